Source: an optimization exercise on an open RTL-to-GDS flow (aim: small area). Production flows keep margins and buffers that such runs may drop. Where RTL was checked, it was by simulation tests only, not by an equivalence proof against the original. Order is by start time. A run may have started before the one above it ended, and the first run may already hold edits. Not every run is shown, and edits may drop behaviour that the tests do not exercise. Function not checked in run 6: the RTL went through the layout flow alone. Power is estimated from default activity; no workload was simulated.

`config.mk`:
```
export PLATFORM = sky130hd
export DESIGN_NAME = com_store_buffer
export DESIGN_NICKNAME = com_store_buffer
export VERILOG_FILES = /design/flow/design.v
export SDC_FILE = /design/flow/constraint.sdc
export NUM_CORES = 4
export LEC_CHECK = 0
export CAP_MARGIN = 20
export CORE_MARGIN = 2
export CORE_UTILIZATION = 40
export SLEW_MARGIN = 20
```
`constraint.sdc`:
```
create_clock -name core_clock -period 8.0 [get_ports {CLK}]
set_input_delay 1.6000 -clock core_clock [delete_from_list [all_inputs] [get_ports {CLK}]]
set_output_delay 1.6000 -clock core_clock [all_outputs]
set_load 0.01 [all_outputs]
```
`design.v`:
```
module com_store_buffer #(
    parameter int COM_ENTRY_SIZE = 192,
    parameter int DEPTH          = 8,
    parameter int PTR_W          = 3
) (
    input  logic                      CLK,
    input  logic                      RESET,
    input  logic                      FREEZE,
    input  logic [COM_ENTRY_SIZE-1:0] com_entry,
    input  logic                      dmem_ack,
    input  logic [31:0]               fwd_addr,
    input  logic                      debug,
    output logic                      dmem_req,
    output logic [31:0]               dmem_addr,
    output logic [31:0]               dmem_wdata,
    output logic                      fwd_hit,
    output logic [31:0]               fwd_data,
    output logic                      flush_fCOM,
    output logic                      sb_empty,
    output logic [31:0]               commit_count
);
    typedef enum logic {
        IDLE,
        REQ
    } state_t;
    localparam logic [PTR_W:0] CNT_FULL = (PTR_W + 1)'(DEPTH);
    localparam logic [PTR_W:0] CNT_ONE  = (PTR_W + 1)'(1);
    state_t           state;
    logic [PTR_W-1:0] wr_ptr;
    logic [PTR_W-1:0] rd_ptr;
    logic [PTR_W-1:0] nxt_rd;
    logic [PTR_W:0]   count;
    logic [31:0]      addr_q [DEPTH];
    logic [31:0]      data_q [DEPTH];
    logic [31:0] inst;
    logic [31:0] pc4;
    logic [31:0] st_data;
    logic [31:0] st_addr;
    logic        mem_write;
    logic        valid;
    logic        accept;
    logic        push;
    logic        pop;
    logic        unused_bits;
    assign inst      = com_entry[31:0];
    assign pc4       = com_entry[63:32];
    assign st_data   = com_entry[95:64];
    assign st_addr   = com_entry[127:96];
    assign mem_write = com_entry[133];
    assign unused_bits = ^{com_entry[COM_ENTRY_SIZE-1:134],
                           com_entry[132:128], pc4, debug};
    assign valid      = (inst != 32'd0);
    assign flush_fCOM = (count == CNT_FULL);
    assign accept     = valid & ~FREEZE & ~flush_fCOM;
    assign push       = accept & mem_write;
    assign pop        = (state == REQ) & dmem_ack;
    assign nxt_rd     = rd_ptr + PTR_W'(1);
    assign sb_empty   = (count == '0) & (state == IDLE);
    always_ff @(posedge CLK) begin
        if (push) begin
            addr_q[wr_ptr] <= st_addr;
            data_q[wr_ptr] <= st_data;
        end
    end
    always_ff @(posedge CLK or negedge RESET) begin
        if (!RESET) begin
            wr_ptr       <= '0;
            rd_ptr       <= '0;
            count        <= '0;
            commit_count <= '0;
        end else begin
            if (push) wr_ptr <= wr_ptr + PTR_W'(1);
            if (pop) rd_ptr <= nxt_rd;
            unique case ({push, pop})
                2'b10:   count <= count + CNT_ONE;
                2'b01:   count <= count - CNT_ONE;
                default: count <= count;
            endcase
            if (accept) commit_count <= commit_count + 32'd1;
        end
    end
    always_ff @(posedge CLK or negedge RESET) begin
        if (!RESET) begin
            state      <= IDLE;
            dmem_req   <= 1'b0;
            dmem_addr  <= '0;
            dmem_wdata <= '0;
        end else begin
            unique case (state)
                IDLE: begin
                    if (count != '0) begin
                        dmem_req   <= 1'b1;
                        dmem_addr  <= addr_q[rd_ptr];
                        dmem_wdata <= data_q[rd_ptr];
                        state      <= REQ;
                    end
                end
                REQ: begin
                    if (dmem_ack) begin
                        if (count != CNT_ONE) begin
                            dmem_addr  <= addr_q[nxt_rd];
                            dmem_wdata <= data_q[nxt_rd];
                        end else begin
                            dmem_req <= 1'b0;
                            state    <= IDLE;
                        end
                    end
                end
                default: state <= IDLE;
            endcase
        end
    end
    always_comb begin
        logic [PTR_W-1:0] idx;
        idx      = '0;
        fwd_hit  = 1'b0;
        fwd_data = '0;
        for (int k = 0; k < DEPTH; k++) begin
            idx = rd_ptr + PTR_W'(k);
            if (((PTR_W + 1)'(k) < count) && (addr_q[idx] == fwd_addr)) begin
                fwd_hit  = 1'b1;
                fwd_data = data_q[idx];
            end
        end
    end
endmodule
```
`run.sh`:
```
#!/bin/bash
# synth_recipe.tcl (not shown) runs the flow's synth.tcl, then flattens the netlist and writes it again
# the make line also repeats each setting of config.mk as NAME=value (left out here)
make -C /OpenROAD-flow-scripts/flow DESIGN_CONFIG=/design/flow/config.mk WORK_HOME=/design/flow/orfs CLKGATE_MAP_FILE= SYNTH_SCRIPT=/design/flow/synth_recipe.tcl finish
```
==> impl_metrics.py, run 1 <==
metrics = {
    "power_and_ir_drop": {
        "p_comb_frac": 0.703,
        "clkPwrFrac": 0.130,
        "p_seq_frac": 0.166,
        "vdd_drop_max_mv": 0.4808,
        "p_per_area_nw_per_um2": 470.8,
        "internal_power_mw": 13.51,
        "power_leakage_nw": 19.32,
        "p_sw_frac": 0.4803,
        "p_switching_mw": 12.49,
    },
    "timing": {
        "fin_crit_sh": 0.9811,
        "fin_skew_ns": 0.03667,
        "tightest_slew_ns": 1.161,
        "setup-violations-final": 0,
        "fin_tns_setup_ns": 0,
        "fmax_mhz": 127.4,
        "whs_ns": 0.4707,
        "fin_ws_ns": 0.1510,
        "drv_slew": 0,
        "relSlewSlack": 0.2258,
        "post-route-min-period_ns": 7.849,
        "hold_viol": 0,
        "rsz0062_at_grt": "no",
    },
    "setup_path": {
        "worst_ep_arrival_time_ns": 6.25,
        "cpLargestDelayFamily": "buffers and inverters",
        "required_ns": 6.40,
        "crit_buf_inv": 7,
        "slowest_delay_ns": 0.64,
        "crit_type": "reg -> out",
        "slowest_stage": "clkdlybuf4s50_1",
        "startpoint_type": "flop",
        "end_kind": "primary output",
        "critPathMostFrequentCell": "buf_4",
        "cp_max_fo": 32,
        "worstPathCellList": "clkinvlp_4 > ha_4 > buf_4 > buf_4 > mux4_2 > xor2_1 > nor2_1 > o221a_2 > nand4_1 > buf_4 > buf_4 > or2_2 > buf_6 > a31oi_1 > o311ai_2 > clkdlybuf4s50_1",
    },
    "route": {
        "drc": 0,
        "drtIter0Drc": 4832,
        "drt-pass1-iter-count": 9,
        "vias_per_cell": 6.852,
        "post_drt_wl_per_cell_microns": 34.17,
        "num_vias": 37370,
        "ant_nets": 0,
        "wl_mm": 186.3,
    },
    "global_route": {
        "grt_max_degree": 152,
        "antenna_found_initial": 18,
        "grt_usage": 0.2971,
        "grt_pass1_vias": 35310,
        "grt_pass1_wl_mm": 261.3,
        "overflow": 0,
    },
    "clock_network": {
        "cts_tree": "done",
        "cts_buffers": 72,
        "clock_path_buffers": 3,
        "cts.sink_count": 620,
        "clk_pin_slew_ns": 0.06,
        "clk_latency_ns": 0.68,
        "cts-root-buf": "clkbuf_16",
        "htree_levels": 3,
    },
    "finish": {
        "final_util": 0.4677,
        "areaGrowthSynthToFinish_pct": 15.95,
        "final_nets": 4095,
        "drive_above_1_share": 0.2459,
        "stdcell_count": 5454,
    },
    "synth": {
        "synth-edff-count": 512,
        "netlist_area_sq_um": 47630,
        "synth_warnings": 1,
        "synth-async-reset-ratio": 0.1742,
        "synthDistinctLibCells": 83,
        "synth_cells": 3645,
        "synthTopCellsByArea": "edfxtp_1 (32%), mux4_2 (23%), mux2i_1 (11%)",
        "yosysSeqAreaShare": 0.3796,
        "synth.top_cell.area_share": 0.3228,
        "synth-seq-cells": 620,
        "yosys_most_used_dff": "edfxtp_1",
        "synth_top_cell_by_area": "edfxtp_1",
        "syn_nets": 3882,
        "avgSynthCellArea_sq_um": 13.07,
    },
    "placement": {
        "dp_slack_ns": -0.06727,
        "io_buffers": 264,
        "gp_congestion": 1.047,
        "dp_cells": 5308,
        "post-dp-hpwl_mm": 126.2,
    },
    "floorplan": {
        "die_x_microns": 349.1,
        "coreArea_sq_um": 118100,
        "start_util": 0.4033,
        "die_h_microns": 349.1,
        "top_level_ports": 361,
        "num_rows": 126,
        "die_area_sq_um": 121800,
    },
    "hold_path": {
        "hp-class": "reg -> reg",
    },
    "status": {
        "status": "finished clean",
    },
    "flow_run": {
        "drv_cap": 0,
    },
}
-- timing repair --
action	4_1_cts	5_1_grt
setup buffers	6	1
hold buffers	0	0
endpoints found under the setup margin	33	32
gates resized for setup	12	18
cloned	1	5
pin swaps	1	1
endpoints found under the hold margin	0	0
-- cell usage after synthesis, types with 33 or more instances --
cell type,count
mux4_2,487
xnor2_1,243
edfxtp_1,512
nand4_1,134
dfrtp_1,108
a21o_1,36
a31oi_1,45
clkbuf_1,137
nand2_1,313
buf_1,57
nand3_1,76
o21ai_0,34
a211oi_1,37
xor2_1,38
nor3_1,57
mux2i_1,524
and3_1,33
buf_2,103
mux2_2,72
nor2_1,87
nor4_1,34
o22ai_1,46
a21oi_1,56
mux4_1,35
-- cells by family after synthesis --
family                   count (synthesis)  share of synthesized area
multiplexers                          1118                     0.3768
flip-flops                             620                     0.3796
XOR/XNOR                               281                    0.05168
adder cells (fa/ha/maj)                  8                   0.002102
AND/OR/NAND/NOR                        814                    0.08494
buffers and inverters                  387                    0.04180
AO/OA/AOI/OAI                          417                    0.06316
-- registers in the layout, indices dropped and copies added, names as in the netlist, 3 cells and up --
signal,count
dmem_addr,32
wr_ptr,3
dmem_wdata,32
data_q,256
commit_count,32
count,4
addr_q,256
rd_ptr,3
-- stage by stage --
step / power (mW) / area, sq um
3_3_place_gp: 21.73 / 52450
6_report: 26.00 / 55220
2_1_floorplan: 16.40 / 47640
3_5_place_dp: 21.78 / 52450
4_1_cts: 25.42 / 55030
5_1_grt: 26.89 / 55220
-- cell type report --
cell class | instances | area (sq um)
flip-flops and latches | 620 | 18090
fillers | 10430 | 62860
well taps | 1536 | 1922
clock buffers | 90 | 1931
multi-input cells | 2638 | 27840
repair buffers | 486 | 4793
clock inverters | 42 | 483.0
inverters | 40 | 160.2
diodes | 2 | 5.005
-- metal layers --
| metal | share of wire | track usage |
|---|---|---|
| met4 | 0.037 | 0.09711 |
| met1 | 0.40 | 0.4176 |
| met2 | 0.45 | 0.4533 |
| met3 | 0.12 | 0.06989 |
| met5 | 0.00086 | 0.0008003 |
-- power by group through the flow --
stage                     sequential (mW)  clock [mW]  combinational [mW]
after floorplan                      4.33           0                12.1
after global routing                 4.38        3.57                18.9
final                                4.32        3.39                18.3
after detailed placement             4.37           0                17.4
after global placement               4.35           0                17.4
after CTS                            4.31        3.45                17.7
-- worst paths after layout --
kind | end | startpoint | cells past startpoint | slack [ns]
worst max-delay path | fwd_data[26] | rd_ptr[1] | 16 | 0.15
worst min-delay path | commit_count[31] | commit_count[31] | 1 | 0.47
worst max register to register | addr_q[6][24] | count[0] | 11 | 3.70
worst min register to register | commit_count[31] | commit_count[31] | 1 | 0.47
max in group asynchronous | rd_ptr[1] | RESET | 2 | 5.90
min in group asynchronous | dmem_addr[21] | RESET | 1 | 0.98
-- layout by cell type, fill, tap and decap left out, drive strengths merged, types with 87 or more instances in the layout --
master         Yosys  routed
mux2i            524     524
mux4             522     522
edfxtp           512     512
nand2            313     313
clkdlybuf4s50      0     262
xnor2            243     243
buf              210     217
nand4            135     135
dfrtp            108     108
clkbuf           137      95
nor2              87      87
==> inputs of run 2 (changes only) <==
==> design.v (replaced) <==
module com_store_buffer #(
    parameter int COM_ENTRY_SIZE = 192,
    parameter int DEPTH          = 8,
    parameter int PTR_W          = 3
) (
    input  logic                      CLK,
    input  logic                      RESET,
    input  logic                      FREEZE,
    input  logic [COM_ENTRY_SIZE-1:0] com_entry,
    input  logic                      dmem_ack,
    input  logic [31:0]               fwd_addr,
    input  logic                      debug,
    output logic                      dmem_req,
    output logic [31:0]               dmem_addr,
    output logic [31:0]               dmem_wdata,
    output logic                      fwd_hit,
    output logic [31:0]               fwd_data,
    output logic                      flush_fCOM,
    output logic                      sb_empty,
    output logic [31:0]               commit_count
);
    logic [PTR_W:0]   count;
    logic             sent;           
    logic [31:0]      addr_q [DEPTH];
    logic [31:0]      data_q [DEPTH];
    logic [31:0] inst;
    logic [31:0] pc4;
    logic [31:0] st_data;
    logic [31:0] st_addr;
    logic        mem_write;
    logic        valid;
    logic        accept;
    logic        push;
    logic        pop;
    logic        unused_bits;
    assign inst      = com_entry[31:0];
    assign pc4       = com_entry[63:32];
    assign st_data   = com_entry[95:64];
    assign st_addr   = com_entry[127:96];
    assign mem_write = com_entry[133];
    assign unused_bits = ^{com_entry[COM_ENTRY_SIZE-1:134],
                           com_entry[132:128], pc4, debug};
    assign valid      = (inst != 32'd0);
    assign flush_fCOM = count[PTR_W];
    assign accept     = valid & ~FREEZE & ~flush_fCOM;
    assign push       = accept & mem_write;
    assign pop        = dmem_req & dmem_ack;
    assign sb_empty   = (count == '0) & ~dmem_req;
    always_ff @(posedge CLK) begin
        if (push) begin
            addr_q[0] <= st_addr;
            data_q[0] <= st_data;
            for (int i = 1; i < DEPTH; i++) begin
                addr_q[i] <= addr_q[i-1];
                data_q[i] <= data_q[i-1];
            end
        end
    end
    always_ff @(posedge CLK or negedge RESET) begin
        if (!RESET) begin
            count        <= '0;
            dmem_req     <= 1'b0;
            sent         <= 1'b0;
            commit_count <= '0;
        end else begin
            if (push & ~pop) count <= count + 1'b1;
            else if (pop & ~push) count <= count - 1'b1;
            if (!dmem_req) dmem_req <= (count != '0);
            else if (dmem_ack) dmem_req <= (count != 1);
            sent <= sent | dmem_req;
            if (accept) commit_count <= commit_count + 32'd1;
        end
    end
    logic [DEPTH-1:0] rd_sel;
    always_comb begin
        for (int i = 0; i < DEPTH; i++)
            rd_sel[i] = (count == (PTR_W + 1)'(i + 1)) & (dmem_req | (i != 0)) |
                        (~dmem_req & sent & (count == (PTR_W + 1)'(i)));
    end
    always_comb begin
        dmem_addr  = '0;
        dmem_wdata = '0;
        for (int i = 0; i < DEPTH; i++) begin
            dmem_addr  = dmem_addr  | ({32{rd_sel[i]}} & addr_q[i]);
            dmem_wdata = dmem_wdata | ({32{rd_sel[i]}} & data_q[i]);
        end
    end
    logic [DEPTH-1:0] match;
    logic [DEPTH-1:0] first;
    always_comb begin
        logic seen;
        seen = 1'b0;
        for (int i = 0; i < DEPTH; i++) begin
            match[i] = ((PTR_W + 1)'(i) < count) && (addr_q[i] == fwd_addr);
            first[i] = match[i] & ~seen;
            seen     = seen | match[i];
        end
        fwd_hit  = seen;
        fwd_data = '0;
        for (int i = 0; i < DEPTH; i++)
            fwd_data = fwd_data | ({32{first[i]}} & data_q[i]);
    end
endmodule
==> impl_metrics.py, run 2 <==
metrics = {
    "status": {
        "status": "finished clean",
    },
    "floorplan": {
        "coreArea_sq_um": 63080,
        "num_rows": 92,
        "top_level_ports": 361,
        "die_h_microns": 256.5,
        "die_x_microns": 256.5,
        "start_util": 0.4042,
        "die_area_sq_um": 65780,
    },
    "finish": {
        "top_regs": "addr_q (256), data_q (256), commit_count (32)",
        "mostFrequentLayoutCells": "edfxtp_1 (512), clkdlybuf4s50_1 (263), xor2_1 (178)",
        "final_util": 0.4905,
        "final-seq-area_sq_um": 16330,
        "areaGrowthSynthToFinish_pct": 21.34,
        "drive_above_1_share": 0.08460,
        "design_area_sq_um": 30940,
        "multi_input_area_sq_um": 8458,
        "fillers": 5470,
        "final_nets": 2362,
        "final_common_cell": "edfxtp_1",
    },
    "clock_network": {
        "ctsResizeCount": 0,
        "cts-root-buf": "clkbuf_16",
        "cts.sink_count": 550,
        "htree_levels": 2,
        "clock_path_buffers": 3,
        "clk_latency_ns": 0.65,
        "cts_tree": "done",
        "cts_setup_buffers": 0,
        "cts_buffers": 59,
        "cts_hold_buffers": 0,
        "clk_pin_slew_ns": 0.06,
    },
    "route": {
        "wl_met2_mm": 37.56,
        "drt-pass1-iter-count": 8,
        "wl_met1_mm": 35.14,
        "drtIter0Drc": 2998,
        "wl_mm": 83.66,
        "wl_met3_mm": 8.047,
        "vias_per_cell": 6.092,
        "drc": 0,
        "num_vias": 18420,
        "post_drt_wl_per_cell_microns": 27.67,
        "ant_nets": 0,
        "top_layer_used": "met5",
    },
    "timing": {
        "drv_slew": 0,
        "fin_skew_ns": 0.02339,
        "fin_ws_ns": 0.4956,
        "rsz0062_at_grt": "no",
        "hold_viol": 0,
        "tightest_slew_ns": 1.232,
        "fin_tns_setup_ns": 0,
        "relSlewSlack": 0.1785,
        "post-route-min-period_ns": 7.504,
        "setup-violations-final": 0,
        "fmax_mhz": 133.3,
        "fin_crit_sh": 0.9381,
    },
    "hold_path": {
        "hp-class": "reg -> reg",
        "worstHoldStart": "commit_count[31]",
        "hold_depth": 1,
        "hold_end": "commit_count[31]",
    },
    "setup_path": {
        "worstPathCellList": "clkdlybuf4s50_1 > xor2_1 > nor4_1 > nand4_1 > nor3_4 > buf_4 > nor2_1 > nand4_1 > buf_4 > o2111ai_1 > clkdlybuf4s50_1",
        "end_kind": "primary output",
        "startpoint_type": "primary input",
        "rr_endpoint": "data_q[4][11]",
        "reg2reg_from": "count[3]",
        "slowest_delay_ns": 0.77,
        "crit_buf_inv": 4,
        "worst_ep_arrival_time_ns": 5.90,
        "cp_num_cells": 11,
        "cp_max_fo": 66,
        "ff2ff_path_depth": 5,
        "crit_type": "in -> out",
        "slowest_stage": "clkdlybuf4s50_1",
        "reg2reg_slack_ns": 4.08,
        "required_ns": 6.40,
        "cpLargestDelayFamily": "buffers and inverters",
    },
    "power_and_ir_drop": {
        "power_leakage_nw": 10.13,
        "vdd_drop_max_mv": 0.2493,
        "fin_total_pwr_mw": 9.066,
        "p_per_area_nw_per_um2": 293.0,
    },
    "global_route": {
        "grt_usage": 0.2462,
        "overflow": 0,
        "antenna_found_initial": 4,
        "grt_max_degree": 172,
        "grt_pass1_vias": 17890,
        "grt_pass1_wl_mm": 121.5,
    },
    "synth": {
        "post-synth-top-count-cell": "edfxtp_1",
        "syn_nets": 2122,
        "synthTopCellsByArea": "edfxtp_1 (60%), xor2_1 (6.1%), xnor2_1 (3.9%)",
        "synth_common_cells": "edfxtp_1 (512), xor2_1 (178), a22oi_1 (130)",
        "synth-async-reset-ratio": 0.06909,
        "synth_warnings": 3,
        "synthDistinctLibCells": 59,
        "avgSynthCellArea_sq_um": 13.52,
        "synth.top_cell.area_share": 0.6029,
        "netlist_area_sq_um": 25500,
        "yosys_most_used_dff": "edfxtp_1",
        "yosysSeqAreaShare": 0.6402,
        "synth_top_cell_by_area": "edfxtp_1",
        "synth_cells": 1886,
        "synth-seq-cells": 550,
        "synth-edff-count": 512,
    },
    "placement": {
        "io_buffers": 264,
        "dp_slack_ns": 0.5593,
        "post-dp-hpwl_mm": 52.33,
        "gp_congestion": 0.9232,
        "placedInstanceArea_sq_um": 29110,
    },
    "flow_run": {
        "drv_cap": 0,
    },
}
==> run 2: cell count changes after synthesis, sizes merged, moves of 45 or more <==
| cell | change |
|---|---|
| a21oi | -48 |
| a222oi | +62 |
| a22oi | +102 |
| buf | -148 |
| clkbuf | -59 |
| dfrtp | -70 |
| mux2 | -71 |
| mux2i | -523 |
| mux4 | -522 |
| nand2 | -198 |
| o22ai | -45 |
| xnor2 | -130 |
| xor2 | +140 |
==> run 2: layer usage <==
metal | track usage | vias up
li1 | - | 7887
met1 | 0.3550 | 9299
met2 | 0.3725 | 1064
met3 | 0.04725 | 165
met4 | 0.08414 | 2
met5 | 0 | -
==> run 2: worst max-delay path by stage <==
stage	start	endpoint	slack (ns)
after floorplan	com_entry[28]	count[2]	1.38
after global placement	fwd_addr[7]	fwd_data[3]	0.60
after detailed placement	fwd_addr[7]	fwd_data[15]	0.56
after CTS	fwd_addr[7]	fwd_data[3]	0.54
after global routing	fwd_addr[7]	fwd_data[3]	0.32
final	fwd_addr[7]	fwd_data[3]	0.50
==> run 2: layout make-up <==
type / count / share of cell area
Multi-Input combinational cell: 1152 / 0.2734
Timing Repair Buffer: 319 / 0.1002
Clock buffer: 79 / 0.05111
Antenna cell: 2 / 0.0001618
Inverter: 44 / 0.005338
Clock inverter: 31 / 0.007966
Sequential cell: 550 / 0.5276
Tap cell: 846 / 0.03421
==> run 2: kinds of logic after synthesis <==
kind of cell / synth area share
AO/OA/AOI/OAI: 0.1065
XOR/XNOR: 0.09995
adder cells (fa/ha/maj): 0.003435
buffers and inverters: 0.03234
flip-flops: 0.6402
multiplexers: 0.0008341
AND/OR/NAND/NOR: 0.1167
==> run 2: report_power, final <==
| part | total (mW) | internal [mW] | leakage, nW | switching [mW] |
|---|---|---|---|---|
| registers | 3.83 | 3.56 | 5.18 | 0.271 |
| clock network | 2.64 | 1.45 | 0.887 | 1.19 |
| logic | 2.59 | 1.07 | 4.06 | 1.52 |
==> run 2: stage by stage <==
step           std cells  hold WS [ns]
2_1_floorplan       1886        0.4278
3_3_place_gp        2911        0.4432
3_5_place_dp        2911        0.4484
4_1_cts             3021        0.4640
5_1_grt             3021        0.4773
6_report            3023        0.4673
==> inputs of run 3 (changes only) <==
--- a/config.mk
+++ b/config.mk
@@ -8,4 +8,5 @@
 export CAP_MARGIN = 20
 export CORE_MARGIN = 2
-export CORE_UTILIZATION = 40
+export CORE_UTILIZATION = 60
+export CTS_BUF_LIST = sky130_fd_sc_hd__clkbuf_4
 export SLEW_MARGIN = 20
==> impl_metrics.py, run 3 <==
metrics = {
    "status": {
        "status": "finished clean",
    },
    "finish": {
        "final_nets": 2437,
        "areaGrowthSynthToFinish_pct": 19.69,
        "fillers": 2881,
        "final_common_cell": "edfxtp_1",
        "top_regs": "addr_q (256), data_q (256), commit_count (32)",
        "stdcell_count": 2855,
        "mostFrequentLayoutCells": "edfxtp_1 (512), clkdlybuf4s50_1 (263), clkbuf_4 (212)",
        "drive_above_1_share": 0.1389,
        "final_util": 0.7276,
    },
    "clock_network": {
        "clock_path_buffers": 3,
        "cts_setup_buffers": 0,
        "cts.sink_count": 550,
        "htree_levels": 4,
        "cts-root-buf": "clkbuf_4",
        "clk_pin_slew_ns": 0.05,
        "ctsResizeCount": 0,
        "clk_latency_ns": 1.04,
        "cts_hold_buffers": 0,
        "cts_tree": "done",
        "cts_buffers": 147,
    },
    "placement": {
        "post-dp-hpwl_mm": 48.21,
        "gp_congestion": 0.9813,
        "io_buffers": 264,
        "dp_cells": 2589,
        "dp_slack_ns": 0.6342,
    },
    "synth": {
        "synthDistinctLibCells": 59,
        "synth_cells": 1886,
        "syn_nets": 2122,
        "post-synth-top-count-cell": "edfxtp_1",
        "synth-edff-count": 512,
        "avgSynthCellArea_sq_um": 13.52,
        "synth_compound_area_frac": 0.1065,
        "synth_warnings": 3,
        "netlist_area_sq_um": 25500,
        "synth_xor_area_frac": 0.09995,
        "yosys.area_share.simple": 0.1167,
        "synth_comb_area_leader": "simple AND/OR/NAND/NOR gates",
        "synth_top_cell_by_area": "edfxtp_1",
        "yosys_most_used_dff": "edfxtp_1",
        "synth_common_cells": "edfxtp_1 (512), xor2_1 (178), a22oi_1 (130)",
        "synth-seq-cells": 550,
        "synth-adder-area-share": 0.003435,
        "synthTopCellsByArea": "edfxtp_1 (60%), xor2_1 (6.1%), xnor2_1 (3.9%)",
        "yosysSeqAreaShare": 0.6402,
        "synth-async-reset-ratio": 0.06909,
        "synthMuxAreaShare": 0.0008342,
        "synth.top_cell.area_share": 0.6029,
    },
    "global_route": {
        "grt_max_degree": 203,
        "grt_pass1_wl_mm": 115.2,
        "met1_usage": 0.5018,
        "grt_pass1_vias": 18550,
        "antenna_found_initial": 6,
        "met3_usage": 0.1100,
        "overflow": 0,
        "grt_usage": 0.3544,
        "grt-busiest-layer": "met2",
        "use_met2": 0.5100,
    },
    "setup_path": {
        "crit_start": "fwd_addr[13]",
        "cpLargestDelayFamily": "buffers and inverters",
        "reg2reg_from": "count[3]",
        "slowest_delay_ns": 0.68,
        "cp_max_fo": 34,
        "worstPathCellList": "clkdlybuf4s50_1 > xnor2_1 > nand4_1 > nor4_1 > and3_1 > buf_12 > nor2_2 > nand4_1 > buf_4 > o2111ai_1 > clkdlybuf4s50_1",
        "startpoint_type": "primary input",
        "crit_buf_inv": 4,
        "slowest_stage": "clkdlybuf4s50_1",
        "required_ns": 6.40,
        "crit_type": "in -> out",
        "end_kind": "primary output",
        "worst_ep_arrival_time_ns": 5.93,
    },
    "power_and_ir_drop": {
        "vdd_drop_max_mv": 0.2096,
        "p_sw_frac": 0.3313,
        "internal_power_mw": 5.948,
        "p_seq_frac": 0.430,
        "p_switching_mw": 2.947,
        "p_per_area_nw_per_um2": 291.4,
        "power_leakage_nw": 10.29,
        "clkPwrFrac": 0.284,
        "p_comb_frac": 0.285,
    },
    "floorplan": {
        "num_rows": 75,
        "die_area_sq_um": 44170,
        "coreArea_sq_um": 41950,
        "die_h_microns": 210.2,
        "start_util": 0.6079,
        "top_level_ports": 361,
        "die_x_microns": 210.2,
    },
    "flow_run": {
        "drv_cap": 0,
    },
    "hold_path": {
        "worstHoldStart": "commit_count[31]",
        "hp-class": "reg -> reg",
    },
    "timing": {
        "post-route-min-period_ns": 7.527,
        "fmax_mhz": 132.8,
        "hold_viol": 0,
        "whs_ns": 0.4659,
        "fin_skew_ns": 0.05993,
        "tightest_slew_ns": 1.200,
        "fin_ws_ns": 0.4727,
        "fin_tns_setup_ns": 0,
        "drv_slew": 0,
        "fin_crit_sh": 0.9409,
        "relSlewSlack": 0.2003,
        "setup-violations-final": 0,
        "rsz0062_at_grt": "no",
    },
    "route": {
        "vias_per_cell": 6.698,
        "drc": 0,
        "num_vias": 19120,
        "drtIter0Drc": 3007,
        "ant_nets": 0,
        "wl_mm": 78.30,
        "post_drt_wl_per_cell_microns": 27.42,
        "drt-pass1-iter-count": 10,
    },
}
-- run 3: layer usage --
metal / wire (microns) / part of all wire
met4: 2724 / 0.035
met5: 16 / 0.00020
met1: 30980 / 0.40
met3: 9956 / 0.13
met2: 34620 / 0.44
-- run 3: path summary, 6_finish.rpt --
check	end	slack (ns)	cells past startpoint
max	fwd_data[5]	0.47	11
min	commit_count[31]	0.47	1
min in group asynchronous	commit_count[19]	0.71	1
max reg2reg	data_q[1][17]	4.95	4
min reg2reg	commit_count[31]	0.47	1
max in group asynchronous	commit_count[17]	6.75	1
-- run 3: cells by family (layout without fill, tap and decap cells) --
group	Yosys count	in the layout
flip-flops	550	550
AND/OR/NAND/NOR	514	514
AO/OA/AOI/OAI	338	338
XOR/XNOR	291	291
buffers and inverters	184	601
adder cells (fa/ha/maj)	7	7
multiplexers	2	2
other	0	13
-- run 3: area by class of cell --
type / instances / area, sq um / share of cell area
sequential: 550 / 16330 / 0.5349
multi-input combinational: 1152 / 8457 / 0.2771
timing repair buffer: 306 / 3043 / 0.09970
clock buffer: 212 / 1592 / 0.05215
tap: 539 / 674.4 / 0.02210
clock inverter: 39 / 231.5 / 0.007584
inverter: 44 / 165.2 / 0.005411
antenna: 13 / 32.53 / 0.001066
-- run 3: worst reg2reg max path, cell delays in order, from the launching register on --
cell and delay (ns):
dfrtp_1 0.56, nor2_1 0.18, o21a_1 0.25, and2_4 0.66
buf_12 0.81
-- run 3: power groups by stage --
stage	combinational [mW]	sequential [mW]	clock (mW)
after global placement	2.45	3.86	0
after CTS	2.48	3.82	2.55
after floorplan	1.18	3.82	0
after global routing	2.64	3.86	2.69
after detailed placement	2.47	3.88	0
final	2.54	3.83	2.53
-- run 3: metrics by stage --
stage	instance area (sq um)	power, mW
final	30520	8.894
after global routing	30500	9.190
after CTS	30440	8.858
after detailed placement	28620	6.349
after global placement	28590	6.312
after floorplan	25500	5.009
==> inputs of run 4 (changes only) <==
==> flow/run.sh (new file) <==
#!/bin/bash
set -euo pipefail
here=$(pwd)
export MY_ABC_SCRIPT=$here/flow/abc_area.script
export BUFFER_PORTS_ARGS="-buffer_cell sky130_fd_sc_hd__buf_1"
export CTS_ARGS="-sink_clustering_enable -repair_clock_nets -dont_use_dummy_load -buf_list {sky130_fd_sc_hd__clkbuf_4 sky130_fd_sc_hd__clkbuf_8} -sink_clustering_size 16 -sink_clustering_max_diameter 60"
bash standard.sh SYNTH_SCRIPT=$here/flow/synth.tcl finish > $here/make_finish.log 2>&1
==> flow/abc_area.script (new file) <==
&get -n
&st
&dch -f
&nf -R 1000
&st
&dch -f
&nf -R 1000
&put
==> flow/synth.tcl (new file) <==
# The standard synthesis script, with abc given an area-oriented
# mapping script in place of ORFS's delay-oriented one. Everything before
# abc (and so every register and its name) is the same as the standard run.
proc synth {args} { yosys synth -nofsm -noshare {*}$args }
proc abc {args} {
  set i [lsearch -exact $args -script]
  if {$i >= 0} {
    set args [lreplace $args [expr {$i + 1}] [expr {$i + 1}] $::env(MY_ABC_SCRIPT)]
  }
  yosys abc {*}$args
}
source $::env(SCRIPTS_DIR)/synth.tcl
# left out here: clear keep_hierarchy, flatten, clean up, hide names made inside functions, write 1_2_yosys.v
==> standard.sh (new file) <==
#!/bin/bash
# synth_recipe.tcl (not shown) runs the flow's synth.tcl, then flattens the netlist and writes it again
# the make line also repeats each setting of config.mk as NAME=value (left out here)
make -C /OpenROAD-flow-scripts/flow DESIGN_CONFIG=/design/flow/config.mk WORK_HOME=/design/flow/orfs CLKGATE_MAP_FILE= SYNTH_SCRIPT=/design/flow/synth_recipe.tcl "${@:-finish}"
--- a/config.mk
+++ b/config.mk
@@ -8,5 +8,4 @@
 export CAP_MARGIN = 20
 export CORE_MARGIN = 2
-export CORE_UTILIZATION = 60
-export CTS_BUF_LIST = sky130_fd_sc_hd__clkbuf_4
+export CORE_UTILIZATION = 50
 export SLEW_MARGIN = 20
removed: run.sh
==> impl_metrics.py, run 4 <==
metrics = {
    "finish": {
        "final_nets": 2133,
        "fillers": 3814,
        "top_regs": "addr_q (256), data_q (256), commit_count (32)",
        "areaGrowthSynthToFinish_pct": 12.52,
        "final_common_cell": "edfxtp_1",
        "drive_above_1_share": 0.06174,
        "final-seq-area_sq_um": 16330,
        "multi_input_area_sq_um": 6938,
        "design_area_sq_um": 26450,
        "mostFrequentLayoutCells": "edfxtp_1 (512), buf_1 (263), a222oi_1 (162)",
        "final_util": 0.5692,
    },
    "route": {
        "wl_mm": 79.64,
        "post_drt_wl_per_cell_microns": 31.81,
        "vias_per_cell": 7.030,
        "drc": 0,
        "ant_nets": 0,
        "drtIter0Drc": 3174,
        "num_vias": 17600,
        "drt-pass1-iter-count": 11,
    },
    "placement": {
        "gp_congestion": 1.021,
        "placedInstanceArea_sq_um": 25820,
        "io_buffers": 264,
        "post-dp-hpwl_mm": 52.28,
    },
    "synth": {
        "synth_cells": 1531,
        "synth.top_cell.area_share": 0.6541,
        "syn_nets": 1767,
        "synth-seq-cells": 550,
        "synth_common_cells": "edfxtp_1 (512), a222oi_1 (162), xor2_1 (100)",
        "synthTopCellsByArea": "edfxtp_1 (65%), a222oi_1 (6.9%), dfrtp_1 (4.0%)",
        "synth-edff-count": 512,
        "netlist_area_sq_um": 23500,
        "post-synth-top-count-cell": "edfxtp_1",
        "synth_warnings": 3,
        "yosys_most_used_dff": "edfxtp_1",
        "synth_top_cell_by_area": "edfxtp_1",
        "yosysSeqAreaShare": 0.6946,
        "synthDistinctLibCells": 39,
        "avgSynthCellArea_sq_um": 15.35,
        "synth-async-reset-ratio": 0.06909,
    },
    "power_and_ir_drop": {
        "clkPwrFrac": 0.192,
        "vdd_drop_max_mv": 0.2412,
        "internal_power_mw": 4.694,
        "p_switching_mw": 2.614,
        "p_comb_frac": 0.279,
        "p_seq_frac": 0.529,
        "p_per_area_nw_per_um2": 276.4,
        "fin_total_pwr_mw": 7.308,
        "p_sw_frac": 0.3577,
        "power_leakage_nw": 8.382,
    },
    "floorplan": {
        "die_x_microns": 220.8,
        "top_level_ports": 361,
        "die_area_sq_um": 48760,
        "die_h_microns": 220.8,
        "start_util": 0.5059,
        "num_rows": 79,
        "coreArea_sq_um": 46460,
    },
    "clock_network": {
        "cts_setup_buffers": 0,
        "clk_pin_slew_ns": 0.09,
        "cts.sink_count": 550,
        "cts_buffers": 45,
        "cts_hold_buffers": 0,
        "clock_path_buffers": 3,
        "ctsResizeCount": 0,
        "cts-root-buf": "clkbuf_8",
        "cts_tree": "done",
        "clk_latency_ns": 0.70,
        "htree_levels": 2,
    },
    "timing": {
        "tightest_slew_ns": 1.158,
        "fin_crit_sh": 0.9092,
        "post-route-min-period_ns": 7.273,
        "rsz0062_at_grt": "no",
        "fin_tns_setup_ns": 0,
        "fin_skew_ns": 0.06308,
        "fmax_mhz": 137.5,
        "drv_slew": 0,
        "hold_viol": 0,
        "relSlewSlack": 0.2282,
        "setup-violations-final": 0,
    },
    "global_route": {
        "grt_pass1_wl_mm": 115.7,
        "grt_usage": 0.3181,
        "grt_pass1_vias": 16860,
        "antenna_found_initial": 5,
        "grt_max_degree": 188,
        "overflow": 0,
    },
    "setup_path": {
        "cp_max_fo": 12,
        "ff2ff_path_depth": 7,
        "crit_type": "in -> out",
        "required_ns": 6.40,
        "startpoint_type": "primary input",
        "worst_ep_arrival_time_ns": 5.67,
        "end_kind": "primary output",
    },
    "flow_run": {
        "drv_cap": 0,
    },
    "status": {
        "status": "finished clean",
    },
    "hold_path": {
        "hp-class": "reg -> reg",
        "hold_depth": 0,
    },
}
-- run 4: area by class of cell --
cell class,count,share of cell area
Timing Repair Buffer,319,0.05408
Multi-Input combinational cell,883,0.2623
Antenna cell,2,0.0001893
Clock buffer,45,0.02342
Tap cell,607,0.02872
Inverter,98,0.01391
Sequential cell,550,0.6173
-- run 4: worst max-delay path: stages --
cell,delay (ns)
buf_1,0.57
clkinv_1,0.36
a22o_1,0.29
a221oi_1,0.31
nand4_1,0.15
nor4_1,0.51
nand4_1,0.25
nor2_2,0.72
buf_4,0.37
a221o_1,0.19
a221o_1,0.14
buf_1,0.19
-- run 4: through the flow --
| step | hold WS [ns] | cells | worst slack [ns] |
|---|---|---|---|
| 5_1_grt | 0.4570 | 2503 | 0.7509 |
| 3_5_place_dp | 0.4617 | 2457 | 0.9204 |
| 3_3_place_gp | 0.4538 | 2457 | 0.9414 |
| 6_report | 0.4518 | 2504 | 0.7268 |
| 2_1_floorplan | 0.4415 | 1531 | 0.4908 |
| 4_1_cts | 0.4449 | 2502 | 0.9089 |
-- run 4: power by group through the flow --
stage | combinational, mW | sequential [mW] | clock [mW]
after floorplan | 1.13 | 3.85 | 0
after global placement | 2.02 | 3.91 | 0
after detailed placement | 2.03 | 3.92 | 0
after CTS | 2.03 | 3.86 | 1.43
after global routing | 2.17 | 3.90 | 1.52
final | 2.04 | 3.87 | 1.40
-- run 4: kinds of logic (layout without fill, tap and decap cells) --
kind of cell    count (synthesis)  count (layout)  share of synthesized area
other cells                     0               2                          0
buf+inv                        98             462                    0.01565
compound gates                476             476                     0.1732
fa+ha+maj                       7               7                   0.003726
xor+xnor                      155             155                    0.05776
simple gates                  245             245                    0.05510
flops                         550             550                     0.6946
-- run 4: worst paths after layout --
check,startpoint,end,slack (ns)
setup / recovery,fwd_addr[16],fwd_data[30],0.73
hold / removal,data_q[4][12],data_q[5][12],0.45
setup reg to reg,count[3],addr_q[7][7],4.35
hold reg to reg,data_q[4][12],data_q[5][12],0.45
max in group asynchronous,RESET,commit_count[16],6.38
min in group asynchronous,RESET,count[0],1.07
-- run 4: layer usage --
layer,GRT usage,routed length (microns),vias to the layer above
met3,0.07024,9220,165
met5,0,35,-
li1,-,-,7372
met1,0.4424,30670,8756
met2,0.4976,36890,1305
met4,0.1115,2828,6
==> inputs of run 5 (changes only) <==
==> flow/run.sh (replaced) <==
#!/bin/bash
set -euo pipefail
here=$(pwd)
export MY_ABC_SCRIPT=$here/flow/abc_area.script
export BUFFER_PORTS_ARGS="-buffer_cell sky130_fd_sc_hd__buf_1"
export CTS_ARGS="-sink_clustering_enable -repair_clock_nets -dont_use_dummy_load -buf_list {sky130_fd_sc_hd__clkbuf_4 sky130_fd_sc_hd__clkbuf_8} -sink_clustering_size 16 -sink_clustering_max_diameter 60"
# standard.sh with its synthesis script replaced by flow/synth.tcl
sed "s|SYNTH_SCRIPT=[^ ]*|SYNTH_SCRIPT=$here/flow/synth.tcl|" standard.sh > my_standard.sh
grep -q "SYNTH_SCRIPT=$here/flow/synth.tcl" my_standard.sh
bash my_standard.sh finish > $here/make_finish.log 2>&1
==> impl_metrics.py, run 5 <==
metrics = {
    "status": {
        "status": "finished clean",
    },
    "power_and_ir_drop": {
        "vdd_drop_max_mv": 0.2412,
        "p_per_area_nw_per_um2": 276.4,
        "p_comb_frac": 0.279,
        "internal_power_mw": 4.694,
        "p_seq_frac": 0.529,
        "p_switching_mw": 2.614,
        "power_leakage_nw": 8.382,
        "p_sw_frac": 0.3577,
        "clkPwrFrac": 0.192,
    },
    "timing": {
        "fin_crit_sh": 0.9092,
        "setup-violations-final": 0,
        "rsz0062_at_grt": "no",
        "tightest_slew_ns": 1.158,
        "hold_viol": 0,
        "post-route-min-period_ns": 7.273,
        "fin_tns_setup_ns": 0,
        "relSlewSlack": 0.2282,
        "fmax_mhz": 137.5,
        "whs_ns": 0.4518,
        "fin_skew_ns": 0.06308,
        "drv_slew": 0,
    },
    "synth": {
        "yosysSeqAreaShare": 0.6946,
        "synth_warnings": 3,
        "synth_top_cell_by_area": "edfxtp_1",
        "synth_common_cells": "edfxtp_1 (512), a222oi_1 (162), xor2_1 (100)",
        "synth-async-reset-ratio": 0.06909,
        "synthTopCellsByArea": "edfxtp_1 (65%), a222oi_1 (6.9%), dfrtp_1 (4.0%)",
        "yosys_most_used_dff": "edfxtp_1",
        "synth_compound_area_frac": 0.1732,
        "yosys.area_share.simple": 0.05510,
        "syn_nets": 1767,
        "synth-adder-area-share": 0.003726,
        "avgSynthCellArea_sq_um": 15.35,
        "synth-seq-cells": 550,
        "synth_comb_area_leader": "compound AO/OA/AOI/OAI gates",
        "synth.top_cell.area_share": 0.6541,
        "synth_xor_area_frac": 0.05776,
        "synthMuxAreaShare": 0,
        "synth-edff-count": 512,
        "synth_cells": 1531,
        "post-synth-top-count-cell": "edfxtp_1",
        "synthDistinctLibCells": 39,
        "netlist_area_sq_um": 23500,
    },
    "route": {
        "wl_met1_mm": 30.67,
        "vias_per_cell": 7.030,
        "ant_nets": 0,
        "drtIter0Drc": 3174,
        "post_drt_wl_per_cell_microns": 31.81,
        "drt-pass1-iter-count": 11,
        "drc": 0,
        "wl_met2_mm": 36.89,
        "wl_mm": 79.64,
        "top_layer_used": "met5",
        "num_vias": 17600,
        "wl_met3_mm": 9.220,
    },
    "clock_network": {
        "clk_latency_ns": 0.70,
        "cts.sink_count": 550,
        "cts_buffers": 45,
        "clk_pin_slew_ns": 0.09,
        "clock_path_buffers": 3,
        "cts-root-buf": "clkbuf_8",
        "ctsResizeCount": 0,
        "cts_setup_buffers": 0,
        "cts_hold_buffers": 0,
        "cts_tree": "done",
        "htree_levels": 2,
    },
    "global_route": {
        "grt_pass1_vias": 16860,
        "overflow": 0,
        "grt_max_degree": 188,
        "antenna_found_initial": 5,
        "grt_pass1_wl_mm": 115.7,
        "grt_usage": 0.3181,
    },
    "setup_path": {
        "required_ns": 6.40,
        "slowest_delay_ns": 0.72,
        "startpoint_type": "primary input",
        "crit_type": "in -> out",
        "slowest_stage": "nor2_2",
        "cp_max_fo": 12,
        "worst_ep_arrival_time_ns": 5.67,
        "worstPathCellList": "buf_1 > clkinv_1 > a22o_1 > a221oi_1 > nand4_1 > nor4_1 > nand4_1 > nor2_2 > buf_4 > a221o_1 > a221o_1 > buf_1",
        "end_kind": "primary output",
    },
    "floorplan": {
        "die_x_microns": 220.8,
        "coreArea_sq_um": 46460,
        "die_h_microns": 220.8,
        "num_rows": 79,
        "die_area_sq_um": 48760,
        "start_util": 0.5059,
        "top_level_ports": 361,
    },
    "flow_run": {
        "drv_cap": 0,
    },
    "finish": {
        "fillers": 3814,
        "final_util": 0.5692,
        "final_common_cell": "edfxtp_1",
        "top_regs": "addr_q (256), data_q (256), commit_count (32)",
        "design_area_sq_um": 26450,
        "areaGrowthSynthToFinish_pct": 12.52,
        "final-seq-area_sq_um": 16330,
        "mostFrequentLayoutCells": "edfxtp_1 (512), buf_1 (263), a222oi_1 (162)",
        "final_nets": 2133,
        "drive_above_1_share": 0.06174,
        "multi_input_area_sq_um": 6938,
    },
    "placement": {
        "io_buffers": 264,
        "gp_congestion": 1.021,
        "placedInstanceArea_sq_um": 25820,
        "post-dp-hpwl_mm": 52.28,
    },
    "hold_path": {
        "hp-class": "reg -> reg",
    },
}
-- run 5: final cells by class --
cell class                 instances  share of cell area
antenna                            2           0.0001893
clock buffer                      45             0.02342
inverter                          98             0.01391
multi-input combinational        883              0.2623
sequential                       550              0.6173
tap                              607             0.02872
timing repair buffer             319             0.05408
-- run 5: path summary, 6_finish.rpt --
check,from,to,slack [ns],cells past startpoint
max,fwd_addr[16],fwd_data[30],0.73,12
min,data_q[4][12],data_q[5][12],0.45,0
max reg2reg,count[3],addr_q[7][7],4.35,7
min reg2reg,data_q[4][12],data_q[5][12],0.45,0
max in group asynchronous,RESET,commit_count[16],6.38,1
min in group asynchronous,RESET,count[0],1.07,1
-- run 5: kinds of logic after synthesis --
kind of cell | count (synthesis)
flops | 550
compound gates | 476
simple gates | 245
xor+xnor | 155
buf+inv | 98
fa+ha+maj | 7
-- run 5: per-layer routing --
metal  track usage  up-vias
li1              -     7372
met1        0.4424     8756
met2        0.4976     1305
met3       0.07024      165
met4        0.1115        6
met5             0        -
-- run 5: power by group through the flow --
stage	Sequential (mW)	Combinational, mW	Clock, mW
final	3.87	2.04	1.40
after floorplan	3.85	1.13	0
after global routing	3.90	2.17	1.52
after CTS	3.86	2.03	1.43
after global placement	3.91	2.02	0
after detailed placement	3.92	2.03	0
-- run 5: critical path: cells and delay by family --
family          cells  cell delay [ns]
simple gates        4             1.63
buf+inv             4             1.49
compound gates      4             0.93
-- run 5: metrics by stage --
step | worst slack, ns | total power, mW | cells
after CTS | 0.9089 | 7.319 | 2502
after detailed placement | 0.9204 | 5.943 | 2457
after global routing | 0.7509 | 7.597 | 2503
after floorplan | 0.4908 | 4.986 | 1531
final | 0.7268 | 7.308 | 2504
after global placement | 0.9414 | 5.927 | 2457
==> inputs of run 6 (changes only) <==
==> design.v (replaced) <==
module com_store_buffer #(
    parameter int COM_ENTRY_SIZE = 192,
    parameter int DEPTH          = 8,
    parameter int PTR_W          = 3
) (
    input  logic                      CLK,
    input  logic                      RESET,
    input  logic                      FREEZE,
    input  logic [COM_ENTRY_SIZE-1:0] com_entry,
    input  logic                      dmem_ack,
    input  logic [31:0]               fwd_addr,
    input  logic                      debug,
    output logic                      dmem_req,
    output logic [31:0]               dmem_addr,
    output logic [31:0]               dmem_wdata,
    output logic                      fwd_hit,
    output logic [31:0]               fwd_data,
    output logic                      flush_fCOM,
    output logic                      sb_empty,
    output logic [31:0]               commit_count
);
    localparam int QD = DEPTH - 1;
    logic [PTR_W-1:0] qcnt;           
    logic [31:0]      addr_q [QD];
    logic [31:0]      data_q [QD];
    logic [31:0] inst;
    logic [31:0] pc4;
    logic [31:0] st_data;
    logic [31:0] st_addr;
    logic        mem_write;
    logic        valid;
    logic        accept;
    logic        push;
    logic        load;
    logic        unused_bits;
    assign inst      = com_entry[31:0];
    assign pc4       = com_entry[63:32];
    assign st_data   = com_entry[95:64];
    assign st_addr   = com_entry[127:96];
    assign mem_write = com_entry[133];
    assign unused_bits = ^{com_entry[COM_ENTRY_SIZE-1:134],
                           com_entry[132:128], pc4, debug};
    assign valid      = (inst != 32'd0);
    assign flush_fCOM = dmem_req & (qcnt == PTR_W'(QD));
    assign accept     = valid & ~FREEZE & ~flush_fCOM;
    assign push       = accept & mem_write;
    assign load       = (qcnt != '0) & (~dmem_req | dmem_ack);
    assign sb_empty   = (qcnt == '0) & ~dmem_req;
    always_ff @(posedge CLK) begin
        if (push) begin
            addr_q[0] <= st_addr;
            data_q[0] <= st_data;
            for (int i = 1; i < QD; i++) begin
                addr_q[i] <= addr_q[i-1];
                data_q[i] <= data_q[i-1];
            end
        end
    end
    logic [QD-1:0] head;
    always_comb
        for (int i = 0; i < QD; i++) head[i] = (qcnt == PTR_W'(i + 1));
    logic [31:0] head_addr;
    logic [31:0] head_data;
    always_comb begin
        head_addr = '0;
        head_data = '0;
        for (int i = 0; i < QD; i++) begin
            head_addr = head_addr | ({32{head[i]}} & addr_q[i]);
            head_data = head_data | ({32{head[i]}} & data_q[i]);
        end
    end
    always_ff @(posedge CLK or negedge RESET) begin
        if (!RESET) begin
            qcnt         <= '0;
            dmem_req     <= 1'b0;
            dmem_addr    <= '0;
            dmem_wdata   <= '0;
            commit_count <= '0;
        end else begin
            if (push & ~load) qcnt <= qcnt + 1'b1;
            else if (load & ~push) qcnt <= qcnt - 1'b1;
            dmem_req <= (qcnt != '0) | (dmem_req & ~dmem_ack);
            if (load) begin
                dmem_addr  <= head_addr;
                dmem_wdata <= head_data;
            end
            if (accept) commit_count <= commit_count + 32'd1;
        end
    end
    logic [DEPTH-1:0] match;
    logic [DEPTH-1:0] first;
    logic [31:0]      cand [DEPTH];
    always_comb begin
        logic seen;
        for (int i = 0; i < QD; i++) begin
            match[i] = (PTR_W'(i) < qcnt) && (addr_q[i] == fwd_addr);
            cand[i]  = data_q[i];
        end
        match[QD] = dmem_req && (dmem_addr == fwd_addr);
        cand[QD]  = dmem_wdata;
        seen = 1'b0;
        for (int i = 0; i < DEPTH; i++) begin
            first[i] = match[i] & ~seen;
            seen     = seen | match[i];
        end
        fwd_hit  = seen;
        fwd_data = '0;
        for (int i = 0; i < DEPTH; i++)
            fwd_data = fwd_data | ({32{first[i]}} & cand[i]);
    end
endmodule
--- a/config.mk
+++ b/config.mk
@@ -9,3 +9,4 @@
 export CORE_MARGIN = 2
 export CORE_UTILIZATION = 50
+export GPL_TIMING_DRIVEN = 0
 export SLEW_MARGIN = 20
==> impl_metrics.py, run 6 <==
metrics = {
    "clock_network": {
        "cts_hold_buffers": 0,
        "cts_setup_buffers": 0,
        "cts-root-buf": "clkbuf_8",
        "cts.sink_count": 548,
        "htree_levels": 2,
        "cts_tree": "done",
        "clk_pin_slew_ns": 0.10,
        "ctsResizeCount": 0,
        "cts_buffers": 45,
        "clock_path_buffers": 3,
        "clk_latency_ns": 0.68,
    },
    "synth": {
        "synthTopCellsByArea": "edfxtp_1 (58%), dfrtp_1 (11%), a222oi_1 (4.7%)",
        "synth_xor_area_frac": 0.04657,
        "syn_nets": 1849,
        "synth.top_cell.area_share": 0.5769,
        "synth-async-reset-ratio": 0.1825,
        "synth_top_cell_by_area": "edfxtp_1",
        "netlist_area_sq_um": 23320,
        "synth-adder-area-share": 0.004292,
        "synth_warnings": 4,
        "synth_compound_area_frac": 0.1876,
        "yosys.area_share.simple": 0.05655,
        "yosys_most_used_dff": "edfxtp_1",
        "synth-seq-cells": 548,
        "synth_cells": 1612,
        "synth_comb_area_leader": "compound AO/OA/AOI/OAI gates",
        "synth-edff-count": 448,
        "avgSynthCellArea_sq_um": 14.47,
        "yosysSeqAreaShare": 0.6842,
        "post-synth-top-count-cell": "edfxtp_1",
        "synthDistinctLibCells": 37,
        "synth_common_cells": "edfxtp_1 (448), clkinv_1 (129), a221oi_1 (110)",
        "synthMuxAreaShare": 0,
    },
    "timing": {
        "fmax_mhz": 128.8,
        "fin_tns_setup_ns": 0,
        "drv_slew": 0,
        "hold_viol": 0,
        "post-route-min-period_ns": 7.762,
        "fin_crit_sh": 0.9702,
        "fin_skew_ns": 0.06945,
        "setup-violations-final": 0,
        "relSlewSlack": 0.3417,
        "tightest_slew_ns": 0.9875,
        "rsz0062_at_grt": "no",
    },
    "global_route": {
        "grt_usage": 0.3509,
        "overflow": 0,
        "grt_pass1_vias": 17090,
        "grt_max_degree": 78,
        "grt_pass1_wl_mm": 121.4,
        "antenna_found_initial": 9,
    },
    "finish": {
        "top_regs": "addr_q (224), data_q (224)",
        "mostFrequentLayoutCells": "edfxtp_1 (448), buf_1 (263), clkinv_1 (128)",
        "areaGrowthSynthToFinish_pct": 14.91,
        "final_nets": 2211,
        "final_util": 0.5793,
        "drive_above_1_share": 0.05832,
        "final_common_cell": "edfxtp_1",
    },
    "setup_path": {
        "end_kind": "primary output",
        "required_ns": 6.40,
        "ff2ff_path_depth": 17,
        "crit_type": "in -> out",
        "cp_max_fo": 18,
        "worst_ep_arrival_time_ns": 6.16,
        "startpoint_type": "primary input",
        "reg2reg_from": "qcnt[1]",
        "rr_endpoint": "commit_count[30]",
        "reg2reg_slack_ns": 3.92,
    },
    "power_and_ir_drop": {
        "power_leakage_nw": 8.675,
        "p_per_area_nw_per_um2": 285.5,
        "vdd_drop_max_mv": 0.1824,
    },
    "hold_path": {
        "hp-class": "reg -> reg",
        "worstHoldStart": "data_q[3][22]",
        "hold_end": "data_q[4][22]",
        "hold_depth": 0,
    },
    "route": {
        "post_drt_wl_per_cell_microns": 33.06,
        "drc": 0,
        "ant_nets": 0,
        "wl_mm": 85.39,
        "drt-pass1-iter-count": 10,
        "vias_per_cell": 7.110,
        "num_vias": 18370,
        "drtIter0Drc": 3301,
    },
    "floorplan": {
        "die_area_sq_um": 48380,
        "die_h_microns": 220.0,
        "start_util": 0.5041,
        "die_x_microns": 220.0,
        "num_rows": 79,
        "coreArea_sq_um": 46260,
        "top_level_ports": 361,
    },
    "placement": {
        "gp_congestion": 1.045,
        "post-dp-hpwl_mm": 59.47,
        "io_buffers": 264,
    },
    "status": {
        "status": "finished clean",
    },
    "flow_run": {
        "drv_cap": 0,
    },
}
-- run 6: cell count changes after synthesis, sizes merged, moves of 30 or more --
cell     before  now
a222oi      162  109
clkinv       98  129
edfxtp      512  448
dfrtp        38  100
o21ai        42    7
nand2        33   95
o2111ai       2   32
a221oi       32  110
a221o        66   32
a31oi         1   48
nand3        81   18
nor2         27   60
-- run 6: worst max-delay path, stage by stage --
cell and delay, ns:
buf_1 0.58, clkinv_1 0.49, a221oi_1 0.81, nand3_1 0.25
nor4_4 0.55, clkinv_1 0.19, nand4_1 0.21, nor2b_1 0.11
nand2_2 0.50, buf_16 0.24, o2111ai_1 0.13, a221o_1 0.33
buf_1 0.14
-- run 6: kinds of logic (layout without fill, tap and decap cells) --
| group | count (synthesis) | count (layout) |
|---|---|---|
| adders and majority gates | 8 | 8 |
| AOI/OAI and AO/OA | 527 | 527 |
| and+or+nand+nor | 276 | 276 |
| DFF | 548 | 548 |
| buffers and inverters | 129 | 489 |
| xor gates and xnor gates | 124 | 124 |
| other | 0 | 4 |
-- run 6: cell type report --
| cell class | instances | area, sq um |
|---|---|---|
| inverter | 129 | 489.2 |
| clock buffer | 45 | 619.3 |
| fill | 3761 | 19460 |
| tap | 607 | 759.5 |
| sequential | 548 | 15960 |
| antenna | 4 | 10.01 |
| multi-input combinational | 935 | 6988 |
| timing repair buffer | 315 | 1976 |
-- run 6: where the power goes --
part | leakage, nW | internal, mW | switching [mW] | total, mW
clock network | 0.324 | 0.504 | 0.903 | 1.41
logic | 2.92 | 0.818 | 1.46 | 2.28
registers | 5.43 | 3.54 | 0.431 | 3.97
total | 8.67 | 4.86 | 2.79 | 7.65
-- run 6: worst max path at each step --
stage	from	slack (ns)	endpoint
after CTS	fwd_addr[14]	0.35	fwd_data[21]
after global placement	fwd_addr[14]	-6.57	fwd_data[29]
final	fwd_addr[7]	0.24	fwd_data[23]
after floorplan	fwd_addr[18]	1.16	fwd_data[0]
after detailed placement	fwd_addr[14]	0.39	fwd_data[21]
after global routing	fwd_addr[28]	0.11	fwd_data[21]
-- run 6: through the flow --
stage	hold slack, ns	area, sq um	power [mW]	std cells	worst slack (ns)
after floorplan	0.4476	23330	5.077	1612	1.156
after global routing	0.4835	26790	7.924	2580	0.1142
after detailed placement	0.4607	26170	6.240	2534	0.3860
after CTS	0.4713	26790	7.619	2579	0.3525
final	0.4706	26800	7.651	2583	0.2382
after global placement	0.4566	25080	6.124	2483	-6.568
-- run 6: layer usage --
metal  GRT usage  share of wire
met5           0        0.00094
met2      0.5274           0.45
met4      0.1318          0.041
met3     0.07950           0.12
met1      0.5004           0.38
==> inputs of run 7 (changes only) <==
--- a/design.v
+++ b/design.v
@@ -70,4 +70,13 @@
         end
     end
+    logic [31:0] cc_next;
+    always_comb begin
+        logic c;
+        c = accept;
+        for (int i = 0; i < 32; i++) begin
+            cc_next[i] = commit_count[i] ^ c;
+            c          = commit_count[i] & c;
+        end
+    end
     always_ff @(posedge CLK or negedge RESET) begin
         if (!RESET) begin
@@ -85,5 +94,5 @@
                 dmem_wdata <= head_data;
             end
-            if (accept) commit_count <= commit_count + 32'd1;
+            commit_count <= cc_next;
         end
     end
--- a/config.mk
+++ b/config.mk
@@ -9,4 +9,3 @@
 export CORE_MARGIN = 2
 export CORE_UTILIZATION = 50
-export GPL_TIMING_DRIVEN = 0
 export SLEW_MARGIN = 20
==> impl_metrics.py, run 7 <==
metrics = {
    "route": {
        "ant_nets": 0,
        "top_layer_used": "met5",
        "drtIter0Drc": 3267,
        "drt-pass1-iter-count": 10,
        "wl_met1_mm": 32.46,
        "post_drt_wl_per_cell_microns": 34.25,
        "drc": 0,
        "wl_met2_mm": 38.65,
        "num_vias": 18020,
        "wl_mm": 85.43,
        "vias_per_cell": 7.224,
        "wl_met3_mm": 10.04,
    },
    "floorplan": {
        "num_rows": 78,
        "coreArea_sq_um": 45580,
        "die_h_microns": 219.2,
        "die_area_sq_um": 48030,
        "top_level_ports": 361,
        "die_x_microns": 219.2,
        "start_util": 0.5078,
    },
    "setup_path": {
        "crit_type": "in -> reg",
        "startpoint_type": "primary input",
        "rr_endpoint": "commit_count[31]",
        "worst_ep_arrival_time_ns": 8.05,
        "reg2reg_from": "qcnt[0]",
        "reg2reg_slack_ns": 0.90,
        "cp_max_fo": 2,
        "slowest_delay_ns": 0.30,
        "end_kind": "flop",
        "slowest_stage": "nor4_1",
        "ff2ff_path_depth": 36,
        "required_ns": 8.55,
        "critPathMostFrequentCell": "ha_1",
    },
    "synth": {
        "synthDistinctLibCells": 36,
        "synth_common_cells": "edfxtp_1 (448), clkinv_1 (122), a221oi_1 (108)",
        "synth.top_cell.area_share": 0.5813,
        "synth_cells": 1533,
        "yosysSeqAreaShare": 0.6894,
        "netlist_area_sq_um": 23140,
        "post-synth-top-count-cell": "edfxtp_1",
        "synth_warnings": 4,
        "synth-edff-count": 448,
        "synth_top_cell_by_area": "edfxtp_1",
        "avgSynthCellArea_sq_um": 15.10,
        "synth-async-reset-ratio": 0.1825,
        "synthTopCellsByArea": "edfxtp_1 (58%), dfrtp_1 (11%), a222oi_1 (4.6%)",
        "synth-seq-cells": 548,
        "yosys_most_used_dff": "edfxtp_1",
        "syn_nets": 1800,
    },
    "timing": {
        "fin_skew_ns": 0.05213,
        "post-route-min-period_ns": 7.491,
        "tightest_slew_ns": 1.152,
        "relSlewSlack": 0.2322,
        "hold_viol": 0,
        "setup-violations-final": 0,
        "whs_ns": 0.4671,
        "drv_slew": 0,
        "fmax_mhz": 133.5,
        "rsz0062_at_grt": "no",
        "fin_crit_sh": 0.9364,
    },
    "clock_network": {
        "cts_setup_buffers": 0,
        "cts_tree": "done",
        "cts_buffers": 43,
        "clk_latency_ns": 0.66,
        "clk_pin_slew_ns": 0.09,
        "cts-root-buf": "clkbuf_8",
        "htree_levels": 2,
        "clock_path_buffers": 3,
        "cts.sink_count": 548,
    },
    "status": {
        "status": "finished clean",
    },
    "global_route": {
        "grt_usage": 0.3528,
        "grt_pass1_vias": 17080,
        "overflow": 0,
        "grt_pass1_wl_mm": 120.7,
        "antenna_found_initial": 6,
        "grt_max_degree": 206,
    },
    "power_and_ir_drop": {
        "vdd_drop_max_mv": 0.2567,
        "fin_total_pwr_mw": 7.440,
        "p_per_area_nw_per_um2": 285.4,
        "power_leakage_nw": 8.625,
    },
    "finish": {
        "mostFrequentLayoutCells": "edfxtp_1 (448), buf_1 (263), clkinv_1 (121)",
        "multi_input_area_sq_um": 6794,
        "top_regs": "addr_q (224), data_q (224)",
        "final_nets": 2162,
        "drive_above_1_share": 0.06022,
        "final_util": 0.5720,
        "fillers": 3715,
        "areaGrowthSynthToFinish_pct": 12.64,
        "final-seq-area_sq_um": 15960,
        "final_common_cell": "edfxtp_1",
    },
    "hold_path": {
        "hp-class": "reg -> reg",
        "hold_end": "commit_count[31]",
        "worstHoldStart": "commit_count[31]",
        "hold_depth": 1,
    },
    "placement": {
        "post-dp-hpwl_mm": 57.19,
        "gp_congestion": 1.009,
        "io_buffers": 264,
    },
    "flow_run": {
        "drv_cap": 0,
    },
}
-- run 7: cell count changes after synthesis, moves of 23 or more --
cell,before,now
xnor2_1,43,20
o2111ai_1,32,1
o21ai_0,7,41
ha_1,8,38
nand2_1,95,18
a221o_1,32,68
-- run 7: stage by stage --
step | worst slack (ns) | setup TNS (ns) | cells | instance area [sq um]
finish | 0.5086 | 0 | 2494 | 26070
detailed placement | -0.2850 | -0.5369 | 2450 | 25460
global route | 0.001956 | 0 | 2493 | 26070
CTS | 0.4034 | 0 | 2493 | 26060
floorplan | 0.1814 | 0 | 1533 | 23150
global placement | -0.1196 | -0.1610 | 2450 | 25460
-- run 7: cells by family (layout without fill, tap and decap cells) --
group / after synthesis / after routing / share of synthesized area
simple gates: 175 / 175 / 0.03849
xor+xnor: 94 / 94 / 0.03557
other cells: 0 / 1 / 0
compound gates: 556 / 556 / 0.1962
flops: 548 / 548 / 0.6894
fa+ha+maj: 38 / 38 / 0.02054
buf+inv: 122 / 482 / 0.01979
-- run 7: worst max-delay path, delay by kind of cell --
kind | cells | cell delay (ns)
xor+xnor | 1 | 0.16
fa+ha+maj | 31 | 5.62
buf+inv | 1 | 0.07
simple gates | 4 | 0.61
-- run 7: timing repair --
item | 4_1_cts | 5_1_grt
hold buffers | 0 | 0
gates resized for setup | 0 | 2
endpoints found under the setup margin | 0 | 1
-- run 7: cell type report --
| class | instances | area share |
|---|---|---|
| Antenna cell | 1 | 0.00009599 |
| Clock buffer | 43 | 0.02270 |
| Inverter | 122 | 0.01757 |
| Multi-Input combinational cell | 863 | 0.2606 |
| Sequential cell | 548 | 0.6120 |
| Tap cell | 600 | 0.02880 |
| Timing Repair Buffer | 317 | 0.05822 |
-- run 7: how the worst max path moves through the flow --
stage / end / cells after the start / from / slack, ns
4_1_cts: commit_count[31] / 37 / com_entry[25] / 0.40
2_1_floorplan: commit_count[31] / 36 / qcnt[0] / 0.18
3_3_place_gp: commit_count[31] / 37 / com_entry[29] / -0.12
3_5_place_dp: commit_count[31] / 37 / com_entry[25] / -0.29
6_report: commit_count[31] / 37 / com_entry[9] / 0.51
5_1_grt: commit_count[31] / 37 / com_entry[26] / 0.002
-- run 7: metal layers --
layer,vias to the layer above,track usage
li1,7326,-
met1,8979,0.4967
met2,1455,0.5387
met3,248,0.06584
met4,8,0.1545
met5,-,0
-- run 7: power by group --
group          switching, mW  internal, mW
Clock                  0.893         0.483
Combinational           1.43         0.678
Sequential             0.414          3.54
==> inputs of run 8 (changes only) <==
--- a/flow/run.sh
+++ b/flow/run.sh
@@ -4,4 +4,5 @@
 export MY_ABC_SCRIPT=$here/flow/abc_area.script
 export BUFFER_PORTS_ARGS="-buffer_cell sky130_fd_sc_hd__buf_1"
+export RECOVER_POWER=100
 export CTS_ARGS="-sink_clustering_enable -repair_clock_nets -dont_use_dummy_load -buf_list {sky130_fd_sc_hd__clkbuf_4 sky130_fd_sc_hd__clkbuf_8} -sink_clustering_size 16 -sink_clustering_max_diameter 60"
 # standard.sh with its synthesis script replaced by flow/synth.tcl
--- a/config.mk
+++ b/config.mk
@@ -6,6 +6,6 @@
 export NUM_CORES = 4
 export LEC_CHECK = 0
-export CAP_MARGIN = 20
+export CAP_MARGIN = 10
 export CORE_MARGIN = 2
 export CORE_UTILIZATION = 50
-export SLEW_MARGIN = 20
+export SLEW_MARGIN = 10
==> impl_metrics.py, run 8 <==
metrics = {
    "power_and_ir_drop": {
        "p_switching_mw": 2.736,
        "p_per_area_nw_per_um2": 287.1,
        "p_sw_frac": 0.3667,
        "internal_power_mw": 4.726,
        "vdd_drop_max_mv": 0.2355,
        "power_leakage_nw": 8.584,
        "p_seq_frac": 0.533,
        "p_comb_frac": 0.283,
        "clkPwrFrac": 0.185,
        "fin_total_pwr_mw": 7.463,
    },
    "route": {
        "drt-pass1-iter-count": 8,
        "wl_mm": 85.47,
        "ant_nets": 0,
        "num_vias": 18070,
        "drtIter0Drc": 3348,
        "drc": 0,
        "post_drt_wl_per_cell_microns": 34.27,
        "vias_per_cell": 7.245,
    },
    "synth": {
        "synthMuxAreaShare": 0,
        "post-synth-top-count-cell": "edfxtp_1",
        "synth_common_cells": "edfxtp_1 (448), clkinv_1 (122), a221oi_1 (108)",
        "yosys_most_used_dff": "edfxtp_1",
        "synth_top_cell_by_area": "edfxtp_1",
        "synth-async-reset-ratio": 0.1825,
        "avgSynthCellArea_sq_um": 15.10,
        "synth_xor_area_frac": 0.03557,
        "yosysSeqAreaShare": 0.6894,
        "synth-seq-cells": 548,
        "synthTopCellsByArea": "edfxtp_1 (58%), dfrtp_1 (11%), a222oi_1 (4.6%)",
        "syn_nets": 1800,
        "synth_comb_area_leader": "compound AO/OA/AOI/OAI gates",
        "synth-edff-count": 448,
        "synth_warnings": 4,
        "synth-adder-area-share": 0.02054,
        "synth.top_cell.area_share": 0.5813,
        "synthDistinctLibCells": 36,
        "synth_cells": 1533,
        "yosys.area_share.simple": 0.03849,
        "netlist_area_sq_um": 23140,
        "synth_compound_area_frac": 0.1962,
    },
    "setup_path": {
        "end_kind": "primary output",
        "startpoint_type": "primary input",
        "required_ns": 6.40,
        "slowest_delay_ns": 0.71,
        "worst_ep_arrival_time_ns": 5.96,
        "worstPathCellList": "clkbuf_1 > clkinv_1 > o22ai_1 > nor4_1 > and3_1 > nand4_1 > nor4_1 > clkbuf_1 > nand4_1 > nand2_1 > nor2b_1 > nor2b_1 > nor2b_1 > clkinv_1 > nor2_1 > buf_12 > a221o_1 > a221o_1 > buf_1",
        "crit_type": "in -> out",
        "crit_buf_inv": 6,
        "reg2reg_slack_ns": 0.92,
        "critPathMostFrequentCell": "nor2b_1",
        "cpLargestDelayFamily": "simple AND/OR/NAND/NOR gates",
        "cp_max_fo": 19,
        "slowest_stage": "nor2_1",
    },
    "clock_network": {
        "cts_tree": "done",
        "clock_path_buffers": 3,
        "clk_latency_ns": 0.67,
        "cts-root-buf": "clkbuf_8",
        "cts_buffers": 43,
        "cts_setup_buffers": 0,
        "cts_hold_buffers": 0,
        "cts.sink_count": 548,
        "clk_pin_slew_ns": 0.09,
        "htree_levels": 2,
    },
    "finish": {
        "fillers": 3726,
        "mostFrequentLayoutCells": "edfxtp_1 (448), buf_1 (262), clkinv_1 (121)",
        "drive_above_1_share": 0.05335,
        "top_regs": "addr_q (224), data_q (224)",
        "final_nets": 2162,
        "design_area_sq_um": 26000,
        "multi_input_area_sq_um": 6779,
        "final_common_cell": "edfxtp_1",
        "areaGrowthSynthToFinish_pct": 12.33,
        "final-seq-area_sq_um": 15960,
    },
    "timing": {
        "drv_slew": 699,
        "post-route-min-period_ns": 7.563,
        "fin_skew_ns": 0.05142,
        "relSlewSlack": -1.543,
        "fin_ws_ns": 0.4365,
        "tightest_slew_ns": 3.815,
        "setup-violations-final": 0,
        "rsz0062_at_grt": "no",
        "fin_crit_sh": 0.9454,
        "hold_viol": 0,
        "fmax_mhz": 132.2,
    },
    "global_route": {
        "antenna_found_initial": 6,
        "grt_max_degree": 206,
        "overflow": 0,
        "grt_pass1_wl_mm": 120.7,
        "grt_pass1_vias": 17080,
        "grt_usage": 0.3528,
    },
    "floorplan": {
        "die_x_microns": 219.2,
        "top_level_ports": 361,
        "num_rows": 78,
        "die_h_microns": 219.2,
        "coreArea_sq_um": 45580,
        "die_area_sq_um": 48030,
        "start_util": 0.5078,
    },
    "status": {
        "check-failures": "capacitance limit, slew limit",
        "status": "failed layout checks",
    },
    "placement": {
        "io_buffers": 264,
        "placedInstanceArea_sq_um": 25460,
        "gp_congestion": 1.009,
        "dp_slack_ns": -0.2850,
        "post-dp-hpwl_mm": 57.19,
    },
    "flow_run": {
        "drv_cap": 11,
    },
    "hold_path": {
        "hp-class": "reg -> reg",
    },
}
run 8: kinds of logic (layout without fill, tap and decap cells):
group	Yosys count	after routing
compound gates	556	556
xor+xnor	94	94
buf+inv	122	482
other cells	0	1
fa+ha+maj	38	38
simple gates	175	175
flops	548	548
run 8: timing repair:
item | in CTS | in global routing
hold endpoints to repair | 0 | 0
gates resized for setup | 0 | 2
setup endpoints to repair | 0 | 1
run 8: metal layers:
layer  track usage  up-vias  routed length [microns]  part of all wire
li1              -     7318                        -                 -
met1        0.4967     9088                    32850              0.38
met2        0.5387     1420                    38700              0.45
met3       0.06584      235                     9820              0.11
met4        0.1545        8                     4034             0.047
met5             0        -                       61           0.00071
run 8: worst register-to-register path, delay by kind of cell, from the launching register on:
kind,cells,cell delay (ns)
xor gates and xnor gates,1,0.16
adders and majority gates,33,5.99
DFF,1,0.61
and+or+nand+nor,2,0.24
run 8: power by group through the flow:
stage                     registers [mW]  logic, mW  clock network (mW)
after floorplan                     3.95       1.11                   0
after CTS                           3.94       2.06                1.39
after detailed placement            4.00       2.06                   0
after global routing                4.01       2.23                1.48
final                               3.97       2.11                1.38
after global placement              3.98       2.05                   0
run 8: final timing paths:
kind	endpoint	startpoint	cells after the start
setup / recovery	fwd_data[30]	fwd_addr[23]	19
hold / removal	commit_count[31]	commit_count[31]	1
setup reg to reg	commit_count[31]	qcnt[0]	36
hold reg to reg	commit_count[31]	commit_count[31]	1
max in group asynchronous	dmem_wdata[12]	RESET	2
min in group asynchronous	commit_count[28]	RESET	1
run 8: area by class of cell:
class	instances	area share
Timing Repair Buffer	317	0.05617
Antenna cell	1	0.00009626
Inverter	122	0.01761
Clock buffer	43	0.02276
Tap cell	600	0.02888
Multi-Input combinational cell	863	0.2608
Sequential cell	548	0.6137
run 8: stage by stage:
stage	util	cells	hold slack [ns]	TNS [ns]
3_5_place_dp	0.5587	2450	0.4575	-0.5369
5_1_grt	0.5704	2493	0.4765	0
3_3_place_gp	0.5587	2450	0.4570	-0.1610
2_1_floorplan	-	1533	0.4476	0
6_report	0.5704	2494	0.4672	0
4_1_cts	0.5717	2493	0.4712	0
==> inputs of run 9 (changes only) <==
--- a/flow/run.sh
+++ b/flow/run.sh
@@ -4,5 +4,4 @@
 export MY_ABC_SCRIPT=$here/flow/abc_area.script
 export BUFFER_PORTS_ARGS="-buffer_cell sky130_fd_sc_hd__buf_1"
-export RECOVER_POWER=100
 export CTS_ARGS="-sink_clustering_enable -repair_clock_nets -dont_use_dummy_load -buf_list {sky130_fd_sc_hd__clkbuf_4 sky130_fd_sc_hd__clkbuf_8} -sink_clustering_size 16 -sink_clustering_max_diameter 60"
 # standard.sh with its synthesis script replaced by flow/synth.tcl
--- a/config.mk
+++ b/config.mk
@@ -6,6 +6,6 @@
 export NUM_CORES = 4
 export LEC_CHECK = 0
-export CAP_MARGIN = 10
+export CAP_MARGIN = 20
 export CORE_MARGIN = 2
 export CORE_UTILIZATION = 50
-export SLEW_MARGIN = 10
+export SLEW_MARGIN = 20
==> impl_metrics.py, run 9 <==
metrics = {
    "clock_network": {
        "cts_buffers": 43,
        "cts-root-buf": "clkbuf_8",
        "clk_latency_ns": 0.66,
        "cts.sink_count": 548,
        "htree_levels": 2,
        "cts_hold_buffers": 0,
        "clock_path_buffers": 3,
        "clk_pin_slew_ns": 0.09,
        "cts_tree": "done",
    },
    "synth": {
        "synth_comb_area_leader": "compound AO/OA/AOI/OAI gates",
        "syn_nets": 1800,
        "synth-edff-count": 448,
        "avgSynthCellArea_sq_um": 15.10,
        "synth_common_cells": "edfxtp_1 (448), clkinv_1 (122), a221oi_1 (108)",
        "yosysSeqAreaShare": 0.6894,
        "synth_compound_area_frac": 0.1962,
        "synth_xor_area_frac": 0.03557,
        "synthMuxAreaShare": 0,
        "synth_top_cell_by_area": "edfxtp_1",
        "synthTopCellsByArea": "edfxtp_1 (58%), dfrtp_1 (11%), a222oi_1 (4.6%)",
        "synth.top_cell.area_share": 0.5813,
        "synth_cells": 1533,
        "yosys.area_share.simple": 0.03849,
        "synth-adder-area-share": 0.02054,
        "synth_warnings": 4,
        "synthDistinctLibCells": 36,
        "synth-async-reset-ratio": 0.1825,
        "yosys_most_used_dff": "edfxtp_1",
        "netlist_area_sq_um": 23140,
        "post-synth-top-count-cell": "edfxtp_1",
        "synth-seq-cells": 548,
    },
    "setup_path": {
        "required_ns": 8.55,
        "reg2reg_slack_ns": 0.90,
        "ff2ff_path_depth": 36,
        "startpoint_type": "primary input",
        "slowest_stage": "nor4_1",
        "rr_endpoint": "commit_count[31]",
        "crit_buf_inv": 1,
        "reg2reg_from": "qcnt[0]",
        "cpLargestDelayFamily": "adder cells",
        "slowest_delay_ns": 0.30,
        "cp_max_fo": 2,
        "crit_type": "in -> reg",
        "critPathMostFrequentCell": "ha_1",
        "crit_start": "com_entry[9]",
        "worst_ep_arrival_time_ns": 8.05,
        "end_kind": "flop",
        "cp_num_cells": 37,
        "crit_path_end": "commit_count[31]",
    },
    "finish": {
        "final_common_cell": "edfxtp_1",
        "design_area_sq_um": 26070,
        "final_nets": 2162,
        "fillers": 3715,
        "drive_above_1_share": 0.06022,
        "mostFrequentLayoutCells": "edfxtp_1 (448), buf_1 (263), clkinv_1 (121)",
        "areaGrowthSynthToFinish_pct": 12.64,
        "top_regs": "addr_q (224), data_q (224)",
        "stdcell_count": 2494,
    },
    "power_and_ir_drop": {
        "p_per_area_nw_per_um2": 285.4,
        "vdd_drop_max_mv": 0.2567,
        "p_comb_frac": 0.283,
        "p_seq_frac": 0.532,
        "p_sw_frac": 0.3678,
        "internal_power_mw": 4.703,
        "clkPwrFrac": 0.185,
        "p_switching_mw": 2.737,
        "power_leakage_nw": 8.625,
    },
    "timing": {
        "tightest_slew_ns": 1.152,
        "whs_ns": 0.4671,
        "relSlewSlack": 0.2322,
        "setup-violations-final": 0,
        "drv_slew": 0,
        "rsz0062_at_grt": "no",
        "post-route-min-period_ns": 7.491,
        "fin_ws_ns": 0.5086,
        "hold_viol": 0,
        "fmax_mhz": 133.5,
        "fin_crit_sh": 0.9364,
        "fin_skew_ns": 0.05213,
    },
    "global_route": {
        "antenna_found_initial": 6,
        "overflow": 0,
        "grt_pass1_vias": 17080,
        "grt_usage": 0.3528,
        "grt_pass1_wl_mm": 120.7,
        "grt_max_degree": 206,
    },
    "route": {
        "drt-pass1-iter-count": 10,
        "post_drt_wl_per_cell_microns": 34.25,
        "ant_nets": 0,
        "num_vias": 18020,
        "vias_per_cell": 7.224,
        "drc": 0,
        "wl_mm": 85.43,
        "drtIter0Drc": 3267,
    },
    "floorplan": {
        "coreArea_sq_um": 45580,
        "die_x_microns": 219.2,
        "num_rows": 78,
        "die_area_sq_um": 48030,
        "start_util": 0.5078,
        "top_level_ports": 361,
        "die_h_microns": 219.2,
    },
    "placement": {
        "placedInstanceArea_sq_um": 25460,
        "post-dp-hpwl_mm": 57.19,
        "io_buffers": 264,
        "dp_cells": 2450,
        "gp_congestion": 1.009,
        "dp_slack_ns": -0.2850,
    },
    "hold_path": {
        "hp-class": "reg -> reg",
    },
    "status": {
        "status": "finished clean",
    },
    "flow_run": {
        "drv_cap": 0,
    },
}
-- run 9: cell families (layout without fill, tap and decap cells) --
kind of cell,Yosys count,count (layout)
other cells,0,1
simple gates,175,175
compound gates,556,556
xor+xnor,94,94
fa+ha+maj,38,38
flops,548,548
buf+inv,122,482
-- run 9: metrics by stage --
step | power (mW) | util | TNS (ns)
2_1_floorplan | 5.060 | - | 0
3_3_place_gp | 6.033 | 0.5587 | -0.1610
3_5_place_dp | 6.057 | 0.5587 | -0.5369
4_1_cts | 7.393 | 0.5717 | 0
5_1_grt | 7.696 | 0.5720 | 0
6_report | 7.440 | 0.5720 | 0
-- run 9: power groups by stage --
stage               Sequential [mW]  Combinational [mW]  Clock, mW
global route                   3.98                2.23       1.48
finish                         3.96                2.11       1.38
CTS                            3.94                2.06       1.39
floorplan                      3.95                1.11          0
global placement               3.98                2.05          0
detailed placement             4.00                2.06          0
-- run 9: worst min-delay path by stage --
stage / from / endpoint / depth (start not counted)
6_report: commit_count[31] / commit_count[31] / 1
5_1_grt: data_q[1][11] / data_q[2][11] / 0
4_1_cts: data_q[4][1] / data_q[5][1] / 0
3_5_place_dp: commit_count[31] / commit_count[31] / 1
3_3_place_gp: commit_count[31] / commit_count[31] / 1
2_1_floorplan: data_q[0][0] / data_q[1][0] / 0
-- run 9: final cells by class --
| class | instances | area, sq um | share of cell area |
|---|---|---|---|
| timing repair buffer | 317 | 1518 | 0.05822 |
| inverter | 122 | 457.9 | 0.01757 |
| sequential | 548 | 15960 | 0.6120 |
| antenna | 1 | 2.502 | 0.00009599 |
| tap | 600 | 750.7 | 0.02880 |
| clock buffer | 43 | 591.8 | 0.02270 |
| multi-input combinational | 863 | 6794 | 0.2606 |
-- run 9: what timing repair did --
action | in CTS | in global routing
resized for setup | 0 | 2
endpoints found under the setup margin | 0 | 1
setup buffers | 0 | 0
-- run 9: per-layer routing --
metal | vias up | GRT usage | routed length (microns)
met1 | 8979 | 0.4967 | 32460
met2 | 1455 | 0.5387 | 38650
li1 | 7326 | - | -
met3 | 248 | 0.06584 | 10040
met4 | 8 | 0.1545 | 4211
met5 | - | 0 | 61
==> inputs of run 10 (changes only) <==
--- a/config.mk
+++ b/config.mk
@@ -8,4 +8,5 @@
 export CAP_MARGIN = 20
 export CORE_MARGIN = 2
-export CORE_UTILIZATION = 50
+export CORE_UTILIZATION = 55
+export PLACE_DENSITY = 0.72
 export SLEW_MARGIN = 20
==> impl_metrics.py, run 10 <==
metrics = {
    "status": {
        "status": "finished clean",
    },
    "synth": {
        "syn_nets": 1800,
        "netlist_area_sq_um": 23140,
        "synthTopCellsByArea": "edfxtp_1 (58%), dfrtp_1 (11%), a222oi_1 (4.6%)",
        "synthDistinctLibCells": 36,
        "synth-async-reset-ratio": 0.1825,
        "synthMuxAreaShare": 0,
        "synth_common_cells": "edfxtp_1 (448), clkinv_1 (122), a221oi_1 (108)",
        "synth-adder-area-share": 0.02054,
        "synth_comb_area_leader": "compound AO/OA/AOI/OAI gates",
        "synth_warnings": 4,
        "avgSynthCellArea_sq_um": 15.10,
        "synth-edff-count": 448,
        "yosys.area_share.simple": 0.03849,
        "synth_xor_area_frac": 0.03557,
        "synth-seq-cells": 548,
        "synth_compound_area_frac": 0.1962,
        "synth_top_cell_by_area": "edfxtp_1",
        "post-synth-top-count-cell": "edfxtp_1",
        "yosys_most_used_dff": "edfxtp_1",
        "synth.top_cell.area_share": 0.5813,
        "yosysSeqAreaShare": 0.6894,
        "synth_cells": 1533,
    },
    "placement": {
        "dp_cells": 2383,
        "placedInstanceArea_sq_um": 25270,
        "gp_congestion": 1.064,
        "io_buffers": 264,
        "post-dp-hpwl_mm": 53.73,
    },
    "timing": {
        "hold_viol": 0,
        "rsz0062_at_grt": "no",
        "tightest_slew_ns": 1.116,
        "drv_slew": 0,
        "post-route-min-period_ns": 7.634,
        "fin_tns_setup_ns": 0,
        "fin_crit_sh": 0.9543,
        "fmax_mhz": 131.0,
        "setup-violations-final": 0,
        "relSlewSlack": 0.2549,
        "fin_skew_ns": 0.08623,
    },
    "setup_path": {
        "rr_endpoint": "commit_count[31]",
        "slowest_delay_ns": 0.29,
        "end_kind": "flop",
        "reg2reg_slack_ns": 0.83,
        "startpoint_type": "primary input",
        "cp_max_fo": 2,
        "reg2reg_from": "qcnt[0]",
        "slowest_stage": "nor4_1",
        "ff2ff_path_depth": 36,
        "crit_type": "in -> reg",
        "worst_ep_arrival_time_ns": 8.11,
        "critPathMostFrequentCell": "ha_1",
        "required_ns": 8.48,
    },
    "power_and_ir_drop": {
        "p_per_area_nw_per_um2": 285.5,
        "internal_power_mw": 4.708,
        "p_comb_frac": 0.278,
        "power_leakage_nw": 8.582,
        "p_seq_frac": 0.536,
        "clkPwrFrac": 0.186,
        "vdd_drop_max_mv": 0.1913,
        "p_sw_frac": 0.3628,
        "p_switching_mw": 2.681,
    },
    "finish": {
        "design_area_sq_um": 25880,
        "top_regs": "addr_q (224), data_q (224)",
        "drive_above_1_share": 0.05667,
        "final_common_cell": "edfxtp_1",
        "fillers": 3218,
        "stdcell_count": 2429,
        "final_nets": 2157,
        "mostFrequentLayoutCells": "edfxtp_1 (448), buf_1 (263), clkinv_1 (121)",
        "areaGrowthSynthToFinish_pct": 11.81,
    },
    "route": {
        "ant_nets": 0,
        "wl_mm": 81.01,
        "num_vias": 17790,
        "drtIter0Drc": 3327,
        "drc": 0,
        "vias_per_cell": 7.326,
        "drt-pass1-iter-count": 13,
        "post_drt_wl_per_cell_microns": 33.35,
    },
    "hold_path": {
        "hold_depth": 0,
        "hp-class": "reg -> reg",
        "hold_end": "data_q[6][3]",
        "worstHoldStart": "data_q[5][3]",
    },
    "clock_network": {
        "cts.sink_count": 548,
        "cts_tree": "done",
        "clk_pin_slew_ns": 0.10,
        "cts-root-buf": "clkbuf_8",
        "cts_buffers": 44,
        "cts_hold_buffers": 0,
        "cts_setup_buffers": 0,
        "clk_latency_ns": 0.69,
        "ctsResizeCount": 0,
        "htree_levels": 2,
        "clock_path_buffers": 3,
    },
    "global_route": {
        "grt_pass1_vias": 17340,
        "grt_max_degree": 191,
        "grt_usage": 0.3674,
        "grt_pass1_wl_mm": 116.7,
        "overflow": 0,
        "antenna_found_initial": 4,
    },
    "floorplan": {
        "coreArea_sq_um": 41760,
        "die_x_microns": 209.1,
        "die_area_sq_um": 43740,
        "num_rows": 75,
        "top_level_ports": 361,
        "start_util": 0.5542,
        "die_h_microns": 209.1,
    },
    "flow_run": {
        "drv_cap": 0,
    },
}
run 10: kinds of logic (layout without fill, tap and decap cells):
kind of cell	Yosys count	count (layout)
AO/OA/AOI/OAI	556	556
XOR/XNOR	94	94
adder cells (fa/ha/maj)	38	38
buffers and inverters	122	477
flip-flops	548	548
other	0	2
AND/OR/NAND/NOR	175	175
run 10: stage by stage:
stage / power [mW] / util / worst slack, ns / hold slack [ns]
detailed placement: 6.005 / 0.6051 / -0.2804 / 0.4520
global route: 7.645 / 0.6196 / 0.01280 / 0.4669
global placement: 5.951 / 0.6051 / -0.1282 / 0.4510
CTS: 7.335 / 0.6196 / 0.3562 / 0.4551
finish: 7.389 / 0.6197 / 0.3655 / 0.4512
floorplan: 5.060 / - / 0.1814 / 0.4476
run 10: power groups by stage:
stage	combinational (mW)	clock [mW]	sequential, mW
detailed placement	2.01	0	4.00
global route	2.19	1.47	3.99
CTS	2.01	1.38	3.94
global placement	1.97	0	3.98
finish	2.06	1.37	3.96
floorplan	1.11	0	3.95
run 10: metal layers:
layer  vias up  GRT usage  routed length, microns
met4         6     0.1650                    4336
met3       259    0.09182                   10640
met1      8750     0.5051                   29380
met2      1455     0.5587                   36610
li1       7324          -                       -
met5         -          0                      40
run 10: worst max-delay path, delay by kind of cell:
kind	cells	cell delay [ns]
and+or+nand+nor	4	0.67
buffers and inverters	1	0.07
adders and majority gates	31	5.62
xor gates and xnor gates	1	0.16
run 10: worst max-delay path by stage:
stage / startpoint / endpoint / slack (ns) / depth (start not counted)
6_report: com_entry[17] / commit_count[31] / 0.37 / 37
3_3_place_gp: com_entry[17] / commit_count[31] / -0.13 / 37
3_5_place_dp: com_entry[17] / commit_count[31] / -0.28 / 37
5_1_grt: com_entry[17] / commit_count[31] / 0.01 / 37
4_1_cts: com_entry[17] / commit_count[31] / 0.36 / 37
2_1_floorplan: qcnt[0] / commit_count[31] / 0.18 / 36
run 10: layout make-up:
cell class                      count  area, sq um  share of cell area
Sequential cell                   548        15960              0.6166
Multi-Input combinational cell    863         6782              0.2621
Timing Repair Buffer              311         1398             0.05401
Tap cell                          539        674.4             0.02606
Clock buffer                       44        605.6             0.02340
Inverter                          122        457.9             0.01770
Antenna cell                        2        5.005           0.0001934
==> inputs of run 11 (changes only) <==
--- a/design.v
+++ b/design.v
@@ -57,17 +57,17 @@
         end
     end
-    logic [QD-1:0] head;
-    always_comb
-        for (int i = 0; i < QD; i++) head[i] = (qcnt == PTR_W'(i + 1));
+    logic [DEPTH-1:0] hsel;
+    always_comb begin
+        for (int i = 0; i < QD; i++) hsel[i] = load & (qcnt == PTR_W'(i + 1));
+        hsel[QD] = ~load;
+    end
     logic [31:0] head_addr;
     logic [31:0] head_data;
-    always_comb begin
-        head_addr = '0;
-        head_data = '0;
-        for (int i = 0; i < QD; i++) begin
-            head_addr = head_addr | ({32{head[i]}} & addr_q[i]);
-            head_data = head_data | ({32{head[i]}} & data_q[i]);
-        end
-    end
+    csb_aosel8 u_nxt_addr (.s(hsel), .d0(addr_q[0]), .d1(addr_q[1]), .d2(addr_q[2]),
+                           .d3(addr_q[3]), .d4(addr_q[4]), .d5(addr_q[5]),
+                           .d6(addr_q[6]), .d7(dmem_addr), .y(head_addr));
+    csb_aosel8 u_nxt_data (.s(hsel), .d0(data_q[0]), .d1(data_q[1]), .d2(data_q[2]),
+                           .d3(data_q[3]), .d4(data_q[4]), .d5(data_q[5]),
+                           .d6(data_q[6]), .d7(dmem_wdata), .y(head_data));
     logic [31:0] cc_next;
     always_comb begin
@@ -90,8 +90,6 @@
             else if (load & ~push) qcnt <= qcnt - 1'b1;
             dmem_req <= (qcnt != '0) | (dmem_req & ~dmem_ack);
-            if (load) begin
-                dmem_addr  <= head_addr;
-                dmem_wdata <= head_data;
-            end
+            dmem_addr  <= head_addr;
+            dmem_wdata <= head_data;
             commit_count <= cc_next;
         end
@@ -99,13 +97,9 @@
     logic [DEPTH-1:0] match;
     logic [DEPTH-1:0] first;
-    logic [31:0]      cand [DEPTH];
     always_comb begin
         logic seen;
-        for (int i = 0; i < QD; i++) begin
+        for (int i = 0; i < QD; i++)
             match[i] = (PTR_W'(i) < qcnt) && (addr_q[i] == fwd_addr);
-            cand[i]  = data_q[i];
-        end
         match[QD] = dmem_req && (dmem_addr == fwd_addr);
-        cand[QD]  = dmem_wdata;
         seen = 1'b0;
         for (int i = 0; i < DEPTH; i++) begin
@@ -113,8 +107,41 @@
             seen     = seen | match[i];
         end
-        fwd_hit  = seen;
-        fwd_data = '0;
-        for (int i = 0; i < DEPTH; i++)
-            fwd_data = fwd_data | ({32{first[i]}} & cand[i]);
+        fwd_hit = seen;
+    end
+    csb_aosel8 u_fwd (.s(first), .d0(data_q[0]), .d1(data_q[1]), .d2(data_q[2]),
+                      .d3(data_q[3]), .d4(data_q[4]), .d5(data_q[5]),
+                      .d6(data_q[6]), .d7(dmem_wdata), .y(fwd_data));
+endmodule
+module csb_aosel8 (
+    input  logic [7:0]  s,
+    input  logic [31:0] d0, d1, d2, d3, d4, d5, d6, d7,
+    output logic [31:0] y
+);
+    for (genvar b = 0; b < 32; b++) begin : g_bit
+        logic n0, n1, n2;
+        csb_a222oi u_n0 (.A1(s[0]), .A2(d0[b]), .B1(s[1]), .B2(d1[b]),
+                         .C1(s[2]), .C2(d2[b]), .Y(n0));
+        csb_a222oi u_n1 (.A1(s[3]), .A2(d3[b]), .B1(s[4]), .B2(d4[b]),
+                         .C1(s[5]), .C2(d5[b]), .Y(n1));
+        csb_a22oi  u_n2 (.A1(s[6]), .A2(d6[b]), .B1(s[7]), .B2(d7[b]), .Y(n2));
+        csb_nand3  u_y  (.A(n0), .B(n1), .C(n2), .Y(y[b]));
     end
 endmodule
+module csb_a222oi (
+    input  logic A1, A2, B1, B2, C1, C2,
+    output logic Y
+);
+    assign Y = ~((A1 & A2) | (B1 & B2) | (C1 & C2));
+endmodule
+module csb_a22oi (
+    input  logic A1, A2, B1, B2,
+    output logic Y
+);
+    assign Y = ~((A1 & A2) | (B1 & B2));
+endmodule
+module csb_nand3 (
+    input  logic A, B, C,
+    output logic Y
+);
+    assign Y = ~(A & B & C);
+endmodule
==> flow/synth.tcl (replaced) <==
# The standard synthesis script, with abc given an area-oriented
# mapping script in place of ORFS's delay-oriented one, and the csb_*
# gate modules of the RTL mapped to their library cells. Every register
# and its name is the same as in the standard run.
# The RTL writes a few and-or-invert gates as modules csb_<cell>; they are
# given the matching library cell here, before the design is flattened, so
# abc does not remap them. Their function is the cell's.
set ::csb_mapped 0
proc synth {args} {
  if {!$::csb_mapped} {
    set ::csb_mapped 1
    foreach cell {a222oi a22oi nand3} {
      yosys chtype -map csb_$cell sky130_fd_sc_hd__${cell}_1
    }
  }
  yosys synth -nofsm -noshare {*}$args
}
proc abc {args} {
  set i [lsearch -exact $args -script]
  if {$i >= 0} {
    set args [lreplace $args [expr {$i + 1}] [expr {$i + 1}] $::env(MY_ABC_SCRIPT)]
  }
  yosys abc {*}$args
}
source $::env(SCRIPTS_DIR)/synth.tcl
# left out here: clear keep_hierarchy, flatten, clean up, hide names made inside functions, write 1_2_yosys.v
==> impl_metrics.py, run 11 <==
metrics = {
    "timing": {
        "fin_crit_sh": 0.9440,
        "post-route-min-period_ns": 7.552,
        "setup-violations-final": 0,
        "fmax_mhz": 132.4,
        "whs_ns": 0.4608,
        "fin_skew_ns": 0.08083,
        "rsz0062_at_grt": "no",
        "relSlewSlack": 0.1412,
        "drv_slew": 0,
        "hold_viol": 0,
        "fin_ws_ns": 0.4478,
        "tightest_slew_ns": 1.288,
    },
    "clock_network": {
        "cts.sink_count": 548,
        "clock_path_buffers": 3,
        "cts-root-buf": "clkbuf_8",
        "clk_pin_slew_ns": 0.10,
        "htree_levels": 2,
        "cts_buffers": 44,
        "clk_latency_ns": 0.69,
        "cts_setup_buffers": 0,
        "cts_tree": "done",
    },
    "setup_path": {
        "cp_max_fo": 2,
        "cpLargestDelayFamily": "adder cells",
        "slowest_delay_ns": 0.28,
        "slowest_stage": "nor4_1",
        "worst_ep_arrival_time_ns": 8.04,
        "critPathMostFrequentCell": "ha_1",
        "required_ns": 8.49,
        "reg2reg_slack_ns": 1.11,
        "end_kind": "flop",
        "crit_buf_inv": 1,
        "crit_type": "in -> reg",
        "startpoint_type": "primary input",
    },
    "synth": {
        "synth_warnings": 5,
        "yosysSeqAreaShare": 0.7020,
        "syn_nets": 1708,
        "synth.top_cell.area_share": 0.5919,
        "post-synth-top-count-cell": "edfxtp_1",
        "synth_common_cells": "edfxtp_1 (448), a222oi_1 (194), a22oi_1 (112)",
        "synth_cells": 1441,
        "yosys_most_used_dff": "edfxtp_1",
        "avgSynthCellArea_sq_um": 15.77,
        "synthDistinctLibCells": 34,
        "synth-edff-count": 448,
        "synth-seq-cells": 548,
        "synthTopCellsByArea": "edfxtp_1 (59%), dfrtp_1 (11%), a222oi_1 (8.5%)",
        "synth-async-reset-ratio": 0.1825,
        "netlist_area_sq_um": 22730,
        "synth_top_cell_by_area": "edfxtp_1",
    },
    "global_route": {
        "met3_usage": 0.07020,
        "grt_pass1_vias": 16540,
        "grt-busiest-layer": "met2",
        "met1_usage": 0.5096,
        "use_met2": 0.5545,
        "grt_max_degree": 189,
        "grt_usage": 0.3607,
        "overflow": 0,
        "grt_pass1_wl_mm": 114.2,
        "antenna_found_initial": 4,
    },
    "route": {
        "post_drt_wl_per_cell_microns": 34.02,
        "wl_mm": 79.20,
        "vias_per_cell": 7.500,
        "num_vias": 17460,
        "drc": 0,
        "ant_nets": 0,
        "drt-pass1-iter-count": 13,
        "drtIter0Drc": 3488,
    },
    "placement": {
        "post-dp-hpwl_mm": 51.72,
        "io_buffers": 264,
        "dp_slack_ns": -0.2777,
        "gp_congestion": 1.022,
    },
    "hold_path": {
        "hp-class": "reg -> reg",
    },
    "finish": {
        "mostFrequentLayoutCells": "edfxtp_1 (448), buf_1 (263), a222oi_1 (194)",
        "final_nets": 2063,
        "final_common_cell": "edfxtp_1",
        "top_regs": "addr_q (224), data_q (224)",
        "drive_above_1_share": 0.06076,
        "areaGrowthSynthToFinish_pct": 12.12,
    },
    "floorplan": {
        "die_x_microns": 207.3,
        "start_util": 0.5566,
        "die_h_microns": 207.3,
        "coreArea_sq_um": 40830,
        "num_rows": 74,
        "die_area_sq_um": 42970,
        "top_level_ports": 361,
    },
    "power_and_ir_drop": {
        "power_leakage_nw": 8.682,
        "p_per_area_nw_per_um2": 271.8,
        "vdd_drop_max_mv": 0.1780,
    },
    "flow_run": {
        "drv_cap": 0,
    },
    "status": {
        "status": "finished clean",
    },
}
[run 11: changes by cell type after synthesis, sizes merged, moves of 46 or more]
cell and delta:
a221o -68, a221oi -65, a222oi +88, a31oi -50, clkinv -46, nand3 +99
[run 11: cell families after synthesis]
group / synth area share
AOI/OAI and AO/OA: 0.1687
adders and majority gates: 0.02092
buffers and inverters: 0.01255
DFF: 0.7020
xor gates and xnor gates: 0.04239
and+or+nand+nor: 0.05345
[run 11: layer usage]
| layer | share of wire | up-vias |
|---|---|---|
| met3 | 0.13 | 187 |
| met2 | 0.46 | 1546 |
| met5 | 0.00010 | - |
| met1 | 0.37 | 8684 |
| li1 | - | 7041 |
| met4 | 0.045 | 2 |
[run 11: final timing paths]
check	start	to	cells after the start
max in group asynchronous	RESET	dmem_addr[22]	2
min in group asynchronous	RESET	dmem_addr[3]	1
hold reg to reg	data_q[4][10]	data_q[5][10]	0
setup / recovery	com_entry[7]	commit_count[31]	37
setup reg to reg	qcnt[2]	commit_count[31]	36
hold / removal	data_q[4][10]	data_q[5][10]	0
[run 11: layout make-up]
type                            count  area [sq um]
Antenna cell                        2         5.005
Sequential cell                   548         15960
Tap cell                          532         665.6
Inverter                           76         285.3
Fill cell                        3104         15350
Timing Repair Buffer              309          1395
Clock buffer                       44         605.6
Multi-Input combinational cell    817          6570
[run 11: metrics by stage]
step / std cells / cell area (sq um) / util / total power, mW / TNS (ns)
6_report: 2328 / 25480 / 0.6241 / 6.926 / 0
4_1_cts: 2326 / 25460 / 0.6236 / 6.884 / 0
5_1_grt: 2327 / 25480 / 0.6240 / 7.157 / 0
3_5_place_dp: 2282 / 24860 / 0.6088 / 5.546 / -0.4985
2_1_floorplan: 1441 / 22730 / - / 4.759 / 0
3_3_place_gp: 2282 / 24850 / 0.6087 / 5.506 / -0.3100
[run 11: what timing repair did]
| action | CTS | global route |
|---|---|---|
| hold buffers | 0 | 0 |
| resized for setup | 0 | 2 |
| endpoints found under the setup margin | 0 | 1 |
[run 11: where the power goes]
part	leakage, nW	internal, mW	switching (mW)
Combinational	2.89	0.537	1.08
Sequential	5.47	3.53	0.394
Clock	0.316	0.493	0.887
==> inputs of run 12 (changes only) <==
--- a/design.v
+++ b/design.v
@@ -71,8 +71,15 @@
                            .d6(data_q[6]), .d7(dmem_wdata), .y(head_data));
     logic [31:0] cc_next;
+    logic        cc_c16;
+    assign cc_c16 = accept & (&commit_count[15:0]);
     always_comb begin
         logic c;
         c = accept;
-        for (int i = 0; i < 32; i++) begin
+        for (int i = 0; i < 16; i++) begin
+            cc_next[i] = commit_count[i] ^ c;
+            c          = commit_count[i] & c;
+        end
+        c = cc_c16;
+        for (int i = 16; i < 32; i++) begin
             cc_next[i] = commit_count[i] ^ c;
             c          = commit_count[i] & c;
==> impl_metrics.py, run 12 <==
metrics = {
    "status": {
        "status": "finished clean",
    },
    "flow_run": {
        "drv_cap": 0,
    },
    "setup_path": {
        "cp_max_fo": 33,
        "worst_ep_arrival_time_ns": 5.89,
        "startpoint_type": "primary input",
        "required_ns": 6.40,
        "end_kind": "primary output",
        "ff2ff_path_depth": 21,
        "crit_type": "in -> out",
    },
    "hold_path": {
        "hold_depth": 2,
        "hp-class": "reg -> reg",
    },
    "route": {
        "drt-pass1-iter-count": 15,
        "drtIter0Drc": 3631,
        "ant_nets": 0,
        "num_vias": 17330,
        "vias_per_cell": 7.452,
        "drc": 0,
        "wl_mm": 76.65,
        "post_drt_wl_per_cell_microns": 32.97,
    },
    "timing": {
        "fin_ws_ns": 0.5131,
        "fin_skew_ns": 0.1039,
        "drv_slew": 0,
        "hold_viol": 0,
        "tightest_slew_ns": 1.138,
        "fin_crit_sh": 0.9359,
        "setup-violations-final": 0,
        "fin_tns_setup_ns": 0,
        "rsz0062_at_grt": "no",
        "relSlewSlack": 0.2414,
        "fmax_mhz": 133.6,
        "post-route-min-period_ns": 7.487,
    },
    "placement": {
        "io_buffers": 264,
        "gp_congestion": 1.024,
        "dp_slack_ns": 0.7286,
        "post-dp-hpwl_mm": 49.86,
    },
    "global_route": {
        "grt_max_degree": 167,
        "grt_usage": 0.3489,
        "met1_usage": 0.5044,
        "antenna_found_initial": 3,
        "met3_usage": 0.06172,
        "use_met2": 0.5218,
        "grt-busiest-layer": "met2",
        "grt_pass1_vias": 16580,
        "overflow": 0,
        "grt_pass1_wl_mm": 111.8,
    },
    "synth": {
        "synth_top_cell_by_area": "edfxtp_1",
        "avgSynthCellArea_sq_um": 15.77,
        "netlist_area_sq_um": 22750,
        "synth.top_cell.area_share": 0.5913,
        "syn_nets": 1709,
        "synthDistinctLibCells": 35,
        "synth_cells": 1443,
        "post-synth-top-count-cell": "edfxtp_1",
        "synth-async-reset-ratio": 0.1825,
        "yosys_most_used_dff": "edfxtp_1",
        "synth-edff-count": 448,
        "yosysSeqAreaShare": 0.7012,
        "synth_warnings": 5,
        "synth-seq-cells": 548,
        "synth_common_cells": "edfxtp_1 (448), a222oi_1 (193), a22oi_1 (111)",
        "synthTopCellsByArea": "edfxtp_1 (59%), dfrtp_1 (11%), a222oi_1 (8.5%)",
    },
    "finish": {
        "drive_above_1_share": 0.05695,
        "areaGrowthSynthToFinish_pct": 11.85,
        "top_regs": "addr_q (224), data_q (224)",
        "final_util": 0.6232,
        "final_common_cell": "edfxtp_1",
        "fillers": 3101,
        "final_nets": 2059,
        "mostFrequentLayoutCells": "edfxtp_1 (448), buf_1 (263), a222oi_1 (193)",
    },
    "clock_network": {
        "htree_levels": 2,
        "cts_setup_buffers": 0,
        "cts_buffers": 44,
        "cts-root-buf": "clkbuf_8",
        "cts.sink_count": 548,
        "clk_pin_slew_ns": 0.10,
        "ctsResizeCount": 0,
        "clk_latency_ns": 0.68,
        "cts_tree": "done",
        "cts_hold_buffers": 0,
        "clock_path_buffers": 3,
    },
    "power_and_ir_drop": {
        "vdd_drop_max_mv": 0.1924,
        "p_per_area_nw_per_um2": 270.6,
        "power_leakage_nw": 8.648,
    },
    "floorplan": {
        "top_level_ports": 361,
        "coreArea_sq_um": 40830,
        "die_h_microns": 207.4,
        "start_util": 0.5572,
        "num_rows": 74,
        "die_x_microns": 207.4,
        "die_area_sq_um": 43010,
    },
}
-- run 12: changes by cell type after synthesis, moves of 4 or more --
cell,before,now
nor2_1,20,16
xor2_1,82,86
a221oi_1,43,37
nand4_1,18,27
nand4b_1,4,0
xnor2_1,28,35
nor3_1,9,13
nand3_1,110,106
clkinv_1,76,72
-- run 12: area by class of cell --
cell class / count / area, sq um / share of cell area
clock buffers: 44 / 605.6 / 0.02380
multi-input cells: 823 / 6598 / 0.2593
flip-flops and latches: 548 / 15960 / 0.6270
well taps: 532 / 665.6 / 0.02616
repair buffers: 304 / 1349 / 0.05300
diodes: 2 / 5.005 / 0.0001967
inverters: 72 / 270.3 / 0.01062
-- run 12: metal layers --
metal / vias to the layer above / routed length, microns
li1: 7031 / -
met1: 8569 / 28710
met2: 1524 / 34150
met3: 199 / 9953
met4: 2 / 3827
met5: - / 13
-- run 12: power by group --
part / total, mW / switching [mW] / internal, mW / leakage (nW)
Combinational: 1.57 / 1.04 / 0.529 / 2.86
Clock: 1.36 / 0.867 / 0.493 / 0.316
Sequential: 3.95 / 0.425 / 3.53 / 5.47
Total: 6.89 / 2.33 / 4.55 / 8.65
-- run 12: cells by family after synthesis --
kind of cell / synth area share
AO/OA/AOI/OAI: 0.1656
buffers and inverters: 0.01188
adder cells (fa/ha/maj): 0.02035
AND/OR/NAND/NOR: 0.05433
flip-flops: 0.7012
XOR/XNOR: 0.04658
-- run 12: worst paths after layout --
path | startpoint | endpoint | slack, ns
hold reg to reg | data_q[6][21] | dmem_wdata[21] | 0.46
setup reg to reg | qcnt[2] | commit_count[15] | 3.45
max in group asynchronous | RESET | commit_count[17] | 5.51
setup / recovery | fwd_addr[18] | fwd_data[25] | 0.51
hold / removal | data_q[6][21] | dmem_wdata[21] | 0.46
min in group asynchronous | RESET | dmem_addr[8] | 1.07
-- run 12: per-stage QoR --
step	instance area (sq um)	std cells	power, mW	hold slack [ns]
5_1_grt	25450	2324	7.126	0.4858
6_report	25450	2325	6.886	0.4573
2_1_floorplan	22760	1443	4.767	0.4492
3_3_place_gp	24830	2278	5.481	0.4515
3_5_place_dp	24840	2279	5.523	0.4604
4_1_cts	25440	2323	6.865	0.4573
-- run 12: worst max-delay path: stages --
cell      delay (ns)
buf_1           0.50
clkinv_1        0.53
a221oi_1        0.40
buf_4           0.20
nand4_1         0.22
nor3_1          0.25
nand4_1         0.23
nor4_4          0.22
buf_4           0.51
nor2_2          0.08
buf_4           0.32
a222oi_1        0.44
nand3_1         0.19
buf_1           0.18
==> inputs of run 13 (changes only) <==
--- a/config.mk
+++ b/config.mk
@@ -8,5 +8,5 @@
 export CAP_MARGIN = 20
 export CORE_MARGIN = 2
-export CORE_UTILIZATION = 55
-export PLACE_DENSITY = 0.72
+export CORE_UTILIZATION = 62
+export PLACE_DENSITY = 0.8
 export SLEW_MARGIN = 20
==> impl_metrics.py, run 13 <==
metrics = {
    "route": {
        "vias_per_cell": 7.728,
        "drtIter0Drc": 3689,
        "num_vias": 17430,
        "drc": 0,
        "drt-pass1-iter-count": 14,
        "ant_nets": 0,
        "post_drt_wl_per_cell_microns": 33.69,
        "wl_mm": 75.96,
    },
    "clock_network": {
        "htree_levels": 2,
        "cts_hold_buffers": 0,
        "ctsResizeCount": 0,
        "cts.sink_count": 548,
        "cts_buffers": 43,
        "cts_setup_buffers": 0,
        "clk_latency_ns": 0.69,
        "cts-root-buf": "clkbuf_8",
        "clk_pin_slew_ns": 0.10,
        "cts_tree": "done",
        "clock_path_buffers": 3,
    },
    "floorplan": {
        "die_area_sq_um": 38250,
        "die_h_microns": 195.6,
        "coreArea_sq_um": 36350,
        "num_rows": 70,
        "start_util": 0.6260,
        "die_x_microns": 195.6,
        "top_level_ports": 361,
    },
    "timing": {
        "fin_ws_ns": 0.5511,
        "tightest_slew_ns": 1.144,
        "fin_crit_sh": 0.9311,
        "fmax_mhz": 134.2,
        "rsz0062_at_grt": "no",
        "setup-violations-final": 0,
        "fin_tns_setup_ns": 0,
        "post-route-min-period_ns": 7.449,
        "hold_viol": 0,
        "fin_skew_ns": 0.1147,
        "relSlewSlack": 0.2376,
        "drv_slew": 0,
    },
    "synth": {
        "netlist_area_sq_um": 22750,
        "synth_top_cell_by_area": "edfxtp_1",
        "yosys.area_share.simple": 0.05433,
        "synth_xor_area_frac": 0.04658,
        "syn_nets": 1709,
        "synth-async-reset-ratio": 0.1825,
        "synth-seq-cells": 548,
        "synth.top_cell.area_share": 0.5913,
        "synthMuxAreaShare": 0,
        "synth_compound_area_frac": 0.1656,
        "synth-adder-area-share": 0.02035,
        "synth_cells": 1443,
        "yosysSeqAreaShare": 0.7012,
        "synthDistinctLibCells": 35,
        "synth_comb_area_leader": "compound AO/OA/AOI/OAI gates",
        "synth_common_cells": "edfxtp_1 (448), a222oi_1 (193), a22oi_1 (111)",
        "yosys_most_used_dff": "edfxtp_1",
        "post-synth-top-count-cell": "edfxtp_1",
        "synthTopCellsByArea": "edfxtp_1 (59%), dfrtp_1 (11%), a222oi_1 (8.5%)",
        "synth_warnings": 5,
        "synth-edff-count": 448,
        "avgSynthCellArea_sq_um": 15.77,
    },
    "finish": {
        "final-seq-area_sq_um": 15960,
        "drive_above_1_share": 0.05484,
        "top_regs": "addr_q (224), data_q (224)",
        "final_nets": 2055,
        "fillers": 2503,
        "multi_input_area_sq_um": 6606,
        "mostFrequentLayoutCells": "edfxtp_1 (448), buf_1 (263), a222oi_1 (193)",
        "areaGrowthSynthToFinish_pct": 11.48,
        "final_common_cell": "edfxtp_1",
        "insertedDiodeCount": 0,
    },
    "status": {
        "status": "finished clean",
    },
    "setup_path": {
        "reg2reg_from": "qcnt[2]",
        "slowest_stage": "a221oi_1",
        "required_ns": 6.40,
        "crit_start": "fwd_addr[12]",
        "end_kind": "primary output",
        "slowest_delay_ns": 0.79,
        "worst_ep_arrival_time_ns": 5.85,
        "worstPathCellList": "buf_1 > clkinv_1 > a221oi_1 > nand4_1 > nor3_1 > nand4_1 > nor4_4 > buf_4 > nor2_2 > buf_4 > a222oi_1 > nand3_1 > buf_1",
        "startpoint_type": "primary input",
        "cpLargestDelayFamily": "buffers and inverters",
        "crit_type": "in -> out",
        "crit_buf_inv": 5,
        "cp_max_fo": 33,
    },
    "global_route": {
        "grt_max_degree": 197,
        "overflow": 0,
        "antenna_found_initial": 2,
        "grt_pass1_wl_mm": 110.7,
        "grt_pass1_vias": 16570,
        "grt_usage": 0.3973,
    },
    "flow_run": {
        "drv_cap": 0,
    },
    "placement": {
        "dp_slack_ns": 0.8675,
        "post-dp-hpwl_mm": 49.52,
        "gp_congestion": 1.053,
        "io_buffers": 264,
    },
    "power_and_ir_drop": {
        "power_leakage_nw": 8.629,
        "vdd_drop_max_mv": 0.2098,
        "fin_total_pwr_mw": 6.890,
        "p_per_area_nw_per_um2": 271.6,
    },
    "hold_path": {
        "hp-class": "reg -> reg",
        "worstHoldStart": "addr_q[5][22]",
    },
}
## run 13: changes by cell type in the layout (fill, tap and decap cells not counted), sizes merged
cell / delta
clkbuf: -1
buf: -3
diode: -2
## run 13: routing by layer
| layer | track usage | wire, microns | vias up |
|---|---|---|---|
| li1 | - | - | 7015 |
| met1 | 0.5559 | 26540 | 8498 |
| met3 | 0.09965 | 11310 | 223 |
| met2 | 0.5907 | 34060 | 1686 |
| met4 | 0.1917 | 4028 | 4 |
| met5 | 0 | 25 | - |
## run 13: cell families (layout without fill, tap and decap cells)
group                      after synthesis  after routing
AOI/OAI and AO/OA                      437            437
DFF                                    548            548
buffers and inverters                   72            416
and+or+nand+nor                        228            228
xor gates and xnor gates               121            121
adders and majority gates               37             37
## run 13: through the flow
stage	utilization	hold WS [ns]	cell area [sq um]	std cells
after floorplan	-	0.4492	22760	1443
after global placement	0.6810	0.4492	24750	2211
after detailed placement	0.6814	0.4583	24770	2212
after CTS	0.6977	0.4230	25360	2255
after global routing	0.6978	0.4644	25360	2255
final	0.6978	0.4204	25360	2255
## run 13: layout make-up
class | instances | share of cell area
repair buffers | 301 | 0.05342
clock buffers | 43 | 0.02333
multi-input cells | 823 | 0.2605
flip-flops and latches | 548 | 0.6290
well taps | 468 | 0.02309
inverters | 72 | 0.01066
## run 13: final timing paths
kind                            cells after the start  slack (ns)               end
worst max-delay path                               13        0.55      fwd_data[22]
worst min-delay path                                0        0.42     addr_q[6][22]
worst max register to register                     21        3.40  commit_count[15]
worst min register to register                      0        0.42     addr_q[6][22]
max in group asynchronous                           2        5.49     dmem_addr[23]
min in group asynchronous                           1        1.02  commit_count[22]
## run 13: power breakdown
| part | switching [mW] | internal, mW |
|---|---|---|
| Clock | 0.875 | 0.482 |
| Combinational | 1.05 | 0.527 |
| Sequential | 0.426 | 3.53 |
## run 13: worst register-to-register path, cell delays in order, from the launching register on
cell and delay (ns):
dfrtp_1 0.77, ha_1 0.26, and2_0 0.19, nor2_1 0.06, o21ai_0 0.15, clkinv_1 0.16, ha_1 0.21, ha_1 0.18
ha_1 0.18, ha_1 0.19, ha_1 0.18, ha_1 0.18, ha_1 0.18, ha_1 0.18, ha_1 0.19, ha_1 0.18
ha_1 0.18, ha_1 0.18, ha_1 0.18, ha_1 0.18, ha_1 0.18, xor2_1 0.16
==> inputs of run 14 (changes only) <==
--- a/design.v
+++ b/design.v
@@ -102,4 +102,9 @@
         end
     end
+    logic [DEPTH-1:0] eq;
+    for (genvar i = 0; i < QD; i++) begin : g_eq
+        csb_eq32 u_eq (.a(addr_q[i]), .b(fwd_addr), .eq(eq[i]));
+    end
+    csb_eq32 u_eq_req (.a(dmem_addr), .b(fwd_addr), .eq(eq[QD]));
     logic [DEPTH-1:0] match;
     logic [DEPTH-1:0] first;
@@ -107,6 +112,6 @@
         logic seen;
         for (int i = 0; i < QD; i++)
-            match[i] = (PTR_W'(i) < qcnt) && (addr_q[i] == fwd_addr);
-        match[QD] = dmem_req && (dmem_addr == fwd_addr);
+            match[i] = (PTR_W'(i) < qcnt) && eq[i];
+        match[QD] = dmem_req && eq[QD];
         seen = 1'b0;
         for (int i = 0; i < DEPTH; i++) begin
@@ -153,2 +158,29 @@
     assign Y = ~(A & B & C);
 endmodule
+module csb_eq32 (
+    input  logic [31:0] a,
+    input  logic [31:0] b,
+    output logic        eq
+);
+    logic [31:0] x;
+    logic [7:0]  n;
+    for (genvar k = 0; k < 32; k++) begin : g_x
+        csb_xnor2 u_x (.A(a[k]), .B(b[k]), .Y(x[k]));
+    end
+    for (genvar k = 0; k < 8; k++) begin : g_n
+        csb_nand4 u_n (.A(x[4*k]), .B(x[4*k+1]), .C(x[4*k+2]), .D(x[4*k+3]), .Y(n[k]));
+    end
+    assign eq = ~|n;
+endmodule
+module csb_xnor2 (
+    input  logic A, B,
+    output logic Y
+);
+    assign Y = ~(A ^ B);
+endmodule
+module csb_nand4 (
+    input  logic A, B, C, D,
+    output logic Y
+);
+    assign Y = ~(A & B & C & D);
+endmodule
--- a/flow/synth.tcl
+++ b/flow/synth.tcl
@@ -10,5 +10,5 @@
   if {!$::csb_mapped} {
     set ::csb_mapped 1
-    foreach cell {a222oi a22oi nand3} {
+    foreach cell {a222oi a22oi nand3 xnor2 nand4} {
       yosys chtype -map csb_$cell sky130_fd_sc_hd__${cell}_1
     }
--- a/config.mk
+++ b/config.mk
@@ -8,5 +8,6 @@
 export CAP_MARGIN = 20
 export CORE_MARGIN = 2
-export CORE_UTILIZATION = 62
-export PLACE_DENSITY = 0.8
+export CORE_UTILIZATION = 55
+export GPL_ROUTABILITY_DRIVEN = 0
+export PLACE_DENSITY = 0.72
 export SLEW_MARGIN = 20
==> impl_metrics.py, run 14 <==
metrics = {
    "status": {
        "status": "finished clean",
    },
    "floorplan": {
        "die_h_microns": 207.2,
        "coreArea_sq_um": 40830,
        "start_util": 0.5562,
        "num_rows": 74,
        "die_area_sq_um": 42930,
        "die_x_microns": 207.2,
        "top_level_ports": 361,
    },
    "setup_path": {
        "cp_max_fo": 32,
        "slowest_delay_ns": 0.72,
        "end_kind": "primary output",
        "required_ns": 6.40,
        "worst_ep_arrival_time_ns": 5.27,
        "critPathMostFrequentCell": "nand2b_1",
        "crit_type": "in -> out",
        "slowest_stage": "nor4_1",
        "startpoint_type": "primary input",
        "reg2reg_slack_ns": 3.43,
        "worstPathCellList": "buf_1 > xnor2_1 > nand4_1 > nor4_1 > and3_1 > nand2b_1 > nand2b_1 > nand2b_1 > nand2b_1 > nand2b_1 > nor3b_2 > buf_4 > a22oi_1 > nand3_1 > buf_1",
    },
    "synth": {
        "synth.top_cell.area_share": 0.5924,
        "yosys_most_used_dff": "edfxtp_1",
        "netlist_area_sq_um": 22710,
        "synthDistinctLibCells": 25,
        "synth_warnings": 5,
        "post-synth-top-count-cell": "edfxtp_1",
        "yosysSeqAreaShare": 0.7026,
        "synthTopCellsByArea": "edfxtp_1 (59%), dfrtp_1 (11%), xnor2_1 (9.9%)",
        "synth_cells": 1381,
        "synth_common_cells": "edfxtp_1 (448), xnor2_1 (257), a222oi_1 (192)",
        "synth-async-reset-ratio": 0.1825,
        "syn_nets": 1647,
        "synth_top_cell_by_area": "edfxtp_1",
        "synth-edff-count": 448,
        "avgSynthCellArea_sq_um": 16.44,
        "synth-seq-cells": 548,
    },
    "finish": {
        "mostFrequentLayoutCells": "edfxtp_1 (448), buf_1 (263), xnor2_1 (257)",
        "fillers": 3068,
        "final_nets": 1975,
        "areaGrowthSynthToFinish_pct": 10.92,
        "top_regs": "addr_q (224), data_q (224)",
        "final_common_cell": "edfxtp_1",
        "design_area_sq_um": 25190,
        "drive_above_1_share": 0.04628,
    },
    "timing": {
        "drv_slew": 0,
        "post-route-min-period_ns": 6.873,
        "fmax_mhz": 145.5,
        "fin_skew_ns": 0.03526,
        "setup-violations-final": 0,
        "tightest_slew_ns": 1.087,
        "fin_crit_sh": 0.8592,
        "hold_viol": 0,
        "relSlewSlack": 0.2757,
        "fin_tns_setup_ns": 0,
        "rsz0062_at_grt": "no",
    },
    "global_route": {
        "antenna_found_initial": 2,
        "grt_max_degree": 173,
        "grt_pass1_wl_mm": 91.38,
        "overflow": 0,
        "grt_pass1_vias": 15480,
        "grt_usage": 0.2759,
    },
    "clock_network": {
        "htree_levels": 2,
        "cts_hold_buffers": 0,
        "cts_tree": "done",
        "cts_setup_buffers": 0,
        "clock_path_buffers": 3,
        "cts_buffers": 42,
        "clk_pin_slew_ns": 0.09,
        "clk_latency_ns": 0.65,
        "cts-root-buf": "clkbuf_8",
        "ctsResizeCount": 0,
        "cts.sink_count": 548,
    },
    "power_and_ir_drop": {
        "p_per_area_nw_per_um2": 266.5,
        "power_leakage_nw": 8.258,
        "vdd_drop_max_mv": 0.2318,
    },
    "route": {
        "wl_mm": 60.84,
        "post_drt_wl_per_cell_microns": 27.14,
        "num_vias": 15410,
        "drc": 0,
        "vias_per_cell": 6.873,
        "ant_nets": 0,
        "drtIter0Drc": 2664,
        "drt-pass1-iter-count": 13,
    },
    "placement": {
        "io_buffers": 264,
        "post-dp-hpwl_mm": 35.77,
        "placedInstanceArea_sq_um": 24600,
    },
    "hold_path": {
        "hp-class": "reg -> reg",
    },
    "flow_run": {
        "drv_cap": 0,
    },
}
## run 14: cell types whose count changed after synthesis, moves of 14 or more
cell / delta
a221oi_1: -37
a22oi_1: -15
clkinv_1: -68
nand4_1: +47
nor4_1: -14
o22ai_1: -48
o2bb2ai_1: -20
xnor2_1: +222
xor2_1: -83
## run 14: final cells by class
type	count	area, sq um	area share
sequential	548	15960	0.6334
tap	532	665.6	0.02643
timing repair buffer	284	1170	0.04644
inverter	4	15.01	0.0005961
clock buffer	42	578.1	0.02295
antenna	3	7.507	0.0002980
multi-input combinational	829	6798	0.2699
## run 14: worst paths after layout
kind	startpoint	end	cells past startpoint
setup reg to reg	qcnt[2]	commit_count[15]	21
max in group asynchronous	RESET	dmem_wdata[20]	2
hold reg to reg	commit_count[31]	commit_count[31]	1
min in group asynchronous	RESET	dmem_addr[27]	1
hold / removal	commit_count[31]	commit_count[31]	1
setup / recovery	fwd_addr[9]	fwd_data[26]	15
## run 14: layer usage
metal	wire length, microns	part of all wire	GRT usage
met1	23370	0.38	0.3742
met2	28840	0.47	0.4385
met5	0	0	0
met4	1940	0.032	0.1094
met3	6678	0.11	0.06004
## run 14: stage by stage
| stage | util | hold WS, ns | power [mW] | setup slack, ns | std cells |
|---|---|---|---|---|---|
| 4_1_cts | 0.6167 | 0.4619 | 6.727 | 1.282 | 2239 |
| 3_5_place_dp | 0.6026 | 0.4520 | 5.412 | 1.355 | 2197 |
| 6_report | 0.6169 | 0.4642 | 6.712 | 1.127 | 2242 |
| 2_1_floorplan | - | 0.4492 | 4.794 | 1.118 | 1381 |
| 5_1_grt | 0.6167 | 0.4726 | 7.003 | 0.9306 | 2239 |
| 3_3_place_gp | 0.6026 | 0.4502 | 5.352 | 1.417 | 2197 |
## run 14: kinds of logic after synthesis
group | after synthesis | synth area share
AO/OA/AOI/OAI | 294 | 0.1180
XOR/XNOR | 260 | 0.1003
adder cells (fa/ha/maj) | 37 | 0.02039
buffers and inverters | 4 | 0.0006610
flip-flops | 548 | 0.7026
AND/OR/NAND/NOR | 238 | 0.05813
## run 14: report_power, final
group          switching [mW]  total, mW  internal, mW  leakage [nW]
Combinational           0.951       1.51         0.562          2.48
Clock                   0.856       1.33         0.472         0.302
Sequential              0.341       3.87          3.53          5.47
## run 14: critical path, delay by kind of cell
family                 cells  cell delay (ns)
AND/OR/NAND/NOR           10             2.27
buffers and inverters      3             0.92
AO/OA/AOI/OAI              1             0.25
XOR/XNOR                   1             0.19

[re-timing with driven ports]
The results above use ideal ports. As a check the final layouts listed here were re-extracted and re-timed, cells and wires unchanged.
Step 1 (the two cells are an assumption about what drives the block):
set clk [get_ports {CLK}]
set_driving_cell -lib_cell sky130_fd_sc_hd__clkbuf_16 $clk
set_driving_cell -lib_cell sky130_fd_sc_hd__buf_2 [delete_from_list [all_inputs] $clk]
Step 2 moves the port delays by t, midway between the first and last clock arrival at a register: inputs arrive t later, outputs are due t later. That takes back most of the time a late clock gives input paths.
Three values: no drivers, after step 1, after step 2; two values: the first two.
| run | t (ns) | setup WS [ns] | worst hold slack (ns) | worst setup path at the end | worst register clock-pin slew, ns |
|---|---|---|---|---|---|
| run 1 | 0.736 | 0.151 / 0.083 / 0.332 | 0.471 / 0.471 / 0.471 | input to output | 0.07 / 0.07 |
| run 2 | 0.706 | 0.496 / 0.465 / 0.465 | 0.467 / 0.467 / 0.467 | input to output | 0.06 / 0.06 |
| run 3 | 1.062 | 0.473 / 0.453 / 0.453 | 0.466 / 0.466 / 0.466 | input to output | 0.09 / 0.09 |
| run 4 | 0.695 | 0.727 / 0.692 / 0.692 | 0.452 / 0.452 / 0.452 | input to output | 0.11 / 0.11 |
| run 5 | 0.695 | 0.727 / 0.692 / 0.692 | 0.452 / 0.452 / 0.452 | input to output | 0.11 / 0.11 |
| run 6 | 0.702 | 0.238 / 0.209 / 0.209 | 0.471 / 0.471 / 0.471 | input to output | 0.10 / 0.10 |
| run 7 | 0.704 | 0.509 / 0.546 / -0.157 | 0.467 / 0.467 / 0.467 | input to register | 0.12 / 0.12 |
| run 8 | 0.701 | 0.437 / 0.410 / -0.148 | 0.467 / 0.467 / 0.467 | input to register | 0.11 / 0.11 |
| run 9 | 0.704 | 0.509 / 0.546 / -0.157 | 0.467 / 0.467 / 0.467 | input to register | 0.12 / 0.12 |
| run 10 | 0.695 | 0.366 / 0.393 / -0.302 | 0.451 / 0.451 / 0.451 | input to register | 0.10 / 0.10 |
| run 11 | 0.692 | 0.448 / 0.465 / -0.214 | 0.461 / 0.461 / 0.461 | input to register | 0.11 / 0.11 |
| run 12 | 0.679 | 0.513 / 0.489 / 0.489 | 0.457 / 0.457 / 0.457 | input to output | 0.11 / 0.11 |
| run 13 | 0.691 | 0.551 / 0.519 / 0.519 | 0.420 / 0.420 / 0.420 | input to output | 0.11 / 0.11 |
| run 14 | 0.677 | 1.127 / 1.061 / 1.061 | 0.464 / 0.464 / 0.464 | input to output | 0.10 / 0.10 |
For run 10, which loses most, drivers alone change the setup slack by +0.027 ns; drivers and shift together by -0.668 ns.
